Background: an optimization exercise with open tools, aiming at small area and a short achievable clock period. Do not read the settings as production practice.
In this exercise RTL edits were held to simulation tests only and were not proved equivalent to the original.
Order is by start time. A run may have started before the one above it ended, and the first run may already hold edits.
The series may have gaps, and a smaller design here may also do less where the tests do not look.

## design/flow/constraint.sdc

```tcl
create_clock -name core_clock -period 4.5 [get_ports {clk}]
set_input_delay 0.9000 -clock core_clock [delete_from_list [all_inputs] [get_ports {clk}]]
set_output_delay 0.9000 -clock core_clock [all_outputs]
set_load 0.01 [all_outputs]
```

## design/flow/config.mk

```make
export PLATFORM = sky130hd
export DESIGN_NAME = decode_top
export DESIGN_NICKNAME = decode_top
export VERILOG_FILES = /design/flow/design.v
export SDC_FILE = /design/flow/constraint.sdc
export NUM_CORES = 4
export LEC_CHECK = 0
export CAP_MARGIN = 20
export CORE_MARGIN = 2
export CORE_UTILIZATION = 40
export SLEW_MARGIN = 20
```

## design/flow/run.sh

```bash
#!/bin/bash
# synth_recipe.tcl (not shown) runs the flow's synth.tcl, then flattens the netlist and writes it again
# the make line also repeats each setting of config.mk as NAME=value (left out here)
make -C /OpenROAD-flow-scripts/flow DESIGN_CONFIG=/design/flow/config.mk WORK_HOME=/design/flow/orfs CLKGATE_MAP_FILE= SYNTH_SCRIPT=/design/flow/synth_recipe.tcl finish
```

## design/flow/design.v

```verilog
`timescale 1ns/1ps
package isa_pkg;
    localparam int REG_AW = 5;  
    localparam logic [5:0] OP_RTYPE = 6'h00;
    localparam logic [5:0] OP_J     = 6'h02;
    localparam logic [5:0] OP_JAL   = 6'h03;
    localparam logic [5:0] OP_BEQ   = 6'h04;
    localparam logic [5:0] OP_BNE   = 6'h05;
    localparam logic [5:0] OP_ADDI  = 6'h08;
    localparam logic [5:0] OP_ANDI  = 6'h0c;
    localparam logic [5:0] OP_ORI   = 6'h0d;
    localparam logic [5:0] OP_LUI   = 6'h0f;
    localparam logic [5:0] OP_LB    = 6'h20;
    localparam logic [5:0] OP_LW    = 6'h23;
    localparam logic [5:0] OP_SW    = 6'h2b;
    localparam logic [5:0] FN_SLL  = 6'h00;
    localparam logic [5:0] FN_JR   = 6'h08;
    localparam logic [5:0] FN_JALR = 6'h09;
    localparam logic [5:0] FN_ADD  = 6'h20;
    localparam logic [5:0] FN_SUB  = 6'h22;
    localparam logic [5:0] FN_AND  = 6'h24;
    localparam logic [5:0] FN_OR   = 6'h25;
    localparam logic [5:0] FN_SLT  = 6'h2a;
    localparam logic [1:0] ALU_ADD   = 2'b00;
    localparam logic [1:0] ALU_SUB   = 2'b01;
    localparam logic [1:0] ALU_RTYPE = 2'b10;  
    localparam logic [1:0] ALU_LOGIC = 2'b11;
    localparam logic [1:0] WD_BYTE = 2'b01;
    localparam logic [1:0] WD_WORD = 2'b11;
    typedef struct packed {
        logic [5:0]        opcode;
        logic [REG_AW-1:0] rs;
        logic [REG_AW-1:0] rt;
        logic [REG_AW-1:0] rd;
        logic [4:0]        shamt;
        logic [5:0]        funct;
    } r_fmt_t;
    typedef struct packed {
        logic [5:0]        opcode;
        logic [REG_AW-1:0] rs;
        logic [REG_AW-1:0] rt;
        logic [15:0]       imm16;
    } i_fmt_t;
    typedef struct packed {
        logic [5:0]  opcode;
        logic [25:0] target26;
    } j_fmt_t;
    typedef union packed {
        r_fmt_t r;
        i_fmt_t i;
        j_fmt_t j;
    } instr_u;
endpackage
`timescale 1ns/1ps
package pipe_pkg;
    localparam int DATA_W = 32;
    localparam int INGRESS_DEPTH = 4;
    localparam int EGRESS_CREDITS = 2;
    localparam int CRED_W = $clog2(EGRESS_CREDITS + 1);
endpackage
`timescale 1ns/1ps
import pipe_pkg::*;
module instr_ingress (
    input  logic              clk,
    input  logic              i_rst_n,
    input  logic              i_instr_valid,
    input  logic [DATA_W-1:0] i_instr,
    input  logic [DATA_W-1:0] i_pc4,
    input  logic              i_pop,
    output logic              o_instr_credit,
    output logic              o_not_empty,
    output logic [DATA_W-1:0] o_head_instr,
    output logic [DATA_W-1:0] o_head_pc4
);
    typedef logic [$clog2(INGRESS_DEPTH)-1:0]   ptr_t;
    typedef logic [$clog2(INGRESS_DEPTH+1)-1:0] cnt_t;
    logic [DATA_W-1:0] instr_mem [INGRESS_DEPTH];
    logic [DATA_W-1:0] pc4_mem   [INGRESS_DEPTH];
    ptr_t wr_ptr;
    ptr_t rd_ptr;
    cnt_t count;
    logic push;
    logic pop;
    assign push = i_instr_valid;  
    assign pop  = i_pop && o_not_empty;
    always_ff @(posedge clk) begin
        if (push) begin
            instr_mem[wr_ptr] <= i_instr;
            pc4_mem[wr_ptr]   <= i_pc4;
        end
    end
    always_ff @(posedge clk or negedge i_rst_n) begin
        if (!i_rst_n) begin
            wr_ptr         <= '0;
            rd_ptr         <= '0;
            count          <= '0;
            o_instr_credit <= 1'b0;
        end else begin
            o_instr_credit <= pop;  
            if (push) begin
                wr_ptr <= (wr_ptr == ptr_t'(INGRESS_DEPTH - 1)) ? '0 : wr_ptr + 1'b1;
            end
            if (pop) begin
                rd_ptr <= (rd_ptr == ptr_t'(INGRESS_DEPTH - 1)) ? '0 : rd_ptr + 1'b1;
            end
            if (push && !pop) begin
                count <= count + 1'b1;
            end else if (pop && !push) begin
                count <= count - 1'b1;
            end
        end
    end
    assign o_not_empty  = (count != '0);
    assign o_head_instr = instr_mem[rd_ptr];
    assign o_head_pc4   = pc4_mem[rd_ptr];
endmodule
`timescale 1ns/1ps
import isa_pkg::*;
import pipe_pkg::*;
module register_file (
    input  logic              clk,
    input  logic              i_rst_n,
    input  logic              i_we,
    input  logic [REG_AW-1:0] i_wr_addr,
    input  logic [DATA_W-1:0] i_wr_data,
    input  logic [REG_AW-1:0] i_rd_addr1,
    input  logic [REG_AW-1:0] i_rd_addr2,
    output logic [DATA_W-1:0] o_rd_data1,
    output logic [DATA_W-1:0] o_rd_data2
);
    logic [DATA_W-1:0] regs [2**REG_AW];
    always_ff @(posedge clk or negedge i_rst_n) begin
        if (!i_rst_n) begin
            for (int i = 0; i < 2**REG_AW; i++) begin
                regs[i] <= '0;
            end
        end else if (i_we && i_wr_addr != '0) begin  
            regs[i_wr_addr] <= i_wr_data;
        end
    end
    assign o_rd_data1 = (i_rd_addr1 == '0)                    ? '0        :
                        (i_we && i_wr_addr == i_rd_addr1)     ? i_wr_data :
                                                                regs[i_rd_addr1];
    assign o_rd_data2 = (i_rd_addr2 == '0)                    ? '0        :
                        (i_we && i_wr_addr == i_rd_addr2)     ? i_wr_data :
                                                                regs[i_rd_addr2];
endmodule
`timescale 1ns/1ps
import isa_pkg::*;
module control_unit (
    input  logic [5:0] i_opcode,
    input  logic [5:0] i_funct,
    output logic       o_reg_dst,
    output logic       o_alu_src,
    output logic [1:0] o_alu_op,
    output logic       o_branch,
    output logic       o_jump,
    output logic       o_jump_reg,
    output logic       o_link,
    output logic       o_mem_read,
    output logic       o_mem_write,
    output logic       o_mem_to_reg,
    output logic       o_reg_write,
    output logic       o_imm_signed,
    output logic [1:0] o_width,
    output logic       o_illegal
);
    always_comb begin
        o_reg_dst    = 1'b0;
        o_alu_src    = 1'b0;
        o_alu_op     = ALU_ADD;
        o_branch     = 1'b0;
        o_jump       = 1'b0;
        o_jump_reg   = 1'b0;
        o_link       = 1'b0;
        o_mem_read   = 1'b0;
        o_mem_write  = 1'b0;
        o_mem_to_reg = 1'b0;
        o_reg_write  = 1'b0;
        o_imm_signed = 1'b0;
        o_width      = 2'b00;
        o_illegal    = 1'b0;
        case (i_opcode)
            OP_RTYPE: begin
                case (i_funct)
                    FN_ADD, FN_SUB, FN_AND, FN_OR, FN_SLT, FN_SLL: begin
                        o_reg_dst   = 1'b1;
                        o_alu_op    = ALU_RTYPE;
                        o_reg_write = 1'b1;
                    end
                    FN_JR: o_jump_reg = 1'b1;
                    FN_JALR: begin
                        o_jump_reg  = 1'b1;
                        o_link      = 1'b1;  
                        o_reg_dst   = 1'b1;
                        o_reg_write = 1'b1;
                    end
                    default: o_illegal = 1'b1;
                endcase
            end
            OP_ADDI: begin
                o_alu_src    = 1'b1;
                o_reg_write  = 1'b1;
                o_imm_signed = 1'b1;
            end
            OP_ANDI, OP_ORI: begin
                o_alu_src   = 1'b1;
                o_alu_op    = ALU_LOGIC;  
                o_reg_write = 1'b1;
            end
            OP_LUI: begin
                o_alu_src   = 1'b1;
                o_reg_write = 1'b1;
            end
            OP_LW, OP_LB: begin
                o_alu_src    = 1'b1;
                o_mem_read   = 1'b1;
                o_mem_to_reg = 1'b1;
                o_reg_write  = 1'b1;
                o_imm_signed = 1'b1;
                o_width      = (i_opcode == OP_LB) ? WD_BYTE : WD_WORD;
            end
            OP_SW: begin
                o_alu_src    = 1'b1;
                o_mem_write  = 1'b1;
                o_imm_signed = 1'b1;
                o_width      = WD_WORD;
            end
            OP_BEQ, OP_BNE: begin
                o_branch     = 1'b1;
                o_alu_op     = ALU_SUB;  
                o_imm_signed = 1'b1;
            end
            OP_J: o_jump = 1'b1;
            OP_JAL: begin
                o_jump      = 1'b1;
                o_link      = 1'b1;
                o_reg_write = 1'b1;
            end
            default: o_illegal = 1'b1;
        endcase
    end
endmodule
`timescale 1ns/1ps
import isa_pkg::*;
import pipe_pkg::*;
module instruction_decode (
    input  logic              clk,
    input  logic              i_rst_n,
    input  logic              i_issue,
    input  logic [DATA_W-1:0] i_instr,
    input  logic [DATA_W-1:0] i_pc4,
    input  logic              i_wb_we,
    input  logic [REG_AW-1:0] i_wb_addr,
    input  logic [DATA_W-1:0] i_wb_data,
    output logic              o_dec_valid,
    output logic [REG_AW-1:0] o_rs,
    output logic [REG_AW-1:0] o_rt,
    output logic [REG_AW-1:0] o_rd,
    output logic [4:0]        o_shamt,
    output logic [DATA_W-1:0] o_reg_da,
    output logic [DATA_W-1:0] o_reg_db,
    output logic [DATA_W-1:0] o_immediate,
    output logic [DATA_W-1:0] o_jmp_addr,
    output logic [DATA_W-1:0] o_pc4,
    output logic              o_reg_dst,
    output logic              o_alu_src,
    output logic [1:0]        o_alu_op,
    output logic              o_branch,
    output logic              o_jump,
    output logic              o_jump_reg,
    output logic              o_link,
    output logic              o_mem_read,
    output logic              o_mem_write,
    output logic              o_mem_to_reg,
    output logic              o_reg_write,
    output logic              o_imm_signed,
    output logic [1:0]        o_width,
    output logic              o_illegal
);
    isa_pkg::instr_u   iw;
    logic [DATA_W-1:0] rd_data1;
    logic [DATA_W-1:0] rd_data2;
    logic [DATA_W-1:0] imm_ext;
    logic [DATA_W-1:0] jmp_addr;
    logic              c_reg_dst, c_alu_src, c_branch, c_jump, c_jump_reg, c_link;
    logic              c_mem_read, c_mem_write, c_mem_to_reg, c_reg_write;
    logic              c_imm_signed, c_illegal;
    logic [1:0]        c_alu_op;
    logic [1:0]        c_width;
    assign iw = i_instr;  
    register_file u_regfile (
        .clk        (clk),
        .i_rst_n    (i_rst_n),
        .i_we       (i_wb_we),
        .i_wr_addr  (i_wb_addr),
        .i_wr_data  (i_wb_data),
        .i_rd_addr1 (iw.r.rs),
        .i_rd_addr2 (iw.r.rt),
        .o_rd_data1 (rd_data1),
        .o_rd_data2 (rd_data2)
    );
    control_unit u_ctrl (
        .i_opcode     (iw.r.opcode),
        .i_funct      (iw.r.funct),
        .o_reg_dst    (c_reg_dst),
        .o_alu_src    (c_alu_src),
        .o_alu_op     (c_alu_op),
        .o_branch     (c_branch),
        .o_jump       (c_jump),
        .o_jump_reg   (c_jump_reg),
        .o_link       (c_link),
        .o_mem_read   (c_mem_read),
        .o_mem_write  (c_mem_write),
        .o_mem_to_reg (c_mem_to_reg),
        .o_reg_write  (c_reg_write),
        .o_imm_signed (c_imm_signed),
        .o_width      (c_width),
        .o_illegal    (c_illegal)
    );
    always_comb begin
        if (iw.i.opcode == OP_LUI) begin
            imm_ext = {iw.i.imm16, 16'h0000};  
        end else if (c_imm_signed) begin
            imm_ext = {{16{iw.i.imm16[15]}}, iw.i.imm16};
        end else begin
            imm_ext = {16'h0000, iw.i.imm16};
        end
    end
    assign jmp_addr = {i_pc4[31:28], iw.j.target26, 2'b00};
    always_ff @(posedge clk or negedge i_rst_n) begin
        if (!i_rst_n) begin
            o_dec_valid <= 1'b0;
            {o_reg_dst, o_alu_src, o_alu_op, o_branch, o_jump, o_jump_reg, o_link,
             o_mem_read, o_mem_write, o_mem_to_reg, o_reg_write, o_imm_signed,
             o_width, o_illegal} <= '0;
        end else begin
            o_dec_valid <= i_issue;  
            if (i_issue) begin
                {o_reg_dst, o_alu_src, o_alu_op, o_branch, o_jump, o_jump_reg, o_link,
                 o_mem_read, o_mem_write, o_mem_to_reg, o_reg_write, o_imm_signed,
                 o_width, o_illegal} <=
                    {c_reg_dst, c_alu_src, c_alu_op, c_branch, c_jump, c_jump_reg, c_link,
                     c_mem_read, c_mem_write, c_mem_to_reg, c_reg_write, c_imm_signed,
                     c_width, c_illegal};
            end
        end
    end
    always_ff @(posedge clk) begin
        if (i_issue) begin
            o_rs        <= iw.r.rs;
            o_rt        <= iw.r.rt;
            o_rd        <= iw.r.rd;
            o_shamt     <= iw.r.shamt;
            o_reg_da    <= rd_data1;
            o_reg_db    <= rd_data2;
            o_immediate <= imm_ext;
            o_jmp_addr  <= jmp_addr;
            o_pc4       <= i_pc4;
        end
    end
endmodule
`timescale 1ns/1ps
import pipe_pkg::*;
module decode_egress (
    input  logic clk,
    input  logic i_rst_n,
    input  logic i_not_empty,
    input  logic i_dec_credit,
    output logic o_issue
);
    logic [CRED_W-1:0] credits;  
    assign o_issue = i_not_empty && (credits != '0);
    always_ff @(posedge clk or negedge i_rst_n) begin
        if (!i_rst_n) begin
            credits <= CRED_W'(EGRESS_CREDITS);
        end else if (o_issue && !i_dec_credit) begin
            credits <= credits - 1'b1;
        end else if (i_dec_credit && !o_issue) begin
            credits <= credits + 1'b1;
        end
    end
endmodule
`timescale 1ns/1ps
import isa_pkg::*;
import pipe_pkg::*;
module decode_top (
    input  logic              clk,
    input  logic              i_rst_n,
    input  logic              i_instr_valid,
    input  logic [DATA_W-1:0] i_instr,
    input  logic [DATA_W-1:0] i_pc4,
    output logic              o_instr_credit,
    input  logic              i_wb_we,
    input  logic [REG_AW-1:0] i_wb_addr,
    input  logic [DATA_W-1:0] i_wb_data,
    input  logic              i_dec_credit,
    output logic              o_dec_valid,
    output logic [REG_AW-1:0] o_rs,
    output logic [REG_AW-1:0] o_rt,
    output logic [REG_AW-1:0] o_rd,
    output logic [4:0]        o_shamt,
    output logic [DATA_W-1:0] o_reg_da,
    output logic [DATA_W-1:0] o_reg_db,
    output logic [DATA_W-1:0] o_immediate,
    output logic [DATA_W-1:0] o_jmp_addr,
    output logic [DATA_W-1:0] o_pc4,
    output logic              o_reg_dst,
    output logic              o_alu_src,
    output logic [1:0]        o_alu_op,
    output logic              o_branch,
    output logic              o_jump,
    output logic              o_jump_reg,
    output logic              o_link,
    output logic              o_mem_read,
    output logic              o_mem_write,
    output logic              o_mem_to_reg,
    output logic              o_reg_write,
    output logic              o_imm_signed,
    output logic [1:0]        o_width,
    output logic              o_illegal
);
    logic              issue;
    logic              not_empty;
    logic [DATA_W-1:0] head_instr;
    logic [DATA_W-1:0] head_pc4;
    instr_ingress u_ingress (
        .clk            (clk),
        .i_rst_n        (i_rst_n),
        .i_instr_valid  (i_instr_valid),
        .i_instr        (i_instr),
        .i_pc4          (i_pc4),
        .i_pop          (issue),
        .o_instr_credit (o_instr_credit),
        .o_not_empty    (not_empty),
        .o_head_instr   (head_instr),
        .o_head_pc4     (head_pc4)
    );
    instruction_decode u_decode (
        .clk          (clk),
        .i_rst_n      (i_rst_n),
        .i_issue      (issue),
        .i_instr      (head_instr),
        .i_pc4        (head_pc4),
        .i_wb_we      (i_wb_we),
        .i_wb_addr    (i_wb_addr),
        .i_wb_data    (i_wb_data),
        .o_dec_valid  (o_dec_valid),
        .o_rs         (o_rs),
        .o_rt         (o_rt),
        .o_rd         (o_rd),
        .o_shamt      (o_shamt),
        .o_reg_da     (o_reg_da),
        .o_reg_db     (o_reg_db),
        .o_immediate  (o_immediate),
        .o_jmp_addr   (o_jmp_addr),
        .o_pc4        (o_pc4),
        .o_reg_dst    (o_reg_dst),
        .o_alu_src    (o_alu_src),
        .o_alu_op     (o_alu_op),
        .o_branch     (o_branch),
        .o_jump       (o_jump),
        .o_jump_reg   (o_jump_reg),
        .o_link       (o_link),
        .o_mem_read   (o_mem_read),
        .o_mem_write  (o_mem_write),
        .o_mem_to_reg (o_mem_to_reg),
        .o_reg_write  (o_reg_write),
        .o_imm_signed (o_imm_signed),
        .o_width      (o_width),
        .o_illegal    (o_illegal)
    );
    decode_egress u_egress (
        .clk          (clk),
        .i_rst_n      (i_rst_n),
        .i_not_empty  (not_empty),
        .i_dec_credit (i_dec_credit),
        .o_issue      (issue)
    );
endmodule
```

==> results.sh, run 1 <==
export IMPL_grt_pass1_vias=52040
export IMPL_end_kind="flip-flop"
export IMPL_clkTransAtPathRegs_ns=0.06
export IMPL_pin_count=304
export IMPL_finalClockSkew_ns=0.08331
export IMPL_cts_made_buffers=158
export IMPL_largestRegisters="u_decode.u_regfile.regs (992), u_ingress.instr_mem (128), u_ingress.pc4_mem (128)"
export IMPL_routabilityCongestion=1.012
export IMPL_rsz0062_at_grt="false"
export IMPL_drtPass1Iterations=9
export IMPL_grt_pass1_wl_um=445000
export IMPL_status="complete, no violations"
export IMPL_max_freq_ghz=0.2359
export IMPL_mostFrequentLayoutCell="dfrtp_1"
export IMPL_maxCapViolCount=0
export IMPL_startpoint_type="flip-flop"
export IMPL_cts_tree="built"
export IMPL_nets=5480
export IMPL_syn_cell_area_um2=66860
export IMPL_avgRoutedWirePerCell_um=42.69
export IMPL_syn_to_final_growth_pct=19.52
export IMPL_avgViaCountPerCell=7.088
export IMPL_path_max_fanout=18
export IMPL_yosysUniqueCellTypes=92
export IMPL_hold_viol_final=0
export IMPL_largest_reg_flops=992
export IMPL_post_route_min_period_ns=4.240
export IMPL_htree_num_levels=4
export IMPL_hp_class="input pin to asynchronous set/reset pin"
export IMPL_start_util=0.4012
export IMPL_ys_ff_latch=1427
export IMPL_synth_ff_type="dfrtp_1"
export IMPL_hpwl_um=202300
export IMPL_grt_max_degree=134
export IMPL_row_count=150
export IMPL_die_h_um=412.8
export IMPL_die_x_um=412.8
export IMPL_final_max_slew_viol_count=0
export IMPL_clk_insertion_delay_late_ns=0.86
export IMPL_syn_inst=5073
export IMPL_dr_total_vias=54670
export IMPL_ys_warn_count=6
export IMPL_regMostFlops="u_decode.u_regfile.regs"
export IMPL_core_um2=166700
export IMPL_clockRootBuffer="clkbuf_16"
export IMPL_track_usage=0.3799
export IMPL_worst_pin_slew_ns=1.269
export IMPL_antenna_found_initial=29
export IMPL_drive_gt1_frac=0.3303
export IMPL_async_flop_share=0.7127
export IMPL_clock_path_buffers=3
export IMPL_seq_area_frac_synth=0.5648
export IMPL_arrival_ns=4.82
export IMPL_synth_edff_count=410
export IMPL_critical_path_class="flip-flop to flip-flop"
export IMPL_ctsHoldBuffers=0
export IMPL_drc=0
export IMPL_die_area_um2=170400
export IMPL_drt_total_wl_um=329200
export IMPL_setup_violations_final=0
export IMPL_fin_crit_sh=0.9421
export IMPL_port_buffers=301
export IMPL_postCtsResizedCells=0
export IMPL_synth_area_per_cell_um2=13.18
export IMPL_overflow=0
export IMPL_slew_headroom=0.1517
export IMPL_worstPathRequired_ns=5.08
export IMPL_seq_area_um2=37770
export IMPL_final_cell_mix="dfrtp_1, mux2_2, a22oi_1"
export IMPL_drtIter0Drc=10310
export IMPL_cts_sinks=1427
export IMPL_nFillCells=14740
export IMPL_multi_input_area_um2=27350
export IMPL_postCtsSetupBuffers=0
export IMPL_setup_tns_ns=0
export IMPL_ant_nets=0
metal layers:
metal,GRT usage,wire (um),vias up
met1,0.4972,123400,27960
met2,0.5325,134800,4917
li1,-,-,20370
met3,0.1489,47170,1409
met5,0.001979,137,-
met4,0.2189,23740,16
cell families after synthesis:
group | after synthesis | synth area share
AOI/OAI and AO/OA | 1102 | 0.1247
xor gates and xnor gates | 16 | 0.002096
adders and majority gates | 8 | 0.001609
buffers and inverters | 524 | 0.03586
DFF | 1427 | 0.5648
muxes | 1084 | 0.1929
other | 1 | 0.00005609
and+or+nand+nor | 911 | 0.07802
through the flow:
| step | util | worst slack (ns) | hold WS, ns | instance area, um^2 | instances |
|---|---|---|---|---|---|
| after global placement | 0.4466 | 0.5084 | 0.4889 | 74430 | 7408 |
| after floorplan | - | 0.4882 | 0.4422 | 66860 | 5074 |
| after global routing | 0.4793 | 0.3181 | 0.03893 | 79880 | 7703 |
| final | 0.4795 | 0.2604 | 0.0004230 | 79910 | 7713 |
| after detailed placement | 0.4466 | 0.5119 | 0.4969 | 74420 | 7408 |
| after CTS | 0.4794 | 0.4707 | 0.02107 | 79900 | 7700 |
final timing paths:
kind | start | end | slack, ns | depth (start not counted)
max in group asynchronous | i_rst_n | u_decode.u_regfile.regs[8][17] | 3.19 | 2
max | u_ingress.rd_ptr[0] | u_decode.o_reg_da[8] | 0.26 | 8
min in group core_clock | u_decode.o_mem_write | u_decode.o_mem_write | 0.51 | 2
min | i_rst_n | u_decode.u_regfile.regs[3][31] | 0.0004 | 1
min reg2reg | u_decode.o_mem_write | u_decode.o_mem_write | 0.51 | 2
max reg2reg | u_ingress.rd_ptr[0] | u_decode.o_reg_da[8] | 0.26 | 8
critical path, cell delays in order, from the launching register on:
cell and delay [ns]:
dfrtp_4 0.63, mux4_2 0.83, or3b_4 0.54, nor2_4 0.84, buf_4 0.37, a22oi_1 0.11
nand4_1 0.10, nor4_1 0.09, a31oi_1 0.41
cell usage after synthesis, types with 8 or more instances:
cell type  instances  area share
buf_2            128      0.0096
nand2_1          120      0.0067
o2bb2ai_1         26      0.0034
a222oi_1           8      0.0012
nor2b_1           26      0.0024
a21o_1            17      0.0019
a32o_1            13      0.0019
mux2_2           994        0.17
clkbuf_1         261       0.015
edfxtp_1         410        0.18
nand4_1           96      0.0090
nor3_1            30      0.0022
mux2i_1           18      0.0027
nand3_1          117      0.0088
nor2_1            90      0.0051
buf_4             43      0.0048
or2_2              9     0.00084
a22oi_1          660       0.074
and4_1            12      0.0016
a22o_1            50      0.0066
and2_1            10     0.00094
mux2_1             9      0.0015
nor2_2            19      0.0018
dfrtp_1         1016        0.38
a221oi_1          42      0.0055
xnor2_1           13      0.0017
o22ai_1           38      0.0036
nand3b_1          10      0.0011
or3_1              9     0.00084
nand2b_1          15      0.0014
a2111oi_2          8      0.0018
buf_1             59      0.0033
a2111oi_0         49      0.0064
a21oi_1           53      0.0040
nor3b_1           15      0.0017
buf_6             14      0.0024
o21ai_0           51      0.0038
and3_1           241       0.023
nor4_1            48      0.0045
a32oi_1           12      0.0016
a31oi_1           26      0.0024
inv_1             14     0.00079
mux4_2            63       0.021
final cells by class:
cell class / count / share of cell area
Clock buffer: 222 / 0.05665
Antenna cell: 11 / 0.0003445
Clock inverter: 70 / 0.01192
Sequential cell: 1427 / 0.4727
Multi-Input combinational cell: 3123 / 0.3422
Inverter: 16 / 0.0008455
Timing Repair Buffer: 640 / 0.08083
Tap cell: 2204 / 0.03451
Power of run 1 is not shown: the default activity estimate is doubtful for this run.
==> run 2: changes to the inputs <==
--- a/design/flow/design.v
+++ b/design/flow/design.v
@@ -27,6 +27,20 @@
     localparam logic [1:0] ALU_LOGIC = 2'b11;
     localparam logic [1:0] WD_BYTE = 2'b01;
     localparam logic [1:0] WD_WORD = 2'b11;
+    localparam int CLS_W = 4;
+    localparam logic [CLS_W-1:0] CL_ILLEGAL = 4'd0;
+    localparam logic [CLS_W-1:0] CL_RALU    = 4'd1;
+    localparam logic [CLS_W-1:0] CL_JR      = 4'd2;
+    localparam logic [CLS_W-1:0] CL_JALR    = 4'd3;
+    localparam logic [CLS_W-1:0] CL_ADDI    = 4'd4;
+    localparam logic [CLS_W-1:0] CL_LOGIC   = 4'd5;
+    localparam logic [CLS_W-1:0] CL_LUI     = 4'd6;
+    localparam logic [CLS_W-1:0] CL_LW      = 4'd7;
+    localparam logic [CLS_W-1:0] CL_LB      = 4'd8;
+    localparam logic [CLS_W-1:0] CL_SW      = 4'd9;
+    localparam logic [CLS_W-1:0] CL_BRANCH  = 4'd10;
+    localparam logic [CLS_W-1:0] CL_J       = 4'd11;
+    localparam logic [CLS_W-1:0] CL_JAL     = 4'd12;
     typedef struct packed {
         logic [5:0]        opcode;
         logic [REG_AW-1:0] rs;
@@ -59,50 +73,51 @@
     localparam int CRED_W = $clog2(EGRESS_CREDITS + 1);
 endpackage
 `timescale 1ns/1ps
+import isa_pkg::*;
 import pipe_pkg::*;
 module instr_ingress (
     input  logic              clk,
     input  logic              i_rst_n,
     input  logic              i_instr_valid,
-    input  logic [DATA_W-1:0] i_instr,
+    input  logic [CLS_W-1:0]  i_cls,
+    input  logic [25:0]       i_instr,
     input  logic [DATA_W-1:0] i_pc4,
     input  logic              i_pop,
-    output logic              o_instr_credit,
     output logic              o_not_empty,
-    output logic [DATA_W-1:0] o_head_instr,
-    output logic [DATA_W-1:0] o_head_pc4
+    output logic [CLS_W-1:0]  o_head_cls,
+    output logic [25:0]       o_head_instr,
+    output logic [DATA_W-1:0] o_head_pc4,
+    output logic [REG_AW-1:0] o_head_rs,
+    output logic [REG_AW-1:0] o_head_rt
 );
+    localparam int EW = CLS_W + 26 + DATA_W;
     typedef logic [$clog2(INGRESS_DEPTH)-1:0]   ptr_t;
     typedef logic [$clog2(INGRESS_DEPTH+1)-1:0] cnt_t;
-    logic [DATA_W-1:0] instr_mem [INGRESS_DEPTH];
-    logic [DATA_W-1:0] pc4_mem   [INGRESS_DEPTH];
+    logic [EW-1:0] mem [INGRESS_DEPTH];
     ptr_t wr_ptr;
     ptr_t rd_ptr;
+    ptr_t rd_ptr_1;
     cnt_t count;
     logic push;
     logic pop;
+    logic [EW-1:0] head;
+    logic [2*REG_AW-1:0] next_rsrt;
     assign push = i_instr_valid;  
-    assign pop  = i_pop && o_not_empty;
+    assign pop  = i_pop;          
+    assign rd_ptr_1 = rd_ptr + 1'b1;
     always_ff @(posedge clk) begin
         if (push) begin
-            instr_mem[wr_ptr] <= i_instr;
-            pc4_mem[wr_ptr]   <= i_pc4;
+            mem[wr_ptr] <= {i_cls, i_instr, i_pc4};
         end
     end
     always_ff @(posedge clk or negedge i_rst_n) begin
         if (!i_rst_n) begin
-            wr_ptr         <= '0;
-            rd_ptr         <= '0;
-            count          <= '0;
-            o_instr_credit <= 1'b0;
+            wr_ptr <= '0;
+            rd_ptr <= '0;
+            count  <= '0;
         end else begin
-            o_instr_credit <= pop;  
-            if (push) begin
-                wr_ptr <= (wr_ptr == ptr_t'(INGRESS_DEPTH - 1)) ? '0 : wr_ptr + 1'b1;
-            end
-            if (pop) begin
-                rd_ptr <= (rd_ptr == ptr_t'(INGRESS_DEPTH - 1)) ? '0 : rd_ptr + 1'b1;
-            end
+            if (push) wr_ptr <= wr_ptr + 1'b1;
+            if (pop)  rd_ptr <= rd_ptr_1;
             if (push && !pop) begin
                 count <= count + 1'b1;
             end else if (pop && !push) begin
@@ -110,9 +125,17 @@
             end
         end
     end
-    assign o_not_empty  = (count != '0);
-    assign o_head_instr = instr_mem[rd_ptr];
-    assign o_head_pc4   = pc4_mem[rd_ptr];
+    assign next_rsrt = mem[rd_ptr_1][DATA_W+25 -: 2*REG_AW];
+    always_ff @(posedge clk) begin
+        if (count == cnt_t'(pop)) begin
+            {o_head_rs, o_head_rt} <= i_instr[25:16];
+        end else if (pop) begin
+            {o_head_rs, o_head_rt} <= next_rsrt;
+        end
+    end
+    assign o_not_empty = (count != '0);
+    assign head        = mem[rd_ptr];
+    assign {o_head_cls, o_head_instr, o_head_pc4} = head;
 endmodule
 `timescale 1ns/1ps
 import isa_pkg::*;
@@ -128,28 +151,80 @@
     output logic [DATA_W-1:0] o_rd_data1,
     output logic [DATA_W-1:0] o_rd_data2
 );
-    logic [DATA_W-1:0] regs [2**REG_AW];
+    localparam int NR = 2**REG_AW;
+    logic [DATA_W-1:0] regs [1:NR-1];
+    logic [NR-1:1]     valid;
+    logic [NR-1:1]     wsel;
+    logic [NR-1:1]     rsel1;
+    logic [NR-1:1]     rsel2;
+    logic [DATA_W-1:0] rd1;
+    logic [DATA_W-1:0] rd2;
+    logic              hit1;
+    logic              hit2;
+    always_comb begin
+        for (int i = 1; i < NR; i++) begin
+            wsel[i]  = i_we && (i_wr_addr == REG_AW'(i));  
+            rsel1[i] = valid[i] && (i_rd_addr1 == REG_AW'(i));
+            rsel2[i] = valid[i] && (i_rd_addr2 == REG_AW'(i));
+        end
+    end
     always_ff @(posedge clk or negedge i_rst_n) begin
         if (!i_rst_n) begin
-            for (int i = 0; i < 2**REG_AW; i++) begin
-                regs[i] <= '0;
-            end
-        end else if (i_we && i_wr_addr != '0) begin  
-            regs[i_wr_addr] <= i_wr_data;
+            valid <= '0;
+        end else begin
+            valid <= valid | wsel;
+        end
+    end
+    always_ff @(posedge clk) begin
+        for (int i = 1; i < NR; i++) begin
+            if (wsel[i]) regs[i] <= i_wr_data;
         end
     end
-    assign o_rd_data1 = (i_rd_addr1 == '0)                    ? '0        :
-                        (i_we && i_wr_addr == i_rd_addr1)     ? i_wr_data :
-                                                                regs[i_rd_addr1];
-    assign o_rd_data2 = (i_rd_addr2 == '0)                    ? '0        :
-                        (i_we && i_wr_addr == i_rd_addr2)     ? i_wr_data :
-                                                                regs[i_rd_addr2];
+    always_comb begin
+        rd1 = '0;
+        rd2 = '0;
+        for (int i = 1; i < NR; i++) begin
+            rd1 = rd1 | ({DATA_W{rsel1[i]}} & regs[i]);
+            rd2 = rd2 | ({DATA_W{rsel2[i]}} & regs[i]);
+        end
+    end
+    assign hit1 = i_we && (i_wr_addr == i_rd_addr1) && (i_rd_addr1 != '0);
+    assign hit2 = i_we && (i_wr_addr == i_rd_addr2) && (i_rd_addr2 != '0);
+    assign o_rd_data1 = hit1 ? i_wr_data : rd1;
+    assign o_rd_data2 = hit2 ? i_wr_data : rd2;
 endmodule
 `timescale 1ns/1ps
 import isa_pkg::*;
+module instr_classify (
+    input  logic [5:0]       i_opcode,
+    input  logic [5:0]       i_funct,
+    output logic [CLS_W-1:0] o_cls
+);
+    always_comb begin
+        case (i_opcode)
+            OP_RTYPE: begin
+                case (i_funct)
+                    FN_ADD, FN_SUB, FN_AND, FN_OR, FN_SLT, FN_SLL: o_cls = CL_RALU;
+                    FN_JR:   o_cls = CL_JR;
+                    FN_JALR: o_cls = CL_JALR;
+                    default: o_cls = CL_ILLEGAL;
+                endcase
+            end
+            OP_ADDI:         o_cls = CL_ADDI;
+            OP_ANDI, OP_ORI: o_cls = CL_LOGIC;
+            OP_LUI:          o_cls = CL_LUI;
+            OP_LW:           o_cls = CL_LW;
+            OP_LB:           o_cls = CL_LB;
+            OP_SW:           o_cls = CL_SW;
+            OP_BEQ, OP_BNE:  o_cls = CL_BRANCH;
+            OP_J:            o_cls = CL_J;
+            OP_JAL:          o_cls = CL_JAL;
+            default:         o_cls = CL_ILLEGAL;
+        endcase
+    end
+endmodule
 module control_unit (
-    input  logic [5:0] i_opcode,
-    input  logic [5:0] i_funct,
+    input  logic [CLS_W-1:0] i_cls,
     output logic       o_reg_dst,
     output logic       o_alu_src,
     output logic [1:0] o_alu_op,
@@ -163,7 +238,8 @@
     output logic       o_reg_write,
     output logic       o_imm_signed,
     output logic [1:0] o_width,
-    output logic       o_illegal
+    output logic       o_illegal,
+    output logic       o_lui
 );
     always_comb begin
         o_reg_dst    = 1'b0;
@@ -180,59 +256,56 @@
         o_imm_signed = 1'b0;
         o_width      = 2'b00;
         o_illegal    = 1'b0;
-        case (i_opcode)
-            OP_RTYPE: begin
-                case (i_funct)
-                    FN_ADD, FN_SUB, FN_AND, FN_OR, FN_SLT, FN_SLL: begin
-                        o_reg_dst   = 1'b1;
-                        o_alu_op    = ALU_RTYPE;
-                        o_reg_write = 1'b1;
-                    end
-                    FN_JR: o_jump_reg = 1'b1;
-                    FN_JALR: begin
-                        o_jump_reg  = 1'b1;
-                        o_link      = 1'b1;  
-                        o_reg_dst   = 1'b1;
-                        o_reg_write = 1'b1;
-                    end
-                    default: o_illegal = 1'b1;
-                endcase
+        o_lui        = 1'b0;
+        case (i_cls)
+            CL_RALU: begin
+                o_reg_dst   = 1'b1;
+                o_alu_op    = ALU_RTYPE;
+                o_reg_write = 1'b1;
+            end
+            CL_JR: o_jump_reg = 1'b1;
+            CL_JALR: begin
+                o_jump_reg  = 1'b1;
+                o_link      = 1'b1;
+                o_reg_dst   = 1'b1;
+                o_reg_write = 1'b1;
             end
-            OP_ADDI: begin
+            CL_ADDI: begin
                 o_alu_src    = 1'b1;
                 o_reg_write  = 1'b1;
                 o_imm_signed = 1'b1;
             end
-            OP_ANDI, OP_ORI: begin
+            CL_LOGIC: begin
                 o_alu_src   = 1'b1;
-                o_alu_op    = ALU_LOGIC;  
+                o_alu_op    = ALU_LOGIC;
                 o_reg_write = 1'b1;
             end
-            OP_LUI: begin
+            CL_LUI: begin
                 o_alu_src   = 1'b1;
                 o_reg_write = 1'b1;
+                o_lui       = 1'b1;
             end
-            OP_LW, OP_LB: begin
+            CL_LW, CL_LB: begin
                 o_alu_src    = 1'b1;
                 o_mem_read   = 1'b1;
                 o_mem_to_reg = 1'b1;
                 o_reg_write  = 1'b1;
                 o_imm_signed = 1'b1;
-                o_width      = (i_opcode == OP_LB) ? WD_BYTE : WD_WORD;
+                o_width      = (i_cls == CL_LB) ? WD_BYTE : WD_WORD;
             end
-            OP_SW: begin
+            CL_SW: begin
                 o_alu_src    = 1'b1;
                 o_mem_write  = 1'b1;
                 o_imm_signed = 1'b1;
                 o_width      = WD_WORD;
             end
-            OP_BEQ, OP_BNE: begin
+            CL_BRANCH: begin
                 o_branch     = 1'b1;
-                o_alu_op     = ALU_SUB;  
+                o_alu_op     = ALU_SUB;
                 o_imm_signed = 1'b1;
             end
-            OP_J: o_jump = 1'b1;
-            OP_JAL: begin
+            CL_J: o_jump = 1'b1;
+            CL_JAL: begin
                 o_jump      = 1'b1;
                 o_link      = 1'b1;
                 o_reg_write = 1'b1;
@@ -248,8 +321,11 @@
     input  logic              clk,
     input  logic              i_rst_n,
     input  logic              i_issue,
-    input  logic [DATA_W-1:0] i_instr,
+    input  logic [CLS_W-1:0]  i_cls,
+    input  logic [25:0]       i_instr,
     input  logic [DATA_W-1:0] i_pc4,
+    input  logic [REG_AW-1:0] i_rs,
+    input  logic [REG_AW-1:0] i_rt,
     input  logic              i_wb_we,
     input  logic [REG_AW-1:0] i_wb_addr,
     input  logic [DATA_W-1:0] i_wb_data,
@@ -278,31 +354,28 @@
     output logic [1:0]        o_width,
     output logic              o_illegal
 );
-    isa_pkg::instr_u   iw;
     logic [DATA_W-1:0] rd_data1;
     logic [DATA_W-1:0] rd_data2;
     logic [DATA_W-1:0] imm_ext;
-    logic [DATA_W-1:0] jmp_addr;
+    logic [15:0]       imm16;
     logic              c_reg_dst, c_alu_src, c_branch, c_jump, c_jump_reg, c_link;
     logic              c_mem_read, c_mem_write, c_mem_to_reg, c_reg_write;
-    logic              c_imm_signed, c_illegal;
+    logic              c_imm_signed, c_illegal, c_lui;
     logic [1:0]        c_alu_op;
     logic [1:0]        c_width;
-    assign iw = i_instr;  
     register_file u_regfile (
         .clk        (clk),
         .i_rst_n    (i_rst_n),
         .i_we       (i_wb_we),
         .i_wr_addr  (i_wb_addr),
         .i_wr_data  (i_wb_data),
-        .i_rd_addr1 (iw.r.rs),
-        .i_rd_addr2 (iw.r.rt),
+        .i_rd_addr1 (i_rs),
+        .i_rd_addr2 (i_rt),
         .o_rd_data1 (rd_data1),
         .o_rd_data2 (rd_data2)
     );
     control_unit u_ctrl (
-        .i_opcode     (iw.r.opcode),
-        .i_funct      (iw.r.funct),
+        .i_cls        (i_cls),
         .o_reg_dst    (c_reg_dst),
         .o_alu_src    (c_alu_src),
         .o_alu_op     (c_alu_op),
@@ -316,48 +389,39 @@
         .o_reg_write  (c_reg_write),
         .o_imm_signed (c_imm_signed),
         .o_width      (c_width),
-        .o_illegal    (c_illegal)
+        .o_illegal    (c_illegal),
+        .o_lui        (c_lui)
     );
+    assign imm16 = i_instr[15:0];
     always_comb begin
-        if (iw.i.opcode == OP_LUI) begin
-            imm_ext = {iw.i.imm16, 16'h0000};  
+        if (c_lui) begin
+            imm_ext = {imm16, 16'h0000};  
         end else if (c_imm_signed) begin
-            imm_ext = {{16{iw.i.imm16[15]}}, iw.i.imm16};
+            imm_ext = {{16{imm16[15]}}, imm16};
         end else begin
-            imm_ext = {16'h0000, iw.i.imm16};
+            imm_ext = {16'h0000, imm16};
         end
     end
-    assign jmp_addr = {i_pc4[31:28], iw.j.target26, 2'b00};
     always_ff @(posedge clk or negedge i_rst_n) begin
         if (!i_rst_n) begin
             o_dec_valid <= 1'b0;
-            {o_reg_dst, o_alu_src, o_alu_op, o_branch, o_jump, o_jump_reg, o_link,
-             o_mem_read, o_mem_write, o_mem_to_reg, o_reg_write, o_imm_signed,
-             o_width, o_illegal} <= '0;
         end else begin
             o_dec_valid <= i_issue;  
-            if (i_issue) begin
-                {o_reg_dst, o_alu_src, o_alu_op, o_branch, o_jump, o_jump_reg, o_link,
-                 o_mem_read, o_mem_write, o_mem_to_reg, o_reg_write, o_imm_signed,
-                 o_width, o_illegal} <=
-                    {c_reg_dst, c_alu_src, c_alu_op, c_branch, c_jump, c_jump_reg, c_link,
-                     c_mem_read, c_mem_write, c_mem_to_reg, c_reg_write, c_imm_signed,
-                     c_width, c_illegal};
-            end
         end
     end
     always_ff @(posedge clk) begin
-        if (i_issue) begin
-            o_rs        <= iw.r.rs;
-            o_rt        <= iw.r.rt;
-            o_rd        <= iw.r.rd;
-            o_shamt     <= iw.r.shamt;
-            o_reg_da    <= rd_data1;
-            o_reg_db    <= rd_data2;
-            o_immediate <= imm_ext;
-            o_jmp_addr  <= jmp_addr;
-            o_pc4       <= i_pc4;
-        end
+        {o_reg_dst, o_alu_src, o_alu_op, o_branch, o_jump, o_jump_reg, o_link,
+         o_mem_read, o_mem_write, o_mem_to_reg, o_reg_write, o_imm_signed,
+         o_width, o_illegal} <=
+            {c_reg_dst, c_alu_src, c_alu_op, c_branch, c_jump, c_jump_reg, c_link,
+             c_mem_read, c_mem_write, c_mem_to_reg, c_reg_write, c_imm_signed,
+             c_width, c_illegal};
+        {o_rs, o_rt, o_rd, o_shamt} <= i_instr[25:6];
+        o_reg_da    <= rd_data1;
+        o_reg_db    <= rd_data2;
+        o_immediate <= imm_ext;
+        o_jmp_addr  <= {i_pc4[31:28], i_instr, 2'b00};
+        o_pc4       <= i_pc4;
     end
 endmodule
 `timescale 1ns/1ps
@@ -422,30 +486,46 @@
 );
     logic              issue;
     logic              not_empty;
-    logic [DATA_W-1:0] head_instr;
+    logic [CLS_W-1:0]  in_cls;
+    logic [CLS_W-1:0]  head_cls;
+    logic [25:0]       head_instr;
     logic [DATA_W-1:0] head_pc4;
+    logic [REG_AW-1:0] head_rs;
+    logic [REG_AW-1:0] head_rt;
+    logic              dec_valid;
+    instr_classify u_classify (
+        .i_opcode (i_instr[31:26]),
+        .i_funct  (i_instr[5:0]),
+        .o_cls    (in_cls)
+    );
     instr_ingress u_ingress (
-        .clk            (clk),
-        .i_rst_n        (i_rst_n),
-        .i_instr_valid  (i_instr_valid),
-        .i_instr        (i_instr),
-        .i_pc4          (i_pc4),
-        .i_pop          (issue),
-        .o_instr_credit (o_instr_credit),
-        .o_not_empty    (not_empty),
-        .o_head_instr   (head_instr),
-        .o_head_pc4     (head_pc4)
+        .clk           (clk),
+        .i_rst_n       (i_rst_n),
+        .i_instr_valid (i_instr_valid),
+        .i_cls         (in_cls),
+        .i_instr       (i_instr[25:0]),
+        .i_pc4         (i_pc4),
+        .i_pop         (issue),
+        .o_not_empty   (not_empty),
+        .o_head_cls    (head_cls),
+        .o_head_instr  (head_instr),
+        .o_head_pc4    (head_pc4),
+        .o_head_rs     (head_rs),
+        .o_head_rt     (head_rt)
     );
     instruction_decode u_decode (
         .clk          (clk),
         .i_rst_n      (i_rst_n),
         .i_issue      (issue),
+        .i_cls        (head_cls),
         .i_instr      (head_instr),
         .i_pc4        (head_pc4),
+        .i_rs         (head_rs),
+        .i_rt         (head_rt),
         .i_wb_we      (i_wb_we),
         .i_wb_addr    (i_wb_addr),
         .i_wb_data    (i_wb_data),
-        .o_dec_valid  (o_dec_valid),
+        .o_dec_valid  (dec_valid),
         .o_rs         (o_rs),
         .o_rt         (o_rt),
         .o_rd         (o_rd),
@@ -470,6 +550,8 @@
         .o_width      (o_width),
         .o_illegal    (o_illegal)
     );
+    assign o_dec_valid    = dec_valid;
+    assign o_instr_credit = dec_valid;
     decode_egress u_egress (
         .clk          (clk),
         .i_rst_n      (i_rst_n),
==> run 2 against run 1 <==
Count of clock-buffer cells in the layout down 7. Register-to-register slack better by 0.06 ns. Setup slack better by 0.063 ns. Sequential cell count up 33. Die area down 5.7%. Highest routed layer unchanged.
==> results.sh, run 2 <==
export IMPL_worst_pin_slew_ns=1.324
export IMPL_final_cells=7914
export IMPL_synth_edff_count=1250
export IMPL_drc=0
export IMPL_maxCapViolCount=0
export IMPL_ys_ff_latch=1460
export IMPL_avgViaCountPerCell=7.891
export IMPL_final_max_slew_viol_count=0
export IMPL_arrival_ns=4.92
export IMPL_synth_ff_type="edfxtp_1"
export IMPL_routabilityCongestion=1.127
export IMPL_synth_most_common_cell="edfxtp_1"
export IMPL_clock_path_buffers=3
export IMPL_worstPathRequired_ns=5.24
export IMPL_cts_made_buffers=163
export IMPL_ys_warn_count=7
export IMPL_nets=5717
export IMPL_setup_violations_final=0
export IMPL_core_um2=156400
export IMPL_largest_reg_flops=992
export IMPL_path_max_fanout=14
export IMPL_slew_headroom=0.1170
export IMPL_postCtsResizedCells=0
export IMPL_yosys_top_cells_area="edfxtp_1, dfxtp_1, nand3_1"
export IMPL_post_route_min_period_ns=4.176
export IMPL_final_cell_mix="edfxtp_1, nand2_1, nand3_1"
export IMPL_hold_viol_final=0
export IMPL_clk_insertion_delay_late_ns=0.88
export IMPL_postCtsSetupBuffers=0
export IMPL_mostFrequentLayoutCell="edfxtp_1"
export IMPL_die_area_um2=160700
export IMPL_drive_gt1_frac=0.1845
export IMPL_clockRootBuffer="clkbuf_16"
export IMPL_htree_num_levels=4
export IMPL_ctsHoldBuffers=0
export IMPL_drt_total_wl_um=442000
export IMPL_yosysTopAreaCell="edfxtp_1"
export IMPL_start_util=0.4028
export IMPL_setup_tns_ns=0
export IMPL_syn_cell_area_um2=63000
export IMPL_hpwl_um=299300
export IMPL_hp_class="input pin to asynchronous set/reset pin"
export IMPL_syn_inst=5033
export IMPL_die_h_um=400.9
export IMPL_placedCellCount=7496
export IMPL_drtIter0Drc=13700
export IMPL_ant_nets=0
export IMPL_fin_crit_sh=0.9281
export IMPL_grt_pass1_vias=54610
export IMPL_seq_area_frac_synth=0.6659
export IMPL_drtPass1Iterations=8
export IMPL_regMostFlops="u_decode.u_regfile.regs"
export IMPL_critical_path_class="flip-flop to flip-flop"
export IMPL_rsz0062_at_grt="false"
export IMPL_end_kind="flip-flop"
export IMPL_startpoint_type="flip-flop"
export IMPL_track_usage=0.5338
export IMPL_grt_pass1_wl_um=556500
export IMPL_synth_area_per_cell_um2=12.52
export IMPL_synth_top_cells_by_count="edfxtp_1, nand2_1, nand3_1, o22ai_1, nor2_1"
export IMPL_die_x_um=400.9
export IMPL_row_count=145
export IMPL_max_freq_ghz=0.2394
export IMPL_avgRoutedWirePerCell_um=55.86
export IMPL_grt_max_degree=53
export IMPL_dr_total_vias=62450
export IMPL_port_buffers=301
export IMPL_async_flop_share=0.02808
export IMPL_finalClockSkew_ns=0.06296
export IMPL_cts_sinks=1460
export IMPL_status="complete, no violations"
export IMPL_clkTransAtPathRegs_ns=0.06
export IMPL_syn_to_final_growth_pct=23.70
export IMPL_cts_tree="built"
export IMPL_largestRegisters="u_decode.u_regfile.regs (992), u_ingress.mem (248)"
export IMPL_yosysUniqueCellTypes=91
export IMPL_antenna_found_initial=87
export IMPL_yosysTopAreaCellShare=0.5959
export IMPL_overflow=0
export IMPL_pin_count=304
## run 2: per-layer routing
layer  share of wire  track usage  vias to the layer above
li1                -            -                    21110
met1            0.34       0.6341                    30710
met2            0.37       0.6833                     7912
met3            0.17       0.3080                     2682
met4            0.11       0.4431                       40
met5          0.0026      0.03539                        -
## run 2: worst max-delay path: stages, from the launching register on
cell      delay (ns)
edfxtp_1        0.96
nor2b_2         0.73
buf_4           0.48
nand2_2         0.81
o22ai_1         0.40
a31oi_1         0.06
and3_1          0.22
a41oi_1         0.34
## run 2: metrics by stage
| step | worst slack, ns | hold slack [ns] | utilization | instance area [um^2] |
|---|---|---|---|---|
| 2_1_floorplan | 1.219 | 0.4562 | - | 63000 |
| 3_3_place_gp | 0.1127 | 0.4730 | 0.4590 | 71790 |
| 3_5_place_dp | 0.2158 | 0.4904 | 0.4591 | 71800 |
| 4_1_cts | 0.7942 | 0.1536 | 0.4964 | 77630 |
| 5_1_grt | 0.6798 | 0.1884 | 0.4966 | 77660 |
| 6_report | 0.3236 | 0.1731 | 0.4983 | 77920 |
## run 2: layout make-up
type	instances	area [um^2]
Fill cell	13810	78470
Sequential cell	1460	42000
Multi-Input combinational cell	3149	19550
Timing Repair Buffer	818	7636
Clock buffer	215	4424
Tap cell	2058	2575
Clock inverter	91	1409
Antenna cell	111	277.8
Inverter	12	45.04
## run 2: cell families after synthesis
logic type	share of synthesized area
AND/OR/NAND/NOR	0.1502
flip-flops	0.6659
AO/OA/AOI/OAI	0.1204
buffers and inverters	0.03122
multiplexers	0.02838
XOR/XNOR	0.002364
adder cells (fa/ha/maj)	0.001509
other	0.00005953
## run 2: final timing paths
path	slack [ns]	start	to	cells past startpoint
worst max-delay path	0.32	u_ingress.o_head_rs[0]	u_decode.o_reg_da[23]	7
worst min-delay path	0.17	i_rst_n	u_decode.u_regfile.valid[2]	1
worst max register to register	0.32	u_ingress.o_head_rs[0]	u_decode.o_reg_da[23]	7
worst min register to register	0.50	u_ingress.count[2]	u_ingress.count[2]	1
max in group asynchronous	3.60	i_rst_n	u_decode.u_regfile.valid[25]	1
min in group core_clock	0.50	u_ingress.count[2]	u_ingress.count[2]	1
Power of run 2 is not shown: the default activity estimate is doubtful for this run.
==> run 3: changes to the inputs <==
--- a/design/flow/design.v
+++ b/design/flow/design.v
@@ -88,7 +88,9 @@
     output logic [25:0]       o_head_instr,
     output logic [DATA_W-1:0] o_head_pc4,
     output logic [REG_AW-1:0] o_head_rs,
-    output logic [REG_AW-1:0] o_head_rt
+    output logic [REG_AW-1:0] o_head_rt,
+    output logic [REG_AW-1:0] o_next_rs,
+    output logic [REG_AW-1:0] o_next_rt
 );
     localparam int EW = CLS_W + 26 + DATA_W;
     typedef logic [$clog2(INGRESS_DEPTH)-1:0]   ptr_t;
@@ -126,13 +128,18 @@
         end
     end
     assign next_rsrt = mem[rd_ptr_1][DATA_W+25 -: 2*REG_AW];
-    always_ff @(posedge clk) begin
+    always_comb begin
         if (count == cnt_t'(pop)) begin
-            {o_head_rs, o_head_rt} <= i_instr[25:16];
+            {o_next_rs, o_next_rt} = i_instr[25:16];
         end else if (pop) begin
-            {o_head_rs, o_head_rt} <= next_rsrt;
+            {o_next_rs, o_next_rt} = next_rsrt;
+        end else begin
+            {o_next_rs, o_next_rt} = {o_head_rs, o_head_rt};
         end
     end
+    always_ff @(posedge clk) begin
+        {o_head_rs, o_head_rt} <= {o_next_rs, o_next_rt};
+    end
     assign o_not_empty = (count != '0);
     assign head        = mem[rd_ptr];
     assign {o_head_cls, o_head_instr, o_head_pc4} = head;
@@ -146,14 +153,17 @@
     input  logic              i_we,
     input  logic [REG_AW-1:0] i_wr_addr,
     input  logic [DATA_W-1:0] i_wr_data,
-    input  logic [REG_AW-1:0] i_rd_addr1,
+    input  logic [REG_AW-1:0] i_rd_addr1,       
     input  logic [REG_AW-1:0] i_rd_addr2,
+    input  logic [REG_AW-1:0] i_next_rd_addr1,  
+    input  logic [REG_AW-1:0] i_next_rd_addr2,
     output logic [DATA_W-1:0] o_rd_data1,
     output logic [DATA_W-1:0] o_rd_data2
 );
     localparam int NR = 2**REG_AW;
     logic [DATA_W-1:0] regs [1:NR-1];
     logic [NR-1:1]     valid;
+    logic [NR-1:1]     valid_next;
     logic [NR-1:1]     wsel;
     logic [NR-1:1]     rsel1;
     logic [NR-1:1]     rsel2;
@@ -163,21 +173,22 @@
     logic              hit2;
     always_comb begin
         for (int i = 1; i < NR; i++) begin
-            wsel[i]  = i_we && (i_wr_addr == REG_AW'(i));  
-            rsel1[i] = valid[i] && (i_rd_addr1 == REG_AW'(i));
-            rsel2[i] = valid[i] && (i_rd_addr2 == REG_AW'(i));
+            wsel[i] = i_we && (i_wr_addr == REG_AW'(i));  
         end
     end
+    assign valid_next = valid | wsel;
     always_ff @(posedge clk or negedge i_rst_n) begin
         if (!i_rst_n) begin
             valid <= '0;
         end else begin
-            valid <= valid | wsel;
+            valid <= valid_next;
         end
     end
     always_ff @(posedge clk) begin
         for (int i = 1; i < NR; i++) begin
             if (wsel[i]) regs[i] <= i_wr_data;
+            rsel1[i] <= valid_next[i] && (i_next_rd_addr1 == REG_AW'(i));
+            rsel2[i] <= valid_next[i] && (i_next_rd_addr2 == REG_AW'(i));
         end
     end
     always_comb begin
@@ -326,6 +337,8 @@
     input  logic [DATA_W-1:0] i_pc4,
     input  logic [REG_AW-1:0] i_rs,
     input  logic [REG_AW-1:0] i_rt,
+    input  logic [REG_AW-1:0] i_next_rs,
+    input  logic [REG_AW-1:0] i_next_rt,
     input  logic              i_wb_we,
     input  logic [REG_AW-1:0] i_wb_addr,
     input  logic [DATA_W-1:0] i_wb_data,
@@ -371,6 +384,8 @@
         .i_wr_data  (i_wb_data),
         .i_rd_addr1 (i_rs),
         .i_rd_addr2 (i_rt),
+        .i_next_rd_addr1 (i_next_rs),
+        .i_next_rd_addr2 (i_next_rt),
         .o_rd_data1 (rd_data1),
         .o_rd_data2 (rd_data2)
     );
@@ -492,6 +507,8 @@
     logic [DATA_W-1:0] head_pc4;
     logic [REG_AW-1:0] head_rs;
     logic [REG_AW-1:0] head_rt;
+    logic [REG_AW-1:0] next_rs;
+    logic [REG_AW-1:0] next_rt;
     logic              dec_valid;
     instr_classify u_classify (
         .i_opcode (i_instr[31:26]),
@@ -511,7 +528,9 @@
         .o_head_instr  (head_instr),
         .o_head_pc4    (head_pc4),
         .o_head_rs     (head_rs),
-        .o_head_rt     (head_rt)
+        .o_head_rt     (head_rt),
+        .o_next_rs     (next_rs),
+        .o_next_rt     (next_rt)
     );
     instruction_decode u_decode (
         .clk          (clk),
@@ -522,6 +541,8 @@
         .i_pc4        (head_pc4),
         .i_rs         (head_rs),
         .i_rt         (head_rt),
+        .i_next_rs    (next_rs),
+        .i_next_rt    (next_rt),
         .i_wb_we      (i_wb_we),
         .i_wb_addr    (i_wb_addr),
         .i_wb_data    (i_wb_data),
--- a/design/flow/config.mk
+++ b/design/flow/config.mk
@@ -5,7 +5,9 @@
 export SDC_FILE = /design/flow/constraint.sdc
 export NUM_CORES = 4
 export LEC_CHECK = 0
+export ABC_CLOCK_PERIOD_IN_PS = 2300
 export CAP_MARGIN = 20
 export CORE_MARGIN = 2
 export CORE_UTILIZATION = 40
+export SETUP_SLACK_MARGIN = 2.2
 export SLEW_MARGIN = 20
==> run 3 against run 2 <==
Die area decreased by 7.8%. Count of clock-buffer cells in the layout decreased by 8. Via count fell by 32%. Register-to-register slack gained 1.8 ns. Design area decreased by 11%. Critical path depth shrank 5.
==> results.sh, run 3 <==
export IMPL_rsz0062_at_grt="true"
export IMPL_htree_num_levels=4
export IMPL_nFillCells=12060
export IMPL_drtIter0Drc=8922
export IMPL_worstPathRequired_ns=3.60
export IMPL_final_max_slew_viol_count=0
export IMPL_regMostFlops="u_decode.u_regfile.regs"
export IMPL_cpMostUsedCell="buf_6"
export IMPL_setup_violations_final=0
export IMPL_grt_pass1_wl_um=315700
export IMPL_start_util=0.4034
export IMPL_fin_hold_ws_ns=0.06351
export IMPL_final_cells=6043
export IMPL_setup_tns_ns=0
export IMPL_crit_slowest_cell="dfrtp_2"
export IMPL_synth_edff_count=1240
export IMPL_ys_warn_count=7
export IMPL_yosysUniqueCellTypes=60
export IMPL_end_kind="output port"
export IMPL_final_cell_mix="edfxtp_1, a22oi_1, nand4_1, a22o_1, a221oi_1"
export IMPL_nets=4107
export IMPL_mostFrequentLayoutCell="edfxtp_1"
export IMPL_routabilityCongestion=0.9360
export IMPL_startpoint="u_decode.o_dec_valid"
export IMPL_drive_gt1_frac=0.2261
export IMPL_seq_area_frac_synth=0.7427
export IMPL_critical_path_class="flip-flop to output port"
export IMPL_clock_path_buffers=3
export IMPL_hpwl_um=129500
export IMPL_row_count=139
export IMPL_drc=0
export IMPL_placedCellCount=5678
export IMPL_crit_reg2reg_capture="u_decode.o_reg_db[13]"
export IMPL_r2r_start="u_decode.u_regfile.rsel2[7]"
export IMPL_maxCapViolCount=0
export IMPL_cts_tree="built"
export IMPL_fin_crit_sh=0.5362
export IMPL_clk_insertion_delay_late_ns=0.84
export IMPL_critPathCapture="o_dec_valid"
export IMPL_synth_area_per_cell_um2=16.05
export IMPL_crit_path_cell_trace="buf_6 > buf_6"
export IMPL_yosysTopAreaCell="edfxtp_1"
export IMPL_rrSetupSlack_ns=2.10
export IMPL_yosysTopAreaCellShare=0.6418
export IMPL_syn_to_final_growth_pct=19.86
export IMPL_cts_sinks=1522
export IMPL_avgRoutedWirePerCell_um=38.46
export IMPL_hold_viol_final=0
export IMPL_ff2ff_path_depth=6
export IMPL_worst_pin_slew_ns=1.122
export IMPL_clkTransAtPathRegs_ns=0.06
export IMPL_arrival_ns=1.51
export IMPL_post_route_min_period_ns=2.413
export IMPL_avgViaCountPerCell=7.020
export IMPL_path_max_fanout=2
export IMPL_async_flop_share=0.02694
export IMPL_ant_nets=0
export IMPL_status="complete, no violations"
export IMPL_max_freq_ghz=0.4145
export IMPL_grt_pass1_vias=40560
export IMPL_startpoint_type="flip-flop"
export IMPL_largest_reg_flops=992
export IMPL_placed_area_um2=63910
export IMPL_die_area_um2=148100
export IMPL_synth_most_common_cell="edfxtp_1"
export IMPL_overflow=0
export IMPL_ys_ff_latch=1522
export IMPL_hp_class="input pin to asynchronous set/reset pin"
export IMPL_yosys_top_cells_area="edfxtp_1, dfxtp_1, a22oi_1"
export IMPL_port_buffers=301
export IMPL_drt_total_wl_um=232400
export IMPL_syn_inst=3614
export IMPL_dr_total_vias=42420
export IMPL_slew_headroom=0.2495
export IMPL_syn_cell_area_um2=58020
export IMPL_pin_count=304
export IMPL_clockRootBuffer="clkbuf_16"
export IMPL_die_h_um=384.8
export IMPL_synth_top_cells_by_count="edfxtp_1, a22oi_1, dfxtp_1, clkbuf_1"
export IMPL_antenna_found_initial=18
export IMPL_grt_max_degree=65
export IMPL_finalClockSkew_ns=0.07572
export IMPL_drtPass1Iterations=13
export IMPL_core_um2=143800
export IMPL_track_usage=0.3052
export IMPL_final_area_um2=69540
export IMPL_synth_ff_type="edfxtp_1"
export IMPL_cts_made_buffers=159
export IMPL_largestRegisters="u_decode.u_regfile.regs (992), u_ingress.mem (248)"
export IMPL_cpPeakStageDelay_ns=0.44
export IMPL_die_x_um=384.8
==> run 3: worst max-delay path: cells and delay by family, from the launching register on <==
kind / cells / cell delay (ns)
buf+inv: 2 / 0.24
flops: 1 / 0.44
==> run 3: cell type report <==
class	count	area (um^2)	share of cell area
Sequential cell	1522	43260	0.6221
Antenna cell	9	22.52	0.0003239
Timing Repair Buffer	484	3954	0.05686
Inverter	40	150.1	0.002159
Clock buffer	207	4334	0.06233
Clock inverter	91	994.7	0.01430
Multi-Input combinational cell	1787	14450	0.2077
Tap cell	1903	2381	0.03424
==> run 3: how the worst min path moves through the flow <==
stage,from,endpoint,slack (ns)
final,i_rst_n,u_decode.o_dec_valid,0.06
after global routing,i_rst_n,u_decode.o_dec_valid,0.07
after CTS,i_rst_n,u_decode.o_dec_valid,0.25
after detailed placement,u_decode.u_regfile.valid[24],u_decode.u_regfile.valid[24],0.44
after global placement,u_decode.u_regfile.valid[11],u_decode.u_regfile.valid[11],0.44
after floorplan,u_decode.u_regfile.valid[16],u_decode.u_regfile.valid[16],0.43
==> run 3: kinds of logic after synthesis <==
kind of cell	after synthesis	synth area share
buf+inv	307	0.02262
compound gates	1064	0.1457
other cells	1	0.00006464
simple gates	621	0.05620
flops	1522	0.7427
xor+xnor	17	0.002566
fa+ha+maj	7	0.001639
mux	75	0.02849
==> run 3: per-stage QoR <==
step / utilization / worst slack, ns
finish: 0.4835 / 2.087
global route: 0.4834 / 2.046
global placement: 0.4445 / 1.010
floorplan: - / 2.051
detailed placement: 0.4444 / 0.9545
CTS: 0.4831 / 2.036
==> run 3: layer usage <==
metal  GRT usage  vias to the layer above  wire length, um
li1            -                    15960                -
met1      0.3838                    20870            79260
met2      0.4445                     4361            97820
met3      0.1248                     1210            37860
met4      0.1743                       20            17200
met5    0.003574                        -              254
==> run 3: timing repair <==
action | CTS | global route
cloned | 1 | 0
hold buffers | 0 | 0
setup buffers | 45 | 12
gates resized for setup | 770 | 106
endpoints found under the setup margin | 947 | 205
pin swaps | 17 | 8
Power of run 3 is not shown: the default activity estimate is doubtful for this run.
==> run 4: changes to the inputs <==
==> design/flow/flow/run.sh (new file) <==
#!/bin/bash
# The standard layout, with plain buffers (instead of the default delay
# cells) as the port buffers that global placement adds to every input and
# output port.
set -euo pipefail
cd "$(dirname "$0")/.."
export BUFFER_PORTS_ARGS="-buffer_cell sky130_fd_sc_hd__buf_2"
bash standard.sh > standard_flow.log 2>&1
==> design/flow/standard.sh (new file) <==
#!/bin/bash
# synth_recipe.tcl (not shown) runs the flow's synth.tcl, then flattens the netlist and writes it again
# the make line also repeats each setting of config.mk as NAME=value (left out here)
make -C /OpenROAD-flow-scripts/flow DESIGN_CONFIG=/design/flow/config.mk WORK_HOME=/design/flow/orfs CLKGATE_MAP_FILE= SYNTH_SCRIPT=/design/flow/synth_recipe.tcl "${@:-finish}"
--- a/design/flow/config.mk
+++ b/design/flow/config.mk
@@ -9,5 +9,8 @@
 export CAP_MARGIN = 20
 export CORE_MARGIN = 2
 export CORE_UTILIZATION = 40
+export CTS_BUF_LIST = sky130_fd_sc_hd__clkbuf_8 sky130_fd_sc_hd__clkbuf_16
+export CTS_CLUSTER_DIAMETER = 100
+export CTS_CLUSTER_SIZE = 30
 export SETUP_SLACK_MARGIN = 2.2
 export SLEW_MARGIN = 20
removed: design/flow/run.sh
==> run 4 against run 3 <==
Sequential cell count did not move. Die area did not move. Design area fell by 5.7%. Register-to-register slack got worse by 0.06 ns. Clock skew fell by 0.011 ns. Final cell count fell by 3.1%. Count of clock-buffer cells in the layout fell by 143. Critical endpoint is now u_decode.o_reg_db[14]. Maximum frequency fell by 1.8%. Still clean. Setup slack got worse by 0.044 ns.
==> results.sh, run 4 <==
export IMPL_clock_path_buffers=3
export IMPL_yosysUniqueCellTypes=60
export IMPL_clkTransAtPathRegs_ns=0.11
export IMPL_regMostFlops="u_decode.u_regfile.regs"
export IMPL_cts_made_buffers=60
export IMPL_die_x_um=384.8
export IMPL_post_route_min_period_ns=2.457
export IMPL_core_um2=143800
export IMPL_cts_tree="built"
export IMPL_largest_reg_flops=992
export IMPL_startpoint_type="flip-flop"
export IMPL_syn_inst=3614
export IMPL_mostFrequentLayoutCell="edfxtp_1"
export IMPL_final_cell_mix="edfxtp_1, a22oi_1, buf_2"
export IMPL_setup_violations_final=0
export IMPL_crit_buf_inv=1
export IMPL_antenna_found_initial=20
export IMPL_drc=0
export IMPL_pin_count=304
export IMPL_path_depth=5
export IMPL_syn_to_final_growth_pct=12.97
export IMPL_port_buffers=301
export IMPL_htree_num_levels=2
export IMPL_cpPeakStageDelay_ns=0.60
export IMPL_syn_cell_area_um2=58020
export IMPL_end_kind="flip-flop"
export IMPL_status="complete, no violations"
export IMPL_synth_edff_count=1240
export IMPL_synth_area_per_cell_um2=16.05
export IMPL_crit_path_cell_trace="buf_8 > a222oi_1 > nand4_1 > nor3_2 > a21oi_1"
export IMPL_yosysTopAreaCellShare=0.6418
export IMPL_yosysTopAreaCell="edfxtp_1"
export IMPL_drtIter0Drc=8606
export IMPL_rrSetupSlack_ns=2.04
export IMPL_setup_tns_ns=0
export IMPL_crit_family="compound AO/OA/AOI/OAI gates"
export IMPL_crit_slowest_cell="a222oi_1"
export IMPL_die_h_um=384.8
export IMPL_critical_path_class="flip-flop to flip-flop"
export IMPL_drtPass1Iterations=8
export IMPL_ant_nets=0
export IMPL_cts_sinks=1522
export IMPL_maxCapViolCount=0
export IMPL_grt_max_degree=65
export IMPL_fin_crit_sh=0.5460
export IMPL_synth_top_cells_by_count="edfxtp_1, a22oi_1, dfxtp_1, clkbuf_1"
export IMPL_clk_insertion_delay_late_ns=0.75
export IMPL_slew_headroom=0.1605
export IMPL_ff2ff_path_depth=5
export IMPL_track_usage=0.3019
export IMPL_grt_pass1_wl_um=312400
export IMPL_finalClockSkew_ns=0.06488
export IMPL_path_max_fanout=21
export IMPL_max_freq_ghz=0.4070
export IMPL_dr_total_vias=41430
export IMPL_ys_warn_count=7
export IMPL_hpwl_um=130500
export IMPL_worstPathRequired_ns=5.07
export IMPL_worst_pin_slew_ns=1.259
export IMPL_yosys_top_cells_area="edfxtp_1, dfxtp_1, a22oi_1"
export IMPL_nFillCells=12470
export IMPL_avgViaCountPerCell=7.072
export IMPL_synth_most_common_cell="edfxtp_1"
export IMPL_hp_class="input pin to asynchronous set/reset pin"
export IMPL_largestRegisters="u_decode.u_regfile.regs (992), u_ingress.mem (248)"
export IMPL_avgRoutedWirePerCell_um=39.48
export IMPL_seq_area_frac_synth=0.7427
export IMPL_clockRootBuffer="clkbuf_16"
export IMPL_overflow=0
export IMPL_drive_gt1_frac=0.2207
export IMPL_grt_pass1_vias=39610
export IMPL_arrival_ns=3.02
export IMPL_die_area_um2=148100
export IMPL_synth_ff_type="edfxtp_1"
export IMPL_multi_input_area_um2=14540
export IMPL_async_flop_share=0.02694
export IMPL_drt_total_wl_um=231200
export IMPL_routabilityCongestion=0.9365
export IMPL_row_count=139
export IMPL_final_max_slew_viol_count=0
export IMPL_nets=4007
export IMPL_rsz0062_at_grt="true"
export IMPL_hold_viol_final=0
export IMPL_seq_area_um2=43240
export IMPL_ys_ff_latch=1522
export IMPL_start_util=0.4034
[run 4: per-stage QoR]
step | hold WS, ns | area (um^2) | std cells | util | setup WS (ns)
3_3_place_gp | 0.4416 | 62370 | 5669 | 0.4336 | 1.193
3_5_place_dp | 0.4468 | 62370 | 5669 | 0.4336 | 1.102
2_1_floorplan | 0.4286 | 58560 | 3615 | - | 2.051
4_1_cts | 0.2131 | 64960 | 5822 | 0.4517 | 2.121
6_report | 0.2263 | 65540 | 5858 | 0.4557 | 2.043
5_1_grt | 0.2495 | 65520 | 5850 | 0.4556 | 2.133
[run 4: what timing repair did]
item,CTS,global route
endpoints found under the setup margin,319,158
setup buffers,37,26
resized for setup,74,68
hold buffers,0,0
gates cloned,2,1
pin swaps,11,16
[run 4: layout make-up]
class                   instances  area share
multi-input cells            1789      0.2218
flip-flops and latches       1522      0.6598
clock inverters                50    0.005479
repair buffers                481     0.04990
diodes                          9   0.0003436
inverters                      40    0.002291
clock buffers                  64     0.02409
well taps                    1903     0.03633
[run 4: per-layer routing]
metal / vias to the layer above / global-route usage / share of wire
li1: 15660 / - / -
met5: - / 0.003249 / 0.0014
met2: 4166 / 0.4411 / 0.42
met1: 20490 / 0.3864 / 0.35
met4: 28 / 0.1535 / 0.067
met3: 1088 / 0.1228 / 0.16
[run 4: cell families after synthesis]
kind of cell | Yosys count | share of synthesized area
AO/OA/AOI/OAI | 1064 | 0.1457
XOR/XNOR | 17 | 0.002566
adder cells (fa/ha/maj) | 7 | 0.001639
buffers and inverters | 307 | 0.02262
flip-flops | 1522 | 0.7427
multiplexers | 75 | 0.02849
other | 1 | 0.00006464
AND/OR/NAND/NOR | 621 | 0.05620
[run 4: path summary, 6_finish.rpt]
check,startpoint,to
min in group core_clock,i_pc4[17],u_ingress.mem[1][17]
hold reg to reg,u_decode.u_regfile.valid[28],u_decode.u_regfile.valid[28]
setup / recovery,u_decode.u_regfile.rsel2[22],u_decode.o_reg_db[14]
max in group asynchronous,i_rst_n,u_ingress.rd_ptr[0]
setup reg to reg,u_decode.u_regfile.rsel2[22],u_decode.o_reg_db[14]
hold / removal,i_rst_n,u_decode.o_dec_valid
[run 4: worst reg2reg max path: stages, from the launching register on]
cell,delay (ns)
dfxtp_2,0.54
buf_8,0.36
a222oi_1,0.61
nand4_1,0.21
nor3_2,0.43
a21oi_1,0.13
Power of run 4 is not shown: the default activity estimate is doubtful for this run.
==> run 5: changes to the inputs <==
--- a/design/flow/design.v
+++ b/design/flow/design.v
@@ -89,37 +89,38 @@
     output logic [DATA_W-1:0] o_head_pc4,
     output logic [REG_AW-1:0] o_head_rs,
     output logic [REG_AW-1:0] o_head_rt,
-    output logic [REG_AW-1:0] o_next_rs,
-    output logic [REG_AW-1:0] o_next_rt
+    output logic              o_next_in,   
+    output logic              o_next_q,    
+    output logic [REG_AW-1:0] o_q_rs,      
+    output logic [REG_AW-1:0] o_q_rt
 );
     localparam int EW = CLS_W + 26 + DATA_W;
-    typedef logic [$clog2(INGRESS_DEPTH)-1:0]   ptr_t;
     typedef logic [$clog2(INGRESS_DEPTH+1)-1:0] cnt_t;
     logic [EW-1:0] mem [INGRESS_DEPTH];
-    ptr_t wr_ptr;
-    ptr_t rd_ptr;
-    ptr_t rd_ptr_1;
+    logic [INGRESS_DEPTH-1:0] wr_oh;
+    logic [INGRESS_DEPTH-1:0] rd_oh;
+    logic [INGRESS_DEPTH-1:0] rd_oh_1;
     cnt_t count;
     logic push;
     logic pop;
     logic [EW-1:0] head;
-    logic [2*REG_AW-1:0] next_rsrt;
-    assign push = i_instr_valid;  
-    assign pop  = i_pop;          
-    assign rd_ptr_1 = rd_ptr + 1'b1;
+    logic [EW-1:0] head_1;
+    assign push    = i_instr_valid;  
+    assign pop     = i_pop;          
+    assign rd_oh_1 = {rd_oh[INGRESS_DEPTH-2:0], rd_oh[INGRESS_DEPTH-1]};
     always_ff @(posedge clk) begin
-        if (push) begin
-            mem[wr_ptr] <= {i_cls, i_instr, i_pc4};
+        for (int k = 0; k < INGRESS_DEPTH; k++) begin
+            if (push && wr_oh[k]) mem[k] <= {i_cls, i_instr, i_pc4};
         end
     end
     always_ff @(posedge clk or negedge i_rst_n) begin
         if (!i_rst_n) begin
-            wr_ptr <= '0;
-            rd_ptr <= '0;
-            count  <= '0;
+            wr_oh <= INGRESS_DEPTH'(1);
+            rd_oh <= INGRESS_DEPTH'(1);
+            count <= '0;
         end else begin
-            if (push) wr_ptr <= wr_ptr + 1'b1;
-            if (pop)  rd_ptr <= rd_ptr_1;
+            if (push) wr_oh <= {wr_oh[INGRESS_DEPTH-2:0], wr_oh[INGRESS_DEPTH-1]};
+            if (pop)  rd_oh <= rd_oh_1;
             if (push && !pop) begin
                 count <= count + 1'b1;
             end else if (pop && !push) begin
@@ -127,21 +128,25 @@
             end
         end
     end
-    assign next_rsrt = mem[rd_ptr_1][DATA_W+25 -: 2*REG_AW];
     always_comb begin
-        if (count == cnt_t'(pop)) begin
-            {o_next_rs, o_next_rt} = i_instr[25:16];
-        end else if (pop) begin
-            {o_next_rs, o_next_rt} = next_rsrt;
-        end else begin
-            {o_next_rs, o_next_rt} = {o_head_rs, o_head_rt};
+        head   = '0;
+        head_1 = '0;
+        for (int k = 0; k < INGRESS_DEPTH; k++) begin
+            head   = head   | ({EW{rd_oh[k]}}   & mem[k]);
+            head_1 = head_1 | ({EW{rd_oh_1[k]}} & mem[k]);
         end
     end
+    assign o_next_in = (count == cnt_t'(pop));
+    assign o_next_q  = pop;
+    assign {o_q_rs, o_q_rt} = head_1[DATA_W+25 -: 2*REG_AW];
     always_ff @(posedge clk) begin
-        {o_head_rs, o_head_rt} <= {o_next_rs, o_next_rt};
+        if (o_next_in) begin
+            {o_head_rs, o_head_rt} <= i_instr[25:16];
+        end else if (o_next_q) begin
+            {o_head_rs, o_head_rt} <= {o_q_rs, o_q_rt};
+        end
     end
     assign o_not_empty = (count != '0);
-    assign head        = mem[rd_ptr];
     assign {o_head_cls, o_head_instr, o_head_pc4} = head;
 endmodule
 `timescale 1ns/1ps
@@ -155,8 +160,12 @@
     input  logic [DATA_W-1:0] i_wr_data,
     input  logic [REG_AW-1:0] i_rd_addr1,       
     input  logic [REG_AW-1:0] i_rd_addr2,
-    input  logic [REG_AW-1:0] i_next_rd_addr1,  
-    input  logic [REG_AW-1:0] i_next_rd_addr2,
+    input  logic              i_next_in,
+    input  logic              i_next_q,
+    input  logic [REG_AW-1:0] i_in_addr1,
+    input  logic [REG_AW-1:0] i_in_addr2,
+    input  logic [REG_AW-1:0] i_q_addr1,
+    input  logic [REG_AW-1:0] i_q_addr2,
     output logic [DATA_W-1:0] o_rd_data1,
     output logic [DATA_W-1:0] o_rd_data2
 );
@@ -187,8 +196,12 @@
     always_ff @(posedge clk) begin
         for (int i = 1; i < NR; i++) begin
             if (wsel[i]) regs[i] <= i_wr_data;
-            rsel1[i] <= valid_next[i] && (i_next_rd_addr1 == REG_AW'(i));
-            rsel2[i] <= valid_next[i] && (i_next_rd_addr2 == REG_AW'(i));
+            rsel1[i] <= valid_next[i] && (i_next_in ? (i_in_addr1 == REG_AW'(i)) :
+                                          i_next_q  ? (i_q_addr1  == REG_AW'(i)) :
+                                                      (i_rd_addr1 == REG_AW'(i)));
+            rsel2[i] <= valid_next[i] && (i_next_in ? (i_in_addr2 == REG_AW'(i)) :
+                                          i_next_q  ? (i_q_addr2  == REG_AW'(i)) :
+                                                      (i_rd_addr2 == REG_AW'(i)));
         end
     end
     always_comb begin
@@ -337,8 +350,12 @@
     input  logic [DATA_W-1:0] i_pc4,
     input  logic [REG_AW-1:0] i_rs,
     input  logic [REG_AW-1:0] i_rt,
-    input  logic [REG_AW-1:0] i_next_rs,
-    input  logic [REG_AW-1:0] i_next_rt,
+    input  logic              i_next_in,
+    input  logic              i_next_q,
+    input  logic [REG_AW-1:0] i_in_rs,
+    input  logic [REG_AW-1:0] i_in_rt,
+    input  logic [REG_AW-1:0] i_q_rs,
+    input  logic [REG_AW-1:0] i_q_rt,
     input  logic              i_wb_we,
     input  logic [REG_AW-1:0] i_wb_addr,
     input  logic [DATA_W-1:0] i_wb_data,
@@ -384,8 +401,12 @@
         .i_wr_data  (i_wb_data),
         .i_rd_addr1 (i_rs),
         .i_rd_addr2 (i_rt),
-        .i_next_rd_addr1 (i_next_rs),
-        .i_next_rd_addr2 (i_next_rt),
+        .i_next_in  (i_next_in),
+        .i_next_q   (i_next_q),
+        .i_in_addr1 (i_in_rs),
+        .i_in_addr2 (i_in_rt),
+        .i_q_addr1  (i_q_rs),
+        .i_q_addr2  (i_q_rt),
         .o_rd_data1 (rd_data1),
         .o_rd_data2 (rd_data2)
     );
@@ -507,8 +528,10 @@
     logic [DATA_W-1:0] head_pc4;
     logic [REG_AW-1:0] head_rs;
     logic [REG_AW-1:0] head_rt;
-    logic [REG_AW-1:0] next_rs;
-    logic [REG_AW-1:0] next_rt;
+    logic              next_in;
+    logic              next_q;
+    logic [REG_AW-1:0] q_rs;
+    logic [REG_AW-1:0] q_rt;
     logic              dec_valid;
     instr_classify u_classify (
         .i_opcode (i_instr[31:26]),
@@ -529,8 +552,10 @@
         .o_head_pc4    (head_pc4),
         .o_head_rs     (head_rs),
         .o_head_rt     (head_rt),
-        .o_next_rs     (next_rs),
-        .o_next_rt     (next_rt)
+        .o_next_in     (next_in),
+        .o_next_q      (next_q),
+        .o_q_rs        (q_rs),
+        .o_q_rt        (q_rt)
     );
     instruction_decode u_decode (
         .clk          (clk),
@@ -541,8 +566,12 @@
         .i_pc4        (head_pc4),
         .i_rs         (head_rs),
         .i_rt         (head_rt),
-        .i_next_rs    (next_rs),
-        .i_next_rt    (next_rt),
+        .i_next_in    (next_in),
+        .i_next_q     (next_q),
+        .i_in_rs      (i_instr[25:21]),
+        .i_in_rt      (i_instr[20:16]),
+        .i_q_rs       (q_rs),
+        .i_q_rt       (q_rt),
         .i_wb_we      (i_wb_we),
         .i_wb_addr    (i_wb_addr),
         .i_wb_data    (i_wb_data),
--- a/design/flow/config.mk
+++ b/design/flow/config.mk
@@ -11,6 +11,6 @@
 export CORE_UTILIZATION = 40
 export CTS_BUF_LIST = sky130_fd_sc_hd__clkbuf_8 sky130_fd_sc_hd__clkbuf_16
 export CTS_CLUSTER_DIAMETER = 100
-export CTS_CLUSTER_SIZE = 30
-export SETUP_SLACK_MARGIN = 2.2
+export CTS_CLUSTER_SIZE = 25
+export SETUP_SLACK_MARGIN = 2.3
 export SLEW_MARGIN = 20
==> run 5 against run 4 <==
Setup slack improved by 0.11 ns. Clock skew down 0.018 ns. Via count increased by 5.0%. Sequential cell count up 4. Wire length grew 4.2%. First-iteration DRC count up 14%. Sequential share of layout area down 0.65 points. Design area rose by 1.6%. Highest routed layer unchanged.
==> results.sh, run 5 <==
export IMPL_status="complete, no violations"
export IMPL_yosysTopAreaCell="edfxtp_1"
export IMPL_yosysTopAreaCellShare=0.6440
export IMPL_worstPathRequired_ns=5.06
export IMPL_clkTransAtPathRegs_ns=0.10
export IMPL_fin_crit_sh=0.5225
export IMPL_overflow=0
export IMPL_synth_ff_type="edfxtp_1"
export IMPL_htree_num_levels=3
export IMPL_slew_headroom=0.2757
export IMPL_die_area_um2=148800
export IMPL_largestRegisters="u_decode.u_regfile.regs (992), u_ingress.mem (248)"
export IMPL_regMostFlops="u_decode.u_regfile.regs"
export IMPL_hp_class="input pin to asynchronous set/reset pin"
export IMPL_critical_path_class="flip-flop to flip-flop"
export IMPL_yosys_top_cells_area="edfxtp_1, dfxtp_1, a22oi_1"
export IMPL_synth_edff_count=1250
export IMPL_antenna_found_initial=19
export IMPL_cts_tree="built"
export IMPL_die_h_um=385.7
export IMPL_cts_made_buffers=72
export IMPL_start_util=0.4014
export IMPL_grt_pass1_vias=40870
export IMPL_arrival_ns=2.91
export IMPL_grt_max_degree=65
export IMPL_path_max_fanout=18
export IMPL_ctsHoldBuffers=0
export IMPL_ant_nets=0
export IMPL_crit_reg2reg_capture="u_decode.o_reg_da[0]"
export IMPL_routabilityCongestion=0.9344
export IMPL_finalClockSkew_ns=0.04720
export IMPL_ff2ff_path_depth=6
export IMPL_port_buffers=301
export IMPL_avgViaCountPerCell=7.186
export IMPL_r2r_start="u_decode.u_regfile.rsel1[16]"
export IMPL_synth_area_per_cell_um2=15.36
export IMPL_synth_most_common_cell="edfxtp_1"
export IMPL_worst_pin_slew_ns=1.086
export IMPL_nets=4178
export IMPL_rsz0062_at_grt="true"
export IMPL_async_flop_share=0.02949
export IMPL_maxCapViolCount=0
export IMPL_largest_reg_flops=992
export IMPL_yosysUniqueCellTypes=62
export IMPL_syn_cell_area_um2=58280
export IMPL_final_area_um2=66610
export IMPL_hpwl_um=132300
export IMPL_final_cells=6055
export IMPL_ys_ff_latch=1526
export IMPL_setup_violations_final=0
export IMPL_mostFrequentLayoutCell="edfxtp_1"
export IMPL_clk_insertion_delay_late_ns=0.76
export IMPL_clockRootBuffer="clkbuf_16"
export IMPL_row_count=140
export IMPL_cts_sinks=1526
export IMPL_setup_tns_ns=0
export IMPL_drc=0
export IMPL_utilization=0.4587
export IMPL_die_x_um=385.7
export IMPL_syn_to_final_growth_pct=14.28
export IMPL_end_kind="flip-flop"
export IMPL_placedCellCount=5844
export IMPL_final_cell_mix="edfxtp_1, a22oi_1, buf_2"
export IMPL_dr_total_vias=43510
export IMPL_track_usage=0.3135
export IMPL_ys_warn_count=8
export IMPL_core_um2=145200
export IMPL_startpoint_type="flip-flop"
export IMPL_clock_path_buffers=3
export IMPL_grt_pass1_wl_um=324700
export IMPL_pin_count=304
export IMPL_seq_area_frac_synth=0.7428
export IMPL_syn_inst=3794
export IMPL_max_freq_ghz=0.4253
export IMPL_avgRoutedWirePerCell_um=39.81
export IMPL_hold_viol_final=0
export IMPL_placed_area_um2=62580
export IMPL_final_max_slew_viol_count=0
export IMPL_rrSetupSlack_ns=2.15
export IMPL_drive_gt1_frac=0.2163
export IMPL_synth_top_cells_by_count="edfxtp_1, a22oi_1, dfxtp_1, a22o_1, a221oi_1"
export IMPL_drt_total_wl_um=241000
export IMPL_startpoint="u_decode.u_regfile.rsel1[16]"
export IMPL_drtIter0Drc=9789
export IMPL_post_route_min_period_ns=2.351
export IMPL_drtPass1Iterations=10
## run 5: cell types whose count changed in the layout (fill, tap and decap cells not counted), moves of 26 or more
cell	delta
a22o_1	+34
a22oi_1	+79
buf_6	+35
dfxtp_1	-27
mux4_2	-72
nor2_1	+26
## run 5: critical path, cell delays in order (launching register included)
cell and delay (ns):
dfxtp_2 0.61, buf_6 0.35, a22o_1 0.25, a221oi_1 0.26, nand4_1 0.18, nor3_2 0.39, a21oi_1 0.12
## run 5: through the flow
| stage | setup slack, ns | hold slack, ns |
|---|---|---|
| after floorplan | 2.051 | 0.4281 |
| after global placement | 0.7665 | 0.4339 |
| after detailed placement | 1.219 | 0.4427 |
| after CTS | 2.215 | 0.2393 |
| after global routing | 2.205 | 0.2716 |
| final | 2.149 | 0.2566 |
## run 5: routing by layer
| layer | global-route usage | up-vias | routed length [um] |
|---|---|---|---|
| li1 | - | 16370 | - |
| met1 | 0.3955 | 21230 | 81460 |
| met2 | 0.4554 | 4604 | 100800 |
| met3 | 0.1372 | 1283 | 40650 |
| met4 | 0.1618 | 26 | 17860 |
| met5 | 0.003899 | - | 231 |
## run 5: cells by family (layout without fill, tap and decap cells)
logic type,Yosys count,after routing,synth area share
buffers and inverters,341,672,0.02510
adders and majority gates,3,3,0.0007728
xor gates and xnor gates,14,14,0.002104
and+or+nand+nor,628,631,0.05434
muxes,11,11,0.002082
DFF,1526,1526,0.7428
AOI/OAI and AO/OA,1270,1270,0.1728
other,1,11,0.00006434
## run 5: cell type report
class	count	area [um^2]
Antenna cell	9	22.52
Clock buffer	72	1802
Clock inverter	62	430.4
Fill cell	12580	78610
Inverter	50	192.7
Multi-Input combinational cell	1931	14780
Sequential cell	1526	43520
Tap cell	1917	2399
Timing Repair Buffer	488	3461
## run 5: how the worst max path moves through the flow
stage                                                 end  slack [ns]  cells past startpoint
final                                u_decode.o_reg_da[0]        2.15                      6
after global routing                       o_instr_credit        2.21                      1
after CTS                                  o_instr_credit        2.21                      1
after detailed placement  u_decode.u_regfile.regs[22][15]        1.22                      4
after global placement               u_decode.o_reg_db[9]        0.77                      7
after floorplan            u_decode.u_regfile.regs[28][0]        2.05                      3
## run 5: repair_timing
| action | 4_1_cts | 5_1_grt |
|---|---|---|
| gates resized for setup | 158 | 117 |
| pin swaps | 35 | 40 |
| setup buffers | 42 | 23 |
| endpoints found under the setup margin | 454 | 239 |
| gates cloned | 2 | 1 |
Power of run 5 is not shown: the default activity estimate is doubtful for this run.
==> run 6: changes to the inputs <==
--- a/design/flow/config.mk
+++ b/design/flow/config.mk
@@ -7,10 +7,12 @@
 export LEC_CHECK = 0
 export ABC_CLOCK_PERIOD_IN_PS = 2300
 export CAP_MARGIN = 20
+export CELL_PAD_IN_SITES_DETAIL_PLACEMENT = 1
+export CELL_PAD_IN_SITES_GLOBAL_PLACEMENT = 1
 export CORE_MARGIN = 2
-export CORE_UTILIZATION = 40
+export CORE_UTILIZATION = 50
 export CTS_BUF_LIST = sky130_fd_sc_hd__clkbuf_8 sky130_fd_sc_hd__clkbuf_16
-export CTS_CLUSTER_DIAMETER = 100
-export CTS_CLUSTER_SIZE = 25
+export CTS_CLUSTER_DIAMETER = 80
+export CTS_CLUSTER_SIZE = 20
 export SETUP_SLACK_MARGIN = 2.3
 export SLEW_MARGIN = 20
==> run 6 against run 5 <==
Wire length grew 8.9%. Via count rose by 1.9%. Global-route usage is 11 points higher. Critical path depth unchanged. Clock skew fell by 0.018 ns. Critical path type unchanged. Largest cell class unchanged. Highest routed layer unchanged.
==> results.sh, run 6 <==
export IMPL_yosysTopAreaCell="edfxtp_1"
export IMPL_end_kind="flip-flop"
export IMPL_row_count=125
export IMPL_clkTransAtPathRegs_ns=0.09
export IMPL_yosysTopAreaCellShare=0.6440
export IMPL_clockRootBuffer="clkbuf_16"
export IMPL_ant_nets=0
export IMPL_largestRegisters="u_decode.u_regfile.regs (992), u_ingress.mem (248)"
export IMPL_hp_class="input pin to asynchronous set/reset pin"
export IMPL_setup_violations_final=0
export IMPL_port_buffers=301
export IMPL_arrival_ns=2.84
export IMPL_setup_tns_ns=0
export IMPL_drive_gt1_frac=0.2100
export IMPL_slew_headroom=0.2719
export IMPL_fin_crit_sh=0.4995
export IMPL_synth_top_cells_by_count="edfxtp_1, a22oi_1, dfxtp_1, a22o_1, a221oi_1"
export IMPL_async_flop_share=0.02949
export IMPL_synth_most_common_cell="edfxtp_1"
export IMPL_die_x_um=345.4
export IMPL_syn_inst=3794
export IMPL_track_usage=0.4219
export IMPL_yosys_top_cells_area="edfxtp_1, dfxtp_1, a22oi_1"
export IMPL_avgViaCountPerCell=7.801
export IMPL_synth_area_per_cell_um2=15.36
export IMPL_rsz0062_at_grt="true"
export IMPL_grt_pass1_vias=43950
export IMPL_critical_path_class="flip-flop to flip-flop"
export IMPL_startpoint_type="flip-flop"
export IMPL_syn_cell_area_um2=58280
export IMPL_hpwl_um=137500
export IMPL_mostFrequentLayoutCell="edfxtp_1"
export IMPL_avgRoutedWirePerCell_um=46.19
export IMPL_htree_num_levels=3
export IMPL_crit_slowest_cell="dfxtp_4"
export IMPL_routabilityCongestion=0.9446
export IMPL_worstPathRequired_ns=5.09
export IMPL_worst_pin_slew_ns=1.092
export IMPL_path_max_fanout=24
export IMPL_largest_reg_flops=992
export IMPL_seq_area_frac_synth=0.7428
export IMPL_hold_viol_final=0
export IMPL_regMostFlops="u_decode.u_regfile.regs"
export IMPL_start_util=0.5029
export IMPL_syn_to_final_growth_pct=13.91
export IMPL_drt_total_wl_um=262500
export IMPL_core_um2=115900
export IMPL_synth_edff_count=1250
export IMPL_grt_pass1_wl_um=350400
export IMPL_nets=4178
export IMPL_yosysUniqueCellTypes=62
export IMPL_die_h_um=345.4
export IMPL_drc=0
export IMPL_r2r_start="u_decode.u_regfile.rsel1[25]"
export IMPL_cpPeakStageDelay_ns=0.56
export IMPL_antenna_found_initial=19
export IMPL_pin_count=304
export IMPL_overflow=0
export IMPL_maxCapViolCount=0
export IMPL_crit_path_cell_trace="buf_4 > a22o_1 > a221oi_1 > nand4_1 > nor3_4 > a21oi_1"
export IMPL_final_cell_mix="edfxtp_1, a22oi_1, buf_2"
export IMPL_post_route_min_period_ns=2.248
export IMPL_dr_total_vias=44340
export IMPL_ys_warn_count=8
export IMPL_clk_insertion_delay_late_ns=0.73
export IMPL_cts_sinks=1526
export IMPL_drtIter0Drc=9197
export IMPL_ctsHoldBuffers=0
export IMPL_synth_ff_type="edfxtp_1"
export IMPL_ys_ff_latch=1526
export IMPL_cts_made_buffers=87
export IMPL_max_freq_ghz=0.4449
export IMPL_clock_path_buffers=3
export IMPL_final_max_slew_viol_count=0
export IMPL_finalClockSkew_ns=0.02928
export IMPL_die_area_um2=119300
export IMPL_status="complete, no violations"
export IMPL_nFillCells=10670
export IMPL_grt_max_degree=65
export IMPL_drtPass1Iterations=8
export IMPL_startpoint="u_decode.u_regfile.rsel1[25]"
export IMPL_cts_tree="built"
==> run 6: cell counts after synthesis <==
No cell type changed its count.
==> run 6: cell type report <==
| type | count | area [um^2] | area share |
|---|---|---|---|
| Timing Repair inverter | 1 | 6.256 | 0.00009423 |
| Clock inverter | 73 | 352.8 | 0.005315 |
| Multi-Input combinational cell | 1936 | 14730 | 0.2219 |
| Inverter | 50 | 192.7 | 0.002902 |
| Clock buffer | 90 | 2230 | 0.03358 |
| Tap cell | 1524 | 1907 | 0.02872 |
| Sequential cell | 1526 | 43550 | 0.6559 |
| Antenna cell | 17 | 42.54 | 0.0006408 |
| Timing Repair Buffer | 467 | 3379 | 0.05090 |
==> run 6: metal layers <==
| metal | vias to the layer above | routed length (um) | GRT usage |
|---|---|---|---|
| li1 | 16410 | - | - |
| met1 | 22200 | 91430 | 0.5627 |
| met2 | 4565 | 112100 | 0.6166 |
| met3 | 1161 | 40670 | 0.1388 |
| met4 | 8 | 18230 | 0.2217 |
| met5 | - | 60 | 0 |
==> run 6: logic make-up (layout without fill, tap and decap cells) <==
kind of cell    Yosys count  count (layout)  synth area share
other cells               1              19        0.00006434
fa+ha+maj                 3               3         0.0007728
mux                      11              11          0.002082
simple gates            628             632           0.05434
xor+xnor                 14              14          0.002104
compound gates         1270            1274            0.1728
buf+inv                 341             681           0.02510
flops                  1526            1526            0.7428
==> run 6: critical path: cells and delay by family (launching register included) <==
kind,cells,cell delay [ns]
buf+inv,1,0.33
flops,1,0.56
simple gates,2,0.56
compound gates,3,0.61
==> run 6: worst paths after layout <==
check / slack, ns / endpoint / cells after the start
worst max-delay path: 2.25 / u_decode.o_reg_da[24] / 6
worst min-delay path: 0.30 / u_decode.o_dec_valid / 2
worst max register to register: 2.25 / u_decode.o_reg_da[24] / 6
worst min register to register: 0.46 / u_decode.o_pc4[4] / 2
max in group asynchronous: 3.67 / u_ingress.rd_oh[3] / 2
min in group core_clock: 0.40 / u_ingress.mem[2][42] / 1
==> run 6: timing repair <==
action,CTS,global route
endpoints found under the setup margin,511,304
gates resized for setup,123,104
setup buffers,47,30
pin swaps,22,31
endpoints found under the hold margin,0,0
gates cloned,5,4
==> run 6: stage by stage <==
stage / std cells / worst slack, ns / hold slack [ns] / utilization / instance area, um^2
2_1_floorplan: 3795 / 2.051 / 0.4281 / - / 58920
3_3_place_gp: 5418 / 1.419 / 0.4368 / 0.5340 / 61890
3_5_place_dp: 5418 / 1.346 / 0.4453 / 0.5341 / 61890
4_1_cts: 5633 / 2.278 / 0.2846 / 0.5647 / 65450
5_1_grt: 5669 / 2.197 / 0.3281 / 0.5725 / 66350
6_report: 5684 / 2.252 / 0.2978 / 0.5728 / 66390
Power of run 6 is not shown: the default activity estimate is doubtful for this run.
==> run 7: changes to the inputs <==
--- a/design/flow/config.mk
+++ b/design/flow/config.mk
@@ -10,9 +10,10 @@
 export CELL_PAD_IN_SITES_DETAIL_PLACEMENT = 1
 export CELL_PAD_IN_SITES_GLOBAL_PLACEMENT = 1
 export CORE_MARGIN = 2
-export CORE_UTILIZATION = 50
+export CORE_UTILIZATION = 58
 export CTS_BUF_LIST = sky130_fd_sc_hd__clkbuf_8 sky130_fd_sc_hd__clkbuf_16
 export CTS_CLUSTER_DIAMETER = 80
 export CTS_CLUSTER_SIZE = 20
+export PLACE_DENSITY = 0.68
 export SETUP_SLACK_MARGIN = 2.3
 export SLEW_MARGIN = 20
==> run 7 against run 6 <==
Still clean on timing, DRC and antenna. Design area is 0.73% higher. Sequential cell count is the same. Hold slack improved by 0.019 ns. Sequential share of layout area decreased by 0.52 points. Register-to-register slack worse by 0.55 ns. Critical path depth is the same.
==> results.sh, run 7 <==
export IMPL_finalClockSkew_ns=0.04739
export IMPL_htree_num_levels=3
export IMPL_drtIter0Drc=11130
export IMPL_clock_path_buffers=3
export IMPL_synth_ff_type="edfxtp_1"
export IMPL_final_cell_mix="edfxtp_1, a22oi_1, buf_2"
export IMPL_path_max_fanout=6
export IMPL_status="complete, no violations"
export IMPL_rsz0062_at_grt="true"
export IMPL_cts_sinks=1526
export IMPL_critical_path_class="flip-flop to flip-flop"
export IMPL_antenna_found_initial=23
export IMPL_clkTransAtPathRegs_ns=0.11
export IMPL_final_max_slew_viol_count=0
export IMPL_grt_max_degree=65
export IMPL_fin_hold_ws_ns=0.3164
export IMPL_grt_pass1_wl_um=356700
export IMPL_clockRootBuffer="clkbuf_16"
export IMPL_largestRegisters="u_decode.u_regfile.regs (992), u_ingress.mem (248)"
export IMPL_startpoint_type="flip-flop"
export IMPL_avgRoutedWirePerCell_um=50.82
export IMPL_syn_to_final_growth_pct=14.74
export IMPL_hpwl_um=139400
export IMPL_ant_nets=0
export IMPL_ys_warn_count=8
export IMPL_start_util=0.5837
export IMPL_routabilityCongestion=1.010
export IMPL_core_um2=99860
export IMPL_grt_pass1_vias=45900
export IMPL_placed_area_um2=61610
export IMPL_die_area_um2=103000
export IMPL_cts_tree="built"
export IMPL_synth_area_per_cell_um2=15.36
export IMPL_synth_edff_count=1250
export IMPL_worst_pin_slew_ns=1.257
export IMPL_yosys_top_cells_area="edfxtp_1, dfxtp_1, a22oi_1"
export IMPL_drt_total_wl_um=280900
export IMPL_hold_viol_final=0
export IMPL_synth_most_common_cell="edfxtp_1"
export IMPL_overflow=0
export IMPL_setup_tns_ns=0
export IMPL_r2r_start="u_ingress.rd_oh[0]"
export IMPL_mostFrequentLayoutCell="edfxtp_1"
export IMPL_nets=4229
export IMPL_setup_violations_final=0
export IMPL_track_usage=0.5017
export IMPL_syn_cell_area_um2=58280
export IMPL_yosysTopAreaCell="edfxtp_1"
export IMPL_ys_ff_latch=1526
export IMPL_arrival_ns=3.35
export IMPL_slew_headroom=0.1618
export IMPL_cts_made_buffers=86
export IMPL_pin_count=304
export IMPL_drive_gt1_frac=0.2252
export IMPL_regMostFlops="u_decode.u_regfile.regs"
export IMPL_worstPathRequired_ns=5.05
export IMPL_port_buffers=301
export IMPL_syn_inst=3794
export IMPL_clk_insertion_delay_late_ns=0.74
export IMPL_drc=0
export IMPL_largest_reg_flops=992
export IMPL_hp_class="input pin to asynchronous set/reset pin"
export IMPL_yosysUniqueCellTypes=62
export IMPL_maxCapViolCount=0
export IMPL_async_flop_share=0.02949
export IMPL_startpoint="u_ingress.rd_oh[0]"
export IMPL_dr_total_vias=48270
export IMPL_fin_crit_sh=0.6218
export IMPL_synth_top_cells_by_count="edfxtp_1, a22oi_1, dfxtp_1, a22o_1, a221oi_1"
export IMPL_yosysTopAreaCellShare=0.6440
export IMPL_end_kind="flip-flop"
export IMPL_drtPass1Iterations=9
export IMPL_max_freq_ghz=0.3574
export IMPL_seq_area_frac_synth=0.7428
export IMPL_die_x_um=321.0
export IMPL_row_count=116
export IMPL_ctsHoldBuffers=0
export IMPL_post_route_min_period_ns=2.798
export IMPL_avgViaCountPerCell=8.733
export IMPL_die_h_um=321.0
export IMPL_final_area_um2=66880
run 7: cell types whose count changed in the layout (fill, tap and decap cells not counted), moves of 4 or more:
cell,previous run,this run
buf_2,298,303
buf_4,97,135
a22oi_1,593,588
dfxtp_4,58,52
buf_12,33,39
nor3_4,10,28
nor4_4,0,4
a32o_1,10,5
diode_2,17,37
nor3_1,74,57
a32o_2,0,5
dfxtp_1,158,167
a22oi_2,8,13
run 7: cell type report:
type / instances / area (um^2)
Fill cell: 8720 / 32980
Clock buffer: 89 / 2216
Timing Repair Buffer: 523 / 3938
Antenna cell: 37 / 92.59
Sequential cell: 1526 / 43520
Clock inverter: 71 / 301.5
Inverter: 50 / 192.7
Tap cell: 1298 / 1624
Multi-Input combinational cell: 1933 / 14990
run 7: cell families after synthesis:
kind of cell / after synthesis / synth area share
mux: 11 / 0.002082
flops: 1526 / 0.7428
xor+xnor: 14 / 0.002104
simple gates: 628 / 0.05434
compound gates: 1270 / 0.1728
fa+ha+maj: 3 / 0.0007728
other cells: 1 / 0.00006434
buf+inv: 341 / 0.02510
run 7: final timing paths:
check / end / slack [ns] / cells past startpoint
max: u_decode.u_regfile.rsel2[16] / 1.70 / 6
min: u_ingress.count[0] / 0.32 / 2
max reg2reg: u_decode.u_regfile.rsel2[16] / 1.70 / 6
min reg2reg: u_decode.o_pc4[12] / 0.47 / 2
max in group asynchronous: u_ingress.rd_oh[2] / 3.61 / 2
min in group core_clock: u_ingress.mem[3][25] / 0.39 / 1
run 7: critical path, cell delays in order (launching register included):
cell     delay, ns
dfstp_4       0.73
buf_2         0.23
a22oi_1       0.14
a22oi_2       0.30
o21a_2        0.33
nand2_4       0.15
nor4_4        0.73
run 7: per-layer routing:
metal,up-vias,part of all wire,wire length (um),global-route usage
met3,1891,0.18,51690,0.2224
li1,16540,-,-,-
met2,6333,0.42,116700,0.7224
met4,12,0.094,26330,0.3067
met1,23490,0.31,86060,0.6243
met5,-,0.00033,93,0
run 7: metrics by stage:
step,instances,setup WS [ns],utilization
final,5527,1.702,0.6697
after CTS,5434,2.243,0.6551
after floorplan,3795,2.051,-
after global placement,5203,1.134,0.6170
after detailed placement,5203,1.057,0.6170
after global routing,5500,1.745,0.6690
run 7: timing repair:
item | 4_1_cts | 5_1_grt
setup buffers | 65 | 56
endpoints found under the setup margin | 826 | 279
cloned | 6 | 0
pin swaps | 34 | 47
gates resized for setup | 141 | 151
Power of run 7 is not shown: the default activity estimate is doubtful for this run.
==> run 8: changes to the inputs <==
--- a/design/flow/config.mk
+++ b/design/flow/config.mk
@@ -10,10 +10,9 @@
 export CELL_PAD_IN_SITES_DETAIL_PLACEMENT = 1
 export CELL_PAD_IN_SITES_GLOBAL_PLACEMENT = 1
 export CORE_MARGIN = 2
-export CORE_UTILIZATION = 58
+export CORE_UTILIZATION = 50
 export CTS_BUF_LIST = sky130_fd_sc_hd__clkbuf_8 sky130_fd_sc_hd__clkbuf_16
-export CTS_CLUSTER_DIAMETER = 80
-export CTS_CLUSTER_SIZE = 20
-export PLACE_DENSITY = 0.68
-export SETUP_SLACK_MARGIN = 2.3
+export CTS_CLUSTER_DIAMETER = 90
+export CTS_CLUSTER_SIZE = 25
+export SETUP_SLACK_MARGIN = 2.25
 export SLEW_MARGIN = 20
==> run 8 against run 7 <==
Wire length shrank 8.8%. Utilization shrank 10 points. Maximum frequency grew 19%. Final cell count grew 2.4%. Clock skew shrank 0.018 ns. Register-to-register slack gained 0.45 ns. Synthesized cell count is the same.
==> results.sh, run 8 <==
export IMPL_grt_pass1_vias=43560
export IMPL_track_usage=0.4123
export IMPL_synth_top_cells_by_count="edfxtp_1, a22oi_1, dfxtp_1, a22o_1, a221oi_1"
export IMPL_crit_buf_inv=1
export IMPL_path_max_fanout=20
export IMPL_worst_pin_slew_ns=1.301
export IMPL_hp_class="input pin to asynchronous set/reset pin"
export IMPL_row_count=125
export IMPL_crit_slowest_cell="dfxtp_2"
export IMPL_core_um2=115900
export IMPL_nFillCells=10810
export IMPL_mostFrequentLayoutCell="edfxtp_1"
export IMPL_overflow=0
export IMPL_startpoint_type="flip-flop"
export IMPL_crit_family="simple AND/OR/NAND/NOR gates"
export IMPL_ys_warn_count=8
export IMPL_drive_gt1_frac=0.2070
export IMPL_nets=4182
export IMPL_die_area_um2=119300
export IMPL_drt_total_wl_um=256100
export IMPL_utilization=0.5672
export IMPL_antenna_found_initial=15
export IMPL_final_cell_mix="edfxtp_1, a22oi_1, buf_2"
export IMPL_yosysUniqueCellTypes=62
export IMPL_final_max_slew_viol_count=0
export IMPL_worstPathRequired_ns=5.09
export IMPL_hpwl_um=140900
export IMPL_syn_cell_area_um2=58280
export IMPL_post_route_min_period_ns=2.350
export IMPL_start_util=0.5029
export IMPL_port_buffers=301
export IMPL_largest_reg_flops=992
export IMPL_cpPeakStageDelay_ns=0.67
export IMPL_fin_crit_sh=0.5222
export IMPL_avgRoutedWirePerCell_um=45.22
export IMPL_clock_path_buffers=3
export IMPL_drc=0
export IMPL_rsz0062_at_grt="true"
export IMPL_ant_nets=0
export IMPL_cts_made_buffers=71
export IMPL_avgViaCountPerCell=7.760
export IMPL_fin_hold_ws_ns=0.3003
export IMPL_yosysTopAreaCell="edfxtp_1"
export IMPL_die_x_um=345.4
export IMPL_synth_area_per_cell_um2=15.36
export IMPL_setup_tns_ns=0
export IMPL_clkTransAtPathRegs_ns=0.11
export IMPL_cts_tree="built"
export IMPL_synth_edff_count=1250
export IMPL_ctsHoldBuffers=0
export IMPL_largestRegisters="u_decode.u_regfile.regs (992), u_ingress.mem (248)"
export IMPL_synth_most_common_cell="edfxtp_1"
export IMPL_yosysTopAreaCellShare=0.6440
export IMPL_seq_area_frac_synth=0.7428
export IMPL_htree_num_levels=3
export IMPL_maxCapViolCount=0
export IMPL_multi_input_area_um2=14620
export IMPL_critical_path_class="flip-flop to flip-flop"
export IMPL_synth_ff_type="edfxtp_1"
export IMPL_grt_pass1_wl_um=344500
export IMPL_drtIter0Drc=8663
export IMPL_routabilityCongestion=0.9686
export IMPL_dr_total_vias=43940
export IMPL_drtPass1Iterations=9
export IMPL_syn_inst=3794
export IMPL_clockRootBuffer="clkbuf_16"
export IMPL_end_kind="flip-flop"
export IMPL_finalClockSkew_ns=0.02927
export IMPL_setup_violations_final=0
export IMPL_place_ws_ns=1.277
export IMPL_async_flop_share=0.02949
export IMPL_syn_to_final_growth_pct=12.79
export IMPL_seq_area_um2=43480
export IMPL_clk_insertion_delay_late_ns=0.72
export IMPL_die_h_um=345.4
export IMPL_status="complete, no violations"
export IMPL_hold_viol_final=0
export IMPL_grt_max_degree=65
export IMPL_cts_sinks=1526
export IMPL_max_freq_ghz=0.4255
export IMPL_crit_path_cell_trace="buf_4 > a22oi_1 > nand4_1 > nor3_2 > a21oi_1"
export IMPL_slew_headroom=0.1325
export IMPL_yosys_top_cells_area="edfxtp_1, dfxtp_1, a22oi_1"
export IMPL_regMostFlops="u_decode.u_regfile.regs"
export IMPL_setup_ws_ns=2.150
export IMPL_ys_ff_latch=1526
export IMPL_arrival_ns=2.94
export IMPL_pin_count=304
-- run 8: final timing paths --
kind / start / end / slack, ns / cells after the start
min: i_rst_n / u_decode.o_dec_valid / 0.30 / 2
max: u_decode.u_regfile.rsel1[15] / u_decode.o_reg_da[31] / 2.15 / 5
min in group core_clock: i_instr[6] / u_ingress.mem[0][38] / 0.40 / 1
max in group asynchronous: i_rst_n / u_ingress.rd_oh[2] / 3.69 / 2
max reg2reg: u_decode.u_regfile.rsel1[15] / u_decode.o_reg_da[31] / 2.15 / 5
min reg2reg: u_ingress.mem[1][14] / u_decode.o_pc4[14] / 0.47 / 2
-- run 8: cell type report --
type	instances	share of cell area
multi-input combinational	1934	0.2225
sequential	1526	0.6614
timing repair buffer	490	0.05213
clock inverter	59	0.004530
antenna	7	0.0002665
clock buffer	72	0.02724
tap	1524	0.02901
inverter	50	0.002931
-- run 8: timing repair --
item	4_1_cts	5_1_grt
hold endpoints to repair	0	0
gates cloned	2	4
pin swaps	16	20
setup buffers	45	35
resized for setup	90	98
endpoints found under the setup margin	347	288
-- run 8: worst reg2reg max path, cell delays in order (launching register included) --
cell and delay [ns]:
dfxtp_2 0.67, buf_4 0.44, a22oi_1 0.25, nand4_1 0.15, nor3_2 0.57, a21oi_1 0.15
-- run 8: cell families (layout without fill, tap and decap cells) --
family,Yosys count,count (layout),synth area share
AO/OA/AOI/OAI,1270,1273,0.1728
XOR/XNOR,14,14,0.002104
adder cells (fa/ha/maj),3,3,0.0007728
buffers and inverters,341,671,0.02510
flip-flops,1526,1526,0.7428
multiplexers,11,11,0.002082
other,1,9,0.00006434
AND/OR/NAND/NOR,628,631,0.05434
-- run 8: per-stage QoR --
stage,instances,area [um^2]
4_1_cts,5616,64830
2_1_floorplan,3795,58890
6_report,5662,65740
3_3_place_gp,5438,61930
5_1_grt,5656,65720
3_5_place_dp,5438,61930
-- run 8: metal layers --
| layer | global-route usage | vias up | part of all wire |
|---|---|---|---|
| met1 | 0.5494 | 22270 | 0.35 |
| met2 | 0.6111 | 4162 | 0.43 |
| met4 | 0.2214 | 20 | 0.067 |
| met5 | 0 | - | 0.00048 |
| met3 | 0.1226 | 1096 | 0.15 |
| li1 | - | 16380 | - |
Power of run 8 is not shown: the default activity estimate is doubtful for this run.
==> run 9: changes to the inputs <==
--- a/design/flow/design.v
+++ b/design/flow/design.v
@@ -95,12 +95,11 @@
     output logic [REG_AW-1:0] o_q_rt
 );
     localparam int EW = CLS_W + 26 + DATA_W;
-    typedef logic [$clog2(INGRESS_DEPTH+1)-1:0] cnt_t;
     logic [EW-1:0] mem [INGRESS_DEPTH];
     logic [INGRESS_DEPTH-1:0] wr_oh;
     logic [INGRESS_DEPTH-1:0] rd_oh;
     logic [INGRESS_DEPTH-1:0] rd_oh_1;
-    cnt_t count;
+    logic [INGRESS_DEPTH:0] occ;  
     logic push;
     logic pop;
     logic [EW-1:0] head;
@@ -117,14 +116,14 @@
         if (!i_rst_n) begin
             wr_oh <= INGRESS_DEPTH'(1);
             rd_oh <= INGRESS_DEPTH'(1);
-            count <= '0;
+            occ   <= (INGRESS_DEPTH+1)'(1);
         end else begin
             if (push) wr_oh <= {wr_oh[INGRESS_DEPTH-2:0], wr_oh[INGRESS_DEPTH-1]};
             if (pop)  rd_oh <= rd_oh_1;
             if (push && !pop) begin
-                count <= count + 1'b1;
+                occ <= {occ[INGRESS_DEPTH-1:0], 1'b0};
             end else if (pop && !push) begin
-                count <= count - 1'b1;
+                occ <= {1'b0, occ[INGRESS_DEPTH:1]};
             end
         end
     end
@@ -136,7 +135,7 @@
             head_1 = head_1 | ({EW{rd_oh_1[k]}} & mem[k]);
         end
     end
-    assign o_next_in = (count == cnt_t'(pop));
+    assign o_next_in = pop ? occ[1] : occ[0];
     assign o_next_q  = pop;
     assign {o_q_rs, o_q_rt} = head_1[DATA_W+25 -: 2*REG_AW];
     always_ff @(posedge clk) begin
@@ -146,7 +145,7 @@
             {o_head_rs, o_head_rt} <= {o_q_rs, o_q_rt};
         end
     end
-    assign o_not_empty = (count != '0);
+    assign o_not_empty = !occ[0];
     assign {o_head_cls, o_head_instr, o_head_pc4} = head;
 endmodule
 `timescale 1ns/1ps
@@ -469,15 +468,15 @@
     input  logic i_dec_credit,
     output logic o_issue
 );
-    logic [CRED_W-1:0] credits;  
-    assign o_issue = i_not_empty && (credits != '0);
+    logic [EGRESS_CREDITS:0] credits;
+    assign o_issue = i_not_empty && !credits[0];
     always_ff @(posedge clk or negedge i_rst_n) begin
         if (!i_rst_n) begin
-            credits <= CRED_W'(EGRESS_CREDITS);
+            credits <= (EGRESS_CREDITS+1)'(1) << EGRESS_CREDITS;
         end else if (o_issue && !i_dec_credit) begin
-            credits <= credits - 1'b1;
+            credits <= {1'b0, credits[EGRESS_CREDITS:1]};
         end else if (i_dec_credit && !o_issue) begin
-            credits <= credits + 1'b1;
+            credits <= {credits[EGRESS_CREDITS-1:0], 1'b0};
         end
     end
 endmodule
==> run 9 against run 8 <==
Still clean on timing, DRC and antenna. Hold slack worse by 0.21 ns. Setup slack better by 0.0083 ns. Design area down 0.47%. Critical path type unchanged. Largest cell class unchanged.
==> results.sh, run 9 <==
export IMPL_status="complete, no violations"
export IMPL_startpoint_type="flip-flop"
export IMPL_clkTransAtPathRegs_ns=0.10
export IMPL_ant_nets=0
export IMPL_crit_path_cell_trace="a22o_1 > a221oi_1 > nand4_1 > nor3_1 > a21oi_1"
export IMPL_syn_inst=3786
export IMPL_critical_path_class="flip-flop to flip-flop"
export IMPL_startpoint="u_decode.u_regfile.rsel2[24]"
export IMPL_post_route_min_period_ns=2.342
export IMPL_seq_area_frac_synth=0.7420
export IMPL_synth_compound_gate_area_share=0.1720
export IMPL_rsz0062_at_grt="true"
export IMPL_pin_count=304
export IMPL_drtPass1Iterations=13
export IMPL_finalClockSkew_ns=0.03428
export IMPL_synth_most_common_cell="edfxtp_1"
export IMPL_grt_max_degree=65
export IMPL_synth_comb_area_leader="compound AO/OA/AOI/OAI gates"
export IMPL_drtIter0Drc=8805
export IMPL_max_freq_ghz=0.4270
export IMPL_hpwl_um=141600
export IMPL_final_cell_mix="edfxtp_1, a22oi_1, buf_2"
export IMPL_yosysUniqueCellTypes=65
export IMPL_start_util=0.5036
export IMPL_drt_total_wl_um=268700
export IMPL_cts_tree="built"
export IMPL_crit_family="compound AO/OA/AOI/OAI gates"
export IMPL_synth_adder_area_share=0.0004282
export IMPL_worst_pin_slew_ns=1.166
export IMPL_clockRootBuffer="clkbuf_16"
export IMPL_async_flop_share=0.03139
export IMPL_worstPathRequired_ns=5.07
export IMPL_slew_headroom=0.2230
export IMPL_routabilityCongestion=0.9882
export IMPL_end_kind="flip-flop"
export IMPL_drive_gt1_frac=0.1939
export IMPL_synthMuxAreaShare=0.002398
export IMPL_setup_violations_final=0
export IMPL_synth_ff_type="edfxtp_1"
export IMPL_avgViaCountPerCell=7.976
export IMPL_track_usage=0.4254
export IMPL_die_h_um=345.9
export IMPL_clk_insertion_delay_late_ns=0.70
export IMPL_synth_edff_count=1250
export IMPL_syn_cell_area_um2=58440
export IMPL_cpPeakStageDelay_ns=0.63
export IMPL_port_buffers=301
export IMPL_maxCapViolCount=0
export IMPL_placedCellCount=5417
export IMPL_arrival_ns=2.91
export IMPL_overflow=0
export IMPL_syn_to_final_growth_pct=11.95
export IMPL_path_max_fanout=32
export IMPL_mostFrequentLayoutCell="edfxtp_1"
export IMPL_drc=0
export IMPL_utilization=0.5638
export IMPL_largestRegisters="u_decode.u_regfile.regs (992), u_ingress.mem (248)"
export IMPL_yosysTopAreaCell="edfxtp_1"
export IMPL_regMostFlops="u_decode.u_regfile.regs"
export IMPL_final_max_slew_viol_count=0
export IMPL_antenna_found_initial=15
export IMPL_grt_pass1_wl_um=353700
export IMPL_yosys_area_share_simple=0.05665
export IMPL_cts_made_buffers=72
export IMPL_avgRoutedWirePerCell_um=47.68
export IMPL_nets=4152
export IMPL_final_cells=5636
export IMPL_setup_tns_ns=0
export IMPL_final_area_um2=65430
export IMPL_dr_total_vias=44950
export IMPL_fin_crit_sh=0.5204
export IMPL_htree_num_levels=3
export IMPL_clock_path_buffers=3
export IMPL_ys_warn_count=8
export IMPL_row_count=125
export IMPL_crit_slowest_cell="dfxtp_4"
export IMPL_largest_reg_flops=992
export IMPL_synth_xor_area_frac=0.001199
export IMPL_synth_top_cells_by_count="edfxtp_1, a22oi_1, a22o_1, a221oi_1, dfxtp_1"
export IMPL_crit_buf_inv=0
export IMPL_cts_sinks=1529
export IMPL_yosysTopAreaCellShare=0.6423
export IMPL_synth_area_per_cell_um2=15.44
export IMPL_die_x_um=345.9
export IMPL_r2r_start="u_decode.u_regfile.rsel2[24]"
export IMPL_grt_pass1_vias=43720
export IMPL_core_um2=116000
export IMPL_die_area_um2=119600
export IMPL_hp_class="input pin to asynchronous set/reset pin"
export IMPL_ys_ff_latch=1529
export IMPL_placed_area_um2=61950
export IMPL_yosys_top_cells_area="edfxtp_1, dfxtp_1, a22oi_1"
export IMPL_hold_viol_final=0
==> run 9: changes by cell type after synthesis, moves of 11 or more <==
cell      delta
nand3_1     +12
clkbuf_1    -26
o21ai_0     +24
a22o_1      +13
buf_2       +11
nand2_1     +15
a22oi_1     -43
nor2_1      -19
nor3_1      -12
==> run 9: layout make-up <==
type	instances	area, um^2
clock inverter	55	251.5
antenna	12	30.03
fill	10720	50620
sequential	1529	43590
multi-input combinational	1928	14440
inverter	50	187.7
tap	1524	1907
timing repair buffer	463	3167
clock buffer	75	1854
==> run 9: per-layer routing <==
metal	share of wire	global-route usage	vias to the layer above	wire, um
li1	-	-	16290	-
met1	0.34	0.5561	22640	90970
met2	0.43	0.6332	4690	114500
met3	0.16	0.1444	1311	43220
met4	0.074	0.2177	20	19820
met5	0.00069	0	-	185
==> run 9: worst paths after layout <==
kind	endpoint	slack [ns]	depth (start not counted)
max in group asynchronous	u_decode.u_regfile.valid[24]	3.52	2
max reg2reg	u_decode.o_reg_db[9]	2.16	5
min reg2reg	u_decode.o_pc4[0]	0.46	2
max	u_decode.o_reg_db[9]	2.16	5
min in group core_clock	u_ingress.mem[1][0]	0.42	1
min	u_decode.o_dec_valid	0.09	1
==> run 9: kinds of logic (layout without fill, tap and decap cells) <==
| family | after synthesis | after routing |
|---|---|---|
| AO/OA/AOI/OAI | 1255 | 1261 |
| XOR/XNOR | 8 | 8 |
| adder cells (fa/ha/maj) | 2 | 2 |
| buffers and inverters | 336 | 643 |
| flip-flops | 1529 | 1529 |
| multiplexers | 13 | 13 |
| other | 1 | 14 |
| AND/OR/NAND/NOR | 642 | 642 |
==> run 9: what timing repair did <==
item | in CTS | in global routing
hold buffers | 0 | 0
pin swaps | 15 | 12
setup endpoints to repair | 469 | 262
gates cloned | 0 | 6
setup buffers | 38 | 33
gates resized for setup | 70 | 51
endpoints found under the hold margin | 0 | 0
==> run 9: stage by stage <==
stage          hold slack (ns)  setup slack, ns
2_1_floorplan           0.4281            2.039
3_3_place_gp            0.4335            1.271
3_5_place_dp            0.4449            1.247
4_1_cts                0.06190            2.210
5_1_grt                0.08111            2.183
6_report               0.09009            2.158
Power of run 9 is not shown: the default activity estimate is doubtful for this run.
==> run 10: changes to the inputs <==
--- a/design/flow/config.mk
+++ b/design/flow/config.mk
@@ -12,7 +12,7 @@
 export CORE_MARGIN = 2
 export CORE_UTILIZATION = 50
 export CTS_BUF_LIST = sky130_fd_sc_hd__clkbuf_8 sky130_fd_sc_hd__clkbuf_16
-export CTS_CLUSTER_DIAMETER = 90
-export CTS_CLUSTER_SIZE = 25
-export SETUP_SLACK_MARGIN = 2.25
+export CTS_CLUSTER_DIAMETER = 80
+export CTS_CLUSTER_SIZE = 20
+export SETUP_SLACK_MARGIN = 2.3
 export SLEW_MARGIN = 20
==> run 10 against run 9 <==
Setup slack improved by 0.058 ns. Die area did not move. Design area rose by 2.5%. Sequential cell count did not move. Clock skew fell by 0.0018 ns. Final cell count rose by 1.5%. Critical endpoint is now u_decode.o_reg_db[17].
==> results.sh, run 10 <==
export IMPL_status="complete, no violations"
export IMPL_avgViaCountPerCell=7.951
export IMPL_synth_ff_type="edfxtp_1"
export IMPL_nFillCells=10680
export IMPL_regMostFlops="u_decode.u_regfile.regs"
export IMPL_cts_tree="built"
export IMPL_nets=4216
export IMPL_fin_crit_sh=0.5076
export IMPL_yosysTopAreaCell="edfxtp_1"
export IMPL_drt_total_wl_um=276900
export IMPL_routabilityCongestion=0.9324
export IMPL_syn_cell_area_um2=58440
export IMPL_die_area_um2=119600
export IMPL_yosysTopAreaCellShare=0.6423
export IMPL_async_flop_share=0.03139
export IMPL_clockRootBuffer="clkbuf_16"
export IMPL_die_h_um=345.9
export IMPL_cts_made_buffers=87
export IMPL_slew_headroom=0.1982
export IMPL_arrival_ns=2.89
export IMPL_dr_total_vias=45500
export IMPL_overflow=0
export IMPL_ys_warn_count=8
export IMPL_clkTransAtPathRegs_ns=0.09
export IMPL_hold_viol_final=0
export IMPL_syn_inst=3786
export IMPL_row_count=125
export IMPL_grt_pass1_vias=44370
export IMPL_setup_violations_final=0
export IMPL_end_kind="flip-flop"
export IMPL_start_util=0.5036
export IMPL_largest_reg_flops=992
export IMPL_port_buffers=301
export IMPL_synth_area_per_cell_um2=15.44
export IMPL_worst_pin_slew_ns=1.203
export IMPL_startpoint_type="flip-flop"
export IMPL_grt_pass1_wl_um=361600
export IMPL_grt_max_degree=65
export IMPL_synth_edff_count=1250
export IMPL_avgRoutedWirePerCell_um=48.38
export IMPL_drc=0
export IMPL_final_max_slew_viol_count=0
export IMPL_pin_count=304
export IMPL_hpwl_um=140300
export IMPL_critical_path_class="flip-flop to flip-flop"
export IMPL_ctsHoldBuffers=0
export IMPL_largestRegisters="u_decode.u_regfile.regs (992), u_ingress.mem (248)"
export IMPL_die_x_um=345.9
export IMPL_synth_most_common_cell="edfxtp_1"
export IMPL_syn_to_final_growth_pct=14.74
export IMPL_cts_sinks=1529
export IMPL_worstPathRequired_ns=5.10
export IMPL_htree_num_levels=3
export IMPL_yosysUniqueCellTypes=65
export IMPL_yosys_top_cells_area="edfxtp_1, dfxtp_1, a22oi_1"
export IMPL_drtPass1Iterations=10
export IMPL_setup_tns_ns=0
export IMPL_drtIter0Drc=9801
export IMPL_final_cell_mix="edfxtp_1, a22oi_1, buf_2"
export IMPL_track_usage=0.4356
export IMPL_setup_ws_ns=2.216
export IMPL_maxCapViolCount=0
export IMPL_core_um2=116000
export IMPL_drive_gt1_frac=0.2133
export IMPL_finalClockSkew_ns=0.03252
export IMPL_seq_area_frac_synth=0.7420
export IMPL_clk_insertion_delay_late_ns=0.74
export IMPL_mostFrequentLayoutCell="edfxtp_1"
export IMPL_post_route_min_period_ns=2.284
export IMPL_ant_nets=0
export IMPL_rrSetupSlack_ns=2.22
export IMPL_ys_ff_latch=1529
export IMPL_path_max_fanout=17
export IMPL_hp_class="input pin to asynchronous set/reset pin"
export IMPL_max_freq_ghz=0.4378
export IMPL_place_ws_ns=1.234
export IMPL_synth_top_cells_by_count="edfxtp_1, a22oi_1, a22o_1, a221oi_1, dfxtp_1"
export IMPL_antenna_found_initial=25
export IMPL_rsz0062_at_grt="true"
export IMPL_clock_path_buffers=3
[run 10: final timing paths]
path,endpoint,start,cells after the start
setup / recovery,u_decode.o_reg_db[17],u_decode.u_regfile.rsel2[9],6
hold / removal,u_decode.o_dec_valid,i_rst_n,1
setup reg to reg,u_decode.o_reg_db[17],u_decode.u_regfile.rsel2[9],6
hold reg to reg,u_decode.o_pc4[31],u_ingress.mem[1][31],2
max in group asynchronous,u_ingress.rd_oh[0],i_rst_n,2
min in group core_clock,u_ingress.mem[1][2],i_pc4[2],1
[run 10: per-stage QoR]
step,hold slack (ns),utilization,cell area (um^2),cells
CTS,0.1159,0.5671,65810,5639
finish,0.1402,0.5778,67060,5723
detailed placement,0.4463,0.5347,62050,5420
global placement,0.4351,0.5347,62050,5420
floorplan,0.4281,-,58920,3787
global route,0.1379,0.5775,67020,5708
[run 10: area by class of cell]
class	count	area, um^2	area share
Tap cell	1524	1907	0.02844
Timing Repair Buffer	511	3958	0.05902
Inverter	50	187.7	0.002799
Antenna cell	18	45.04	0.0006717
Clock buffer	92	2257	0.03366
Sequential cell	1529	43600	0.6502
Multi-Input combinational cell	1929	14710	0.2194
Clock inverter	70	391.6	0.005840
[run 10: what timing repair did]
item | in CTS | in global routing
pin swaps | 19 | 26
endpoints found under the setup margin | 509 | 187
setup buffers | 57 | 58
gates resized for setup | 105 | 67
gates cloned | 0 | 8
[run 10: logic make-up after synthesis]
logic type | count (synthesis) | synth area share
simple gates | 642 | 0.05665
buf+inv | 336 | 0.02524
xor+xnor | 8 | 0.001199
fa+ha+maj | 2 | 0.0004281
mux | 13 | 0.002398
compound gates | 1255 | 0.1720
other cells | 1 | 0.00006417
flops | 1529 | 0.7420
[run 10: worst max-delay path: stages, from the launching register on]
cell and delay [ns]:
dfxtp_2 0.64, buf_4 0.38, a22o_1 0.25, a221oi_1 0.22, nand4_1 0.16, nor3_2 0.35
a21oi_1 0.12
[run 10: metal layers]
metal | GRT usage | part of all wire
met5 | 0.001601 | 0.0021
met4 | 0.2483 | 0.079
met3 | 0.1611 | 0.17
met2 | 0.6377 | 0.42
met1 | 0.5596 | 0.33
Power of run 10 is not shown: the default activity estimate is doubtful for this run.

-- re-timing with driven ports --
The flow's constraints put no driver on any port. The routed layouts listed below were extracted and timed again, unchanged, in two steps.
Step 1 sets driving cells, clkbuf_16 on the clock port and buf_2 on the other inputs (assumed; they add their load-dependent delay and slew).
Step 2 also shifts input and output timing later by t, the mid clock arrival at the registers, as if the neighbouring blocks saw the same clock.
Three values: ideal, step 1, step 2; two values: the first two.
run	t (ns)	slack for setup (ns)	hold slack, ns	worst setup path at the end	slew at the worst register clock pin (ns)	pins driven straight from the clock port
run 1	0.910	0.260 / 0.260 / 0.260	0.000 / -0.034 / 0.513	register to register	0.07 / 0.07	1
run 2	0.953	0.324 / 0.324 / -0.239	0.173 / 0.104 / 0.505	input to register	0.07 / 0.07	1
run 3	0.874	2.087 / 2.013 / 1.330	0.064 / 0.067 / 0.458	input to register	0.07 / 0.07	1
run 4	0.797	2.043 / 2.043 / 1.325	0.226 / 0.217 / 0.472	input to register	0.12 / 0.12	1
run 5	0.821	2.149 / 2.149 / 1.458	0.257 / 0.231 / 0.461	input to register	0.11 / 0.11	1
run 6	0.797	2.252 / 2.235 / 1.497	0.298 / 0.241 / 0.461	input to register	0.10 / 0.10	1
run 7	0.795	1.702 / 1.702 / 0.973	0.316 / 0.272 / 0.465	input to register	0.12 / 0.12	1
run 8	0.780	2.150 / 2.150 / 1.388	0.300 / 0.246 / 0.469	input to register	0.11 / 0.11	1
run 9	0.776	2.158 / 2.158 / 1.417	0.090 / 0.031 / 0.462	input to register	0.11 / 0.11	1
run 10	0.800	2.216 / 2.216 / 1.450	0.140 / 0.088 / 0.458	input to register	0.10 / 0.10	1
With both steps, setup timing fails in run 2, where it was met with ideal ports. For run 10, which loses most, drivers alone change the setup slack by 0.000 ns; drivers and shift together by -0.766 ns.
